Source: an optimization exercise on an open RTL-to-GDS flow (aim: small area, a short achievable clock period and few clock cycles). Production flows keep margins and buffers that such runs may drop.
Only simulation tests tie the RTL to the original design; equivalence was not proved.
Order is by start time. A run may have started before the one above it ended, and the first run may already hold edits.
Some runs may be left out. An edit can pass the tests and still lose a function that they never use.

===== design/flow/run.sh =====
#!/bin/bash
# synth_recipe.tcl (not shown) runs the flow's synth.tcl, then flattens the netlist and writes it again
# the make line also repeats each setting of config.mk as NAME=value (left out here)
make -C /OpenROAD-flow-scripts/flow DESIGN_CONFIG=/design/flow/config.mk WORK_HOME=/design/flow/orfs CLKGATE_MAP_FILE= SYNTH_SCRIPT=/design/flow/synth_recipe.tcl finish

===== design/flow/config.mk =====
export PLATFORM = sky130hd
export DESIGN_NAME = gaTspTop
export DESIGN_NICKNAME = gaTspTop
export VERILOG_FILES = /design/flow/design.v
export SDC_FILE = /design/flow/constraint.sdc
export NUM_CORES = 4
export LEC_CHECK = 0
export CAP_MARGIN = 20
export CORE_MARGIN = 2
export CORE_UTILIZATION = 40
export SLEW_MARGIN = 20

===== design/flow/constraint.sdc =====
create_clock -name core_clock -period 10.0 [get_ports {CLK}]
set_input_delay 2.0000 -clock core_clock [delete_from_list [all_inputs] [get_ports {CLK}]]
set_output_delay 2.0000 -clock core_clock [all_outputs]
set_load 0.01 [all_outputs]

===== design/flow/design.v =====
`default_nettype none
module gaLfsr (
    input  logic       CLK,
    input  logic       RESET,
    input  logic       seedLoad,
    input  logic       randStep,
    output logic [9:0] randBits
);
    localparam logic [9:0] taps = 10'h0B8;
    logic       feedback;
    always_comb
    begin
        feedback = randBits[0]
                 ^ (taps[9] & randBits[1]) ^ (taps[8] & randBits[2])
                 ^ (taps[7] & randBits[3]) ^ (taps[5] & randBits[4])
                 ^ (taps[4] & randBits[5]) ^ (taps[3] & randBits[6])
                 ^ (taps[2] & randBits[7]) ^ (taps[1] & randBits[8])
                 ^ (taps[0] & randBits[9]);
    end
    always_ff @(posedge CLK)
    begin
        if (RESET || seedLoad)
            randBits <= 10'h00A;   
        else if (randStep)
            randBits <= {feedback, randBits[9:1]};   
    end
endmodule
`default_nettype wire
`default_nettype none
module tourEvaluator (
    input  logic      CLK,
    input  logic      RESET,
    input  logic      coordWrEn,
    input  logic [2:0]  coordWrAddr,
    input  logic [7:0]    coordWrX,
    input  logic [7:0]    coordWrY,
    input  logic      evalStart,
    output logic [3:0] evalRoute,
    output logic [2:0]  evalPos,
    input  logic [2:0]  evalCity,
    output logic      distValid,
    output logic [3:0] distRoute,
    output logic [11:0]     distValue,
    output logic      evalDone
);
    logic [7:0]    coordX [8];
    logic [7:0]    coordY [8];
    logic      active;
    logic [3:0] step;       
    logic [3:0] route;
    logic [2:0]  firstCity;
    logic [2:0]  prevCity;
    logic [11:0]     sum;
    function automatic logic [11:0] edgeLen(input logic [2:0] a, input logic [2:0] b);
        logic [7:0] dx;
        logic [7:0] dy;
        dx = (coordX[a] > coordX[b]) ? coordX[a] - coordX[b] : coordX[b] - coordX[a];
        dy = (coordY[a] > coordY[b]) ? coordY[a] - coordY[b] : coordY[b] - coordY[a];
        edgeLen = {4'd0, dx} + {4'd0, dy};
    endfunction
    always_ff @(posedge CLK)
    begin
        if (coordWrEn)
        begin
            coordX[coordWrAddr] <= coordWrX;
            coordY[coordWrAddr] <= coordWrY;
        end
    end
    always_ff @(posedge CLK)
    begin
        if (RESET)
            active <= 1'b0;
        else if (evalStart)
        begin
            active <= 1'b1;
            step   <= '0;
            route  <= '0;
        end
        else if (active)
        begin
            if (step == (8 + 1))
            begin
                step <= '0;
                if (route == (16 - 1))
                    active <= 1'b0;
                route <= route + 1'b1;
            end
            else
                step <= step + 1'b1;
        end
    end
    always_ff @(posedge CLK)
    begin
        if (step == 4'd1)
        begin
            firstCity <= evalCity;
            prevCity  <= evalCity;
            sum       <= '0;
        end
        else if (step >= 4'd2 && step <= 8)
        begin
            sum      <= sum + edgeLen(prevCity, evalCity);
            prevCity <= evalCity;
        end
    end
    assign evalRoute = route;
    assign evalPos   = step[2:0];
    assign distValid = active && (step == (8 + 1));
    assign distRoute = route;
    assign distValue = sum + edgeLen(prevCity, firstCity);   
    assign evalDone  = distValid && (route == (16 - 1));
endmodule
`default_nettype wire
`default_nettype none
module popStore (
    input  logic             CLK,
    input  logic             RESET,
    input  logic             initPop,
    input  logic             bankSwap,
    input  logic [3:0]        evalRoute,
    input  logic [2:0]         evalPos,
    output logic [2:0]         evalCity,
    input  logic [3:0]        bldRdRoute,
    input  logic [2:0]         bldRdPos,
    output logic [2:0]         bldRdCity,
    input  logic [3:0]        bldWrRoute,
    input  logic [2:0]         bldWrPos,
    input  logic [2:0]         bldWrCity,
    input  logic             bldWrEn,
    input  logic [2:0]         bestRdPos,
    output logic [2:0]         bestRdCity
);
    logic [2:0] bank [2][16][8];
    logic     bankSel;   
    always_ff @(posedge CLK)
    begin
        if (RESET)
            bankSel <= 1'b0;
        else if (bankSwap)
            bankSel <= !bankSel;
    end
    always_ff @(posedge CLK)
    begin
        if (initPop)
        begin
            for (int b = 0; b < 2; b++)
                for (int r = 0; r < 16; r++)
                    for (int c = 0; c < 8; c++)
                        bank[b][r][c] <= c[2:0];
        end
        else if (bldWrEn)
            bank[!bankSel][bldWrRoute][bldWrPos] <= bldWrCity;
    end
    always_ff @(posedge CLK)
    begin
        evalCity   <= bank[bankSel][evalRoute][evalPos];
        bldRdCity <= bank[bankSel][bldRdRoute][bldRdPos];
        bestRdCity <= bank[bankSel][0][bestRdPos];   
    end
endmodule
`default_nettype wire
`default_nettype none
module fitnessRanker (
    input  logic      CLK,
    input  logic      RESET,
    input  logic      evalStart,
    input  logic      distValid,
    input  logic [3:0] distRoute,
    input  logic [11:0]     distValue,
    input  logic [3:0] rankQuery,
    output logic [3:0] rankRoute,
    output logic [11:0]     bestDistance,
    output logic      rankDone
);
    logic [11:0]     rankDist [16];
    logic [3:0] rankIdx  [16];
    logic [$clog2(16):0] count;          
    logic [16-1:0]       displaced;      
    always_comb
    begin
        for (int i = 0; i < 16; i++)
            displaced[i] = (count > i) && (rankDist[i] > distValue);
    end
    always_ff @(posedge CLK)
    begin
        if (distValid)
        begin
            if (displaced[0] || count == 0)
            begin
                rankDist[0] <= distValue;
                rankIdx[0]  <= distRoute;
            end
            for (int i = 1; i < 16; i++)
            begin
                if (displaced[i-1])
                begin
                    rankDist[i] <= rankDist[i-1];
                    rankIdx[i]  <= rankIdx[i-1];
                end
                else if (displaced[i] || count == i)
                begin
                    rankDist[i] <= distValue;
                    rankIdx[i]  <= distRoute;
                end
            end
        end
    end
    always_ff @(posedge CLK)
    begin
        if (RESET)
        begin
            count        <= '0;
            rankDone     <= 1'b0;
            bestDistance <= '0;
        end
        else
        begin
            rankDone <= distValid && (count == 16 - 1);
            if (evalStart)
                count <= '0;
            else if (distValid)
                count <= count + 1'b1;
            if (rankDone)
                bestDistance <= rankDist[0];   
        end
    end
    assign rankRoute = rankIdx[rankQuery];
endmodule
`default_nettype wire
`default_nettype none
module offspringBuilder (
    input  logic          CLK,
    input  logic          RESET,
    input  logic          buildStart,
    input  logic [9:0]    randBits,
    output logic [3:0]     rankQuery,
    input  logic [3:0]     rankRoute,
    output logic [3:0]     bldRdRoute,
    output logic [2:0]      bldRdPos,
    input  logic [2:0]      bldRdCity,
    output logic [3:0]     bldWrRoute,
    output logic [2:0]      bldWrPos,
    output logic [2:0]      bldWrCity,
    output logic          bldWrEn,
    output logic          randStep,
    output logic          buildDone
);
    logic       active;
    logic [3:0] step;        
    logic [3:0]  slot;        
    logic [3:0]  parentRoute;
    logic       mutate;
    logic [2:0]   posA;
    logic [2:0]   posB;
    logic [3:0]  candA;
    logic [3:0]  candB;
    logic [3:0] rdStep;
    logic [3:0] wrStep;
    logic [2:0]   wrIdx;
    assign candA = randBits[9:6];
    assign candB = randBits[8:5];
    always_comb
    begin
        if (slot < 2)
            rankQuery = slot;   
        else
            rankQuery = (candA < candB) ? candA : candB;
    end
    always_ff @(posedge CLK)
    begin
        if (RESET)
            active <= 1'b0;
        else if (buildStart)
        begin
            active <= 1'b1;
            step   <= '0;
            slot   <= '0;
        end
        else if (active)
        begin
            if (step == (8 + 1))
            begin
                step <= '0;
                if (slot == (16 - 1))
                    active <= 1'b0;
                slot <= slot + 1'b1;
            end
            else
                step <= step + 1'b1;
        end
    end
    always_ff @(posedge CLK)
    begin
        if (active && step == 4'd0)
        begin
            parentRoute <= rankRoute;
            mutate      <= (slot >= 2) && (randBits[7:0] < 64);
        end
        if (active && step == 4'd1)
        begin
            posA <= randBits[9:7];
            posB <= randBits[2:0];
        end
    end
    assign rdStep = step - 4'd1;
    assign wrStep = step - 4'd2;
    assign wrIdx  = wrStep[2:0];
    assign bldRdRoute = parentRoute;
    assign bldRdPos   = rdStep[2:0];
    assign bldWrRoute = slot;
    assign bldWrCity  = bldRdCity;
    assign bldWrEn    = active && (step >= 4'd2);
    assign bldWrPos   = (mutate && wrIdx == posA) ? posB :
                         (mutate && wrIdx == posB) ? posA : wrIdx;
    assign randStep = active;
    assign buildDone = active && (step == (8 + 1))
                       && (slot == (16 - 1));
endmodule
`default_nettype wire
`default_nettype none
module gaController (
    input  logic      CLK,
    input  logic      RESET,
    input  logic      start,
    input  logic [7:0] numGenerations,
    input  logic      evalDone,
    input  logic      rankDone,
    input  logic      buildDone,
    output logic      initPop,
    output logic      evalStart,
    output logic      buildStart,
    output logic      bankSwap,
    output logic      genDone,
    output logic      busy,
    output logic      done
);
    localparam logic [2:0] IDLE  = 3'd0;
    localparam logic [2:0] EVAL  = 3'd1;
    localparam logic [2:0] RANK  = 3'd2;
    localparam logic [2:0] BUILD = 3'd3;
    localparam logic [2:0] SWAP  = 3'd4;
    localparam logic [2:0] DONE  = 3'd5;
    logic [2:0]  state;
    logic [7:0] genCnt;     
    logic [7:0] genLimit;   
    always_ff @(posedge CLK)
    begin
        if (RESET)
        begin
            state      <= IDLE;
            genCnt     <= '0;
            genLimit   <= '0;
            initPop    <= 1'b0;
            evalStart  <= 1'b0;
            buildStart <= 1'b0;
            bankSwap   <= 1'b0;
            genDone    <= 1'b0;
        end
        else
        begin
            initPop    <= 1'b0;
            evalStart  <= 1'b0;
            buildStart <= 1'b0;
            bankSwap   <= 1'b0;
            genDone    <= 1'b0;
            unique case (state)
                IDLE, DONE:
                begin
                    if (start)
                    begin
                        state     <= EVAL;
                        genCnt    <= '0;
                        genLimit  <= numGenerations;
                        initPop   <= 1'b1;   
                        evalStart <= 1'b1;
                    end
                end
                EVAL:
                begin
                    if (evalDone)
                        state <= RANK;
                end
                RANK:
                begin
                    if (rankDone)
                    begin
                        state      <= BUILD;
                        buildStart <= 1'b1;
                    end
                end
                BUILD:
                begin
                    if (buildDone)
                    begin
                        state    <= SWAP;
                        bankSwap <= 1'b1;
                        genDone  <= 1'b1;
                        genCnt   <= genCnt + 1'b1;
                    end
                end
                SWAP:
                begin
                    if (genCnt == genLimit)
                        state <= DONE;
                    else
                    begin
                        state     <= EVAL;
                        evalStart <= 1'b1;
                    end
                end
                default:
                    state <= IDLE;
            endcase
        end
    end
    assign busy = (state != IDLE) && (state != DONE);
    assign done = (state == DONE);
endmodule
`default_nettype wire
`default_nettype none
module gaTspTop (
    input  logic      CLK,
    input  logic      RESET,
    input  logic      coordWrEn,
    input  logic [2:0]  coordWrAddr,
    input  logic [7:0]  coordWrX,
    input  logic [7:0]  coordWrY,
    input  logic        start,
    input  logic [7:0]  numGenerations,
    input  logic [2:0]  bestRdPos,
    output logic        busy,
    output logic        genDone,
    output logic [11:0] bestDistance,
    output logic        done,
    output logic [2:0]  bestRdCity
);
    logic [9:0] randBits;
    logic       initPop;
    logic       evalStart;
    logic       buildStart;
    logic       bankSwap;
    logic       evalDone;
    logic       rankDone;
    logic       buildDone;
    logic [3:0]  evalRoute;
    logic [2:0]   evalPos;
    logic [2:0]   evalCity;
    logic       distValid;
    logic [3:0]  distRoute;
    logic [11:0]      distValue;
    logic [3:0]  rankQuery;
    logic [3:0]  rankRoute;
    logic       randStep;
    logic [3:0]  bldRdRoute;
    logic [2:0]   bldRdPos;
    logic [2:0]   bldRdCity;
    logic [3:0]  bldWrRoute;
    logic [2:0]   bldWrPos;
    logic [2:0]   bldWrCity;
    logic       bldWrEn;
    gaLfsr lfsr (
        .CLK      (CLK),
        .RESET    (RESET),
        .seedLoad (initPop),
        .randStep (randStep),
        .randBits (randBits)
    );
    tourEvaluator evaluator (
        .CLK         (CLK),
        .RESET       (RESET),
        .coordWrEn   (coordWrEn),
        .coordWrAddr (coordWrAddr),
        .coordWrX    (coordWrX),
        .coordWrY    (coordWrY),
        .evalStart   (evalStart),
        .evalRoute   (evalRoute),
        .evalPos     (evalPos),
        .evalCity    (evalCity),
        .distValid   (distValid),
        .distRoute   (distRoute),
        .distValue   (distValue),
        .evalDone    (evalDone)
    );
    popStore store (
        .CLK        (CLK),
        .RESET      (RESET),
        .initPop    (initPop),
        .bankSwap   (bankSwap),
        .evalRoute  (evalRoute),
        .evalPos    (evalPos),
        .evalCity   (evalCity),
        .bldRdRoute (bldRdRoute),
        .bldRdPos   (bldRdPos),
        .bldRdCity  (bldRdCity),
        .bldWrRoute (bldWrRoute),
        .bldWrPos   (bldWrPos),
        .bldWrCity  (bldWrCity),
        .bldWrEn    (bldWrEn),
        .bestRdPos  (bestRdPos),
        .bestRdCity (bestRdCity)
    );
    fitnessRanker ranker (
        .CLK          (CLK),
        .RESET        (RESET),
        .evalStart    (evalStart),
        .distValid    (distValid),
        .distRoute    (distRoute),
        .distValue    (distValue),
        .rankQuery    (rankQuery),
        .rankRoute    (rankRoute),
        .bestDistance (bestDistance),
        .rankDone     (rankDone)
    );
    offspringBuilder builder (
        .CLK        (CLK),
        .RESET      (RESET),
        .buildStart (buildStart),
        .randBits   (randBits),
        .rankQuery  (rankQuery),
        .rankRoute  (rankRoute),
        .bldRdRoute (bldRdRoute),
        .bldRdPos   (bldRdPos),
        .bldRdCity  (bldRdCity),
        .bldWrRoute (bldWrRoute),
        .bldWrPos   (bldWrPos),
        .bldWrCity  (bldWrCity),
        .bldWrEn    (bldWrEn),
        .randStep   (randStep),
        .buildDone  (buildDone)
    );
    gaController controller (
        .CLK            (CLK),
        .RESET          (RESET),
        .start          (start),
        .numGenerations (numGenerations),
        .evalDone       (evalDone),
        .rankDone       (rankDone),
        .buildDone      (buildDone),
        .initPop        (initPop),
        .evalStart      (evalStart),
        .buildStart     (buildStart),
        .bankSwap       (bankSwap),
        .genDone        (genDone),
        .busy           (busy),
        .done           (done)
    );
endmodule
`default_nettype wire

==> out/qor.yml, run 1 <==
clocking:
  postCtsHoldBufs: 0
  cts.sinks: 1266
  clk_pin_slew_ns: 0.06
  cts_root_buf: "clkbuf_16"
  clk_latency_ns: 0.80
  cts_inserted_buffers: 141
  cts_tree: "built"
  ctsHtreeMaxLevel: 4
  cts.path.max_buffers: 3
global_routing:
  grt_util_all_layers_pct: 23.9
  grt_overflow: 0
  grt_antenna_before_repair: 8
  grt_max_degree: 221
  grt_pass1_vias: 49625
  grt_first_pass_wirelength_um: 330000
synth:
  synth_cells: 5495
  synth_cell_types: 90
  synth_top_cell_area_share_pct: 48.7
  ys_async_sr_fraction_pct: 0
  yosys_warnings: 8
  ys_ff_latch: 1266
  synth_most_common_cell: "edfxtp_1"
  syn_area_mm2: 0.0731
  synth_area_per_cell_um2: 13.3
  synth_commonest_cells: "1,185 x edfxtp_1, 654 x nor2_1, 601 x nand2_1, 545 x mux4_2, 266 x clkbuf_1"
  yosys.area.top_type: "edfxtp_1"
  synth_edf_count: 1185
  ys_seq_area_share_pct: 50.9
  synthesis.nets: 5799
  synthTopCellsByArea: "edfxtp_1 49%, mux4_2 17%, ha_1 4.3%, nor2_1 3.4%, nand2_1 3.1%"
  ys.flop_type: "edfxtp_1"
worst_setup_path:
  critPathLaunchType: "register"
  cp.arrival_ns: 9.55
  crit_required_ns: 10.41
  crit_path_frequent_cell: "a21o_1"
  reg2reg_depth: 27
  cp-end-kind: "register"
  slowest_stage: "a21oi_1"
  path_class: "reg2reg"
  cp_max_fo: 22
  cpPeakStageDelay_ns: 0.73
drt:
  dr.pass1.iters: 6
  wl_per_cell_um: 28.4
  wl_met2_um: 108000
  drt_wl_total_um: 224000
  met3_length_um: 20000
  via_count: 48837
  vias_per_cell: 6.18
  top_layer_used: "met5"
  wl_met1_um: 88600
  drc: 0
  drtIter0Drc: 5589
  ant_nets: 0
sta:
  finalHoldViolCount: 0
  finalSetupViolCount: 0
  post-route-period-util_pct: 91.4
  tns_ns: 0
  setup_ws_ns: 0.863
  maxSlewHeadroom_pct: 10.9
  tightestPinTransition_ns: 1.34
  finClkSkew_ns: 0.0269
  final_max_slew_viol_count: 0
  period_minus_slack_ns: 9.14
  max_freq_ghz: 0.109
  rsz0062_at_grt: "no"
placement:
  dp_slack_ns: 0.266
  place_hpwl_um: 142000
  routabilityCongestion: 0.887
  port_buffers: 51
floorplanning:
  io_pins: 52
  dieArea_mm2: 0.186
  num_rows: 156
  core_area_mm2: 0.181
  start_util_pct: 40.4
  die_y_um: 431
  die_x_um: 431
worst_hold_path:
  whs_path_depth: 1
  hp-start: "evaluator.firstCity[2]"
  min_path_type: "reg2reg"
final_layout:
  layout-drive-gt1-share_pct: 21.8
  syn2layout_area_growth_pct: 10.8
  nets: 5724
status:
  outcome: "complete, no violations"
flow_run:
  max-cap-violations: 0
-- worst paths after layout --
check | end | slack [ns]
setup / recovery | ranker.rankDist[5][2] | 0.86
hold / removal | register | 0.47
setup reg to reg | ranker.rankDist[5][2] | 0.86
hold reg to reg | register | 0.47
-- state kept, by name, summed over array words and instances, names as in the netlist, 5 cells and up, named ones only --
register	count
controller.genCnt	8
controller.genLimit	8
evaluator.coordX	64
evaluator.coordY	64
evaluator.sum	12
lfsr.randBits	10
ranker.bestDistance	12
ranker.count	5
ranker.rankDist	192
ranker.rankIdx	64
store.bank	768
-- area by class of cell --
| type | count | area [um^2] |
|---|---|---|
| flip-flops and latches | 1266 | 37200 |
| diodes | 2 | 5.00 |
| inverters | 149 | 563 |
| repair buffers | 185 | 1630 |
| well taps | 2370 | 2970 |
| clock inverters | 81 | 873 |
| clock buffers | 176 | 3740 |
| multi-input cells | 3677 | 34000 |
| fillers | 16194 | 100000 |
-- cell usage in the layout, fill, tap and decap left out, types with 27 or more instances in the layout --
master	instances
edfxtp_1	1185
nor2_1	631
nand2_1	587
mux4_2	545
ha_1	250
mux2i_1	202
mux2_2	194
a21o_1	193
inv_1	145
clkbuf_16	144
a21oi_1	141
buf_4	125
o21bai_1	115
xnor2_1	94
o21ai_0	78
dfxtp_1	73
mux2_1	55
clkdlybuf4s50_1	49
nor3_1	40
nand3_1	34
nand4_1	30
xor2_1	30
o22ai_1	30
clkbuf_1	30
o221ai_1	29
clkinv_1	29
nor2b_1	28
nand2b_1	27
-- stage by stage --
| stage | hold slack [ns] | instance area [um^2] | cells | util, % |
|---|---|---|---|---|
| detailed placement | 0.455 | 76300 | 7646 | 42.1 |
| floorplan | 0.424 | 73100 | 5495 | - |
| finish | 0.471 | 81000 | 7906 | 44.7 |
| CTS | 0.469 | 80900 | 7903 | 44.7 |
| global route | 0.483 | 81000 | 7905 | 44.7 |
| global placement | 0.443 | 76300 | 7646 | 42.1 |
-- logic make-up after synthesis --
group / after synthesis / synth area share [%]
fa+ha+maj: 299 / 5.24
buf+inv: 552 / 3.09
xor+xnor: 131 / 1.60
compound gates: 742 / 7.07
mux: 1005 / 23.6
simple gates: 1500 / 8.54
flops: 1266 / 50.9
-- worst max-delay path: cells and delay by family, from the launching register on --
family	cells	cell delay [ns]
adder cells (fa/ha/maj)	4	1.53
buffers and inverters	3	0.86
AO/OA/AOI/OAI	10	3.11
flip-flops	1	0.62
XOR/XNOR	2	0.49
AND/OR/NAND/NOR	5	0.95
multiplexers	3	1.17
-- repair_timing --
item | CTS | global route
gates resized for setup | 0 | 7
setup endpoints to repair | 0 | 111
setup buffers | 0 | 0
-- metal layers --
layer	global-route usage, %	vias to the layer above
met5	0	-
met4	8.52	10
met3	5.16	460
met2	39.2	2414
met1	31.3	25092
li1	-	20861
Testbench counts, summed over its fixed seeds: cycles 470,412.
Power of run 1 is not shown: the default activity estimate is doubtful for this run.
==> run 2: changes to the inputs <==
==> design/flow/design.v (replaced) <==
`default_nettype none
module gaLfsr (
    input  logic       CLK,
    input  logic       seedLoad,    
    input  logic       pairIssue,   
    input  logic       lastPair,    
    output logic [3:0] qA,          
    output logic       mutA,
    output logic [2:0] posAA,
    output logic [2:0] posBA,
    output logic [3:0] qB,          
    output logic       mutB,
    output logic [2:0] posAB,
    output logic [2:0] posBB
);
    function automatic logic [9:0] step(input logic [9:0] r, input int n);
        logic [9:0] x;
        x = r;
        for (int i = 0; i < n; i++)
            x = {x[0] ^ x[3] ^ x[4] ^ x[5] ^ x[6], x[9:1]};
        step = x;
    endfunction
    logic [9:0] R;
    logic [9:0] Rn;
    logic [9:0] sA;    
    logic [9:0] sB;    
    always_comb
    begin
        Rn = lastPair ? step(R, 40) : step(R, 20);
        sA = Rn;
        sB = lastPair ? step(R, 50) : step(R, 30);
    end
    always_ff @(posedge CLK)
    begin
        if (seedLoad)
            R <= 10'h00A;
        else if (pairIssue)
        begin
            R     <= Rn;
            qA    <= (sA[9:6] < sA[8:5]) ? sA[9:6] : sA[8:5];
            mutA  <= (sA[7:0] < 64);
            posAA <= {sA[0] ^ sA[3] ^ sA[4] ^ sA[5] ^ sA[6], sA[9:8]};
            posBA <= sA[3:1];
            qB    <= (sB[9:6] < sB[8:5]) ? sB[9:6] : sB[8:5];
            mutB  <= (sB[7:0] < 64);
            posAB <= {sB[0] ^ sB[3] ^ sB[4] ^ sB[5] ^ sB[6], sB[9:8]};
            posBB <= sB[3:1];
        end
    end
endmodule
`default_nettype wire
`default_nettype none
module tourEvaluator (
    input  logic        CLK,
    input  logic        coordWrEn,
    input  logic [2:0]  coordWrAddr,
    input  logic [7:0]  coordWrX,
    input  logic [7:0]  coordWrY,
    input  logic [23:0] routeA,
    input  logic [23:0] routeB,
    output logic [11:0] distA,
    output logic [11:0] distB
);
    logic [7:0] coordX [8];
    logic [7:0] coordY [8];
    always_ff @(posedge CLK)
    begin
        if (coordWrEn)
        begin
            coordX[coordWrAddr] <= coordWrX;
            coordY[coordWrAddr] <= coordWrY;
        end
    end
    function automatic logic [7:0] absDiff(input logic [7:0] a, input logic [7:0] b);
        absDiff = (a > b) ? a - b : b - a;
    endfunction
    logic [8:0] edgeA [8];
    logic [8:0] edgeB [8];
    always_ff @(posedge CLK)
    begin
        for (int i = 0; i < 8; i++)
        begin
            edgeA[i] <= {1'b0, absDiff(coordX[routeA[3*i +: 3]], coordX[routeA[3*((i+1)%8) +: 3]])}
                      + {1'b0, absDiff(coordY[routeA[3*i +: 3]], coordY[routeA[3*((i+1)%8) +: 3]])};
            edgeB[i] <= {1'b0, absDiff(coordX[routeB[3*i +: 3]], coordX[routeB[3*((i+1)%8) +: 3]])}
                      + {1'b0, absDiff(coordY[routeB[3*i +: 3]], coordY[routeB[3*((i+1)%8) +: 3]])};
        end
    end
    always_ff @(posedge CLK)
    begin
        distA <= ({3'd0, edgeA[0]} + {3'd0, edgeA[1]}) + ({3'd0, edgeA[2]} + {3'd0, edgeA[3]})
               + ({3'd0, edgeA[4]} + {3'd0, edgeA[5]}) + ({3'd0, edgeA[6]} + {3'd0, edgeA[7]});
        distB <= ({3'd0, edgeB[0]} + {3'd0, edgeB[1]}) + ({3'd0, edgeB[2]} + {3'd0, edgeB[3]})
               + ({3'd0, edgeB[4]} + {3'd0, edgeB[5]}) + ({3'd0, edgeB[6]} + {3'd0, edgeB[7]});
    end
endmodule
`default_nettype wire
`default_nettype none
module popStore (
    input  logic         CLK,
    input  logic         snap,
    input  logic [383:0] snapRoutes,   
    input  logic [3:0]   rdRankA,
    output logic [23:0]  rdRouteA,
    input  logic [3:0]   rdRankB,
    output logic [23:0]  rdRouteB,
    output logic [23:0]  bestRoute     
);
    logic [23:0] par [16];
    always_ff @(posedge CLK)
    begin
        if (snap)
            for (int r = 0; r < 16; r++)
                par[r] <= snapRoutes[24*r +: 24];
    end
    assign rdRouteA  = par[rdRankA];
    assign rdRouteB  = par[rdRankB];
    assign bestRoute = par[0];
endmodule
`default_nettype wire
`default_nettype none
module fitnessRanker (
    input  logic         CLK,
    input  logic         RESET,
    input  logic         clearAll,     
    input  logic         keepElites,   
    input  logic         ins,
    input  logic [11:0]  distA,
    input  logic [23:0]  routeA,
    input  logic [11:0]  distB,
    input  logic [23:0]  routeB,
    output logic [383:0] nextRoutes,   
    output logic [11:0]  nextBest
);
    logic [11:0] sd [16];
    logic [23:0] sr [16];
    logic [16-1:0] sv;
    logic [11:0] nd [16];
    logic [23:0] nr [16];
    logic [16-1:0] gA;     
    logic [16-1:0] gB;
    logic [16-1:0] one;    
    logic [16-1:0] two;    
    logic        bFirst;
    logic [11:0] d1, d2;
    logic [23:0] r1, r2;
    always_comb
    begin
        for (int i = 0; i < 16; i++)
        begin
            gA[i] = !sv[i] || (sd[i] > distA);
            gB[i] = !sv[i] || (sd[i] > distB);
        end
        one = gA | gB;
        two = gA & gB;
        bFirst = distB < distA;
        d1 = bFirst ? distB  : distA;
        r1 = bFirst ? routeB : routeA;
        d2 = bFirst ? distA  : distB;
        r2 = bFirst ? routeA : routeB;
        for (int p = 0; p < 16; p++)
        begin
            if (!ins)
            begin
                nd[p] = sd[p];
                nr[p] = sr[p];
            end
            else if (p >= 2 && two[(p >= 2) ? p-2 : 0])
            begin
                nd[p] = sd[(p >= 2) ? p-2 : 0];
                nr[p] = sr[(p >= 2) ? p-2 : 0];
            end
            else if (p >= 1 && two[(p >= 1) ? p-1 : 0])
            begin
                nd[p] = d2;
                nr[p] = r2;
            end
            else if (p >= 1 && one[(p >= 1) ? p-1 : 0])
            begin
                nd[p] = sd[(p >= 1) ? p-1 : 0];
                nr[p] = sr[(p >= 1) ? p-1 : 0];
            end
            else if (one[p])
            begin
                nd[p] = d1;
                nr[p] = r1;
            end
            else
            begin
                nd[p] = sd[p];
                nr[p] = sr[p];
            end
        end
        for (int p = 0; p < 16; p++)
            nextRoutes[24*p +: 24] = nr[p];
        nextBest = nd[0];
    end
    always_ff @(posedge CLK)
    begin
        for (int p = 0; p < 16; p++)
        begin
            sd[p] <= nd[p];
            sr[p] <= nr[p];
        end
    end
    always_ff @(posedge CLK)
    begin
        if (RESET || clearAll)
            sv <= '0;
        else if (keepElites)
            sv <= 16'h0003;
        else if (ins)
            sv <= {sv[16-3:0], 2'b11};
    end
endmodule
`default_nettype wire
`default_nettype none
module offspringBuilder (
    input  logic [23:0] parent,
    input  logic        mutate,
    input  logic [2:0]  posA,
    input  logic [2:0]  posB,
    output logic [23:0] child
);
    logic [2:0] src;
    always_comb
    begin
        for (int i = 0; i < 8; i++)
        begin
            if (mutate && posA == i[2:0])
                src = posB;
            else if (mutate && posB == i[2:0])
                src = posA;
            else
                src = i[2:0];
            child[3*i +: 3] = parent[3*src +: 3];
        end
    end
endmodule
`default_nettype wire
`default_nettype none
module gaController (
    input  logic       CLK,
    input  logic       RESET,
    input  logic       start,
    input  logic [7:0] numGenerations,
    input  logic       evt0,         
    input  logic       evtE,         
    input  logic [11:0] dist0,       
    input  logic [11:0] rankBest,    
    output logic       runStart,     
    output logic       finalEvt,     
    output logic       issuing,
    output logic [2:0] pairIdx,
    output logic       first,        
    output logic       genDone,
    output logic       busy,
    output logic       done,
    output logic [11:0] bestDistance
);
    logic [7:0] genCnt;     
    logic [7:0] genLimit;
    logic       finish;
    assign runStart = start && !busy;
    assign finalEvt = (evt0 || evtE) && (genCnt + 8'd1 == genLimit);
    always_ff @(posedge CLK)
    begin
        if (RESET)
        begin
            busy         <= 1'b0;
            done         <= 1'b0;
            genDone      <= 1'b0;
            issuing      <= 1'b0;
            finish       <= 1'b0;
            first        <= 1'b0;
            bestDistance <= '0;
        end
        else
        begin
            genDone <= 1'b0;
            if (runStart)
            begin
                busy     <= 1'b1;
                done     <= 1'b0;
                genCnt   <= '0;
                genLimit <= numGenerations;
                first    <= 1'b1;
                issuing  <= 1'b1;
                pairIdx  <= '0;
            end
            else if (finish)
            begin
                busy   <= 1'b0;
                done   <= 1'b1;
                finish <= 1'b0;
            end
            else if (busy)
            begin
                if (issuing)
                begin
                    if (pairIdx == 3'd7)
                        issuing <= 1'b0;
                    pairIdx <= pairIdx + 3'd1;
                end
                if (evt0 || evtE)
                begin
                    genDone      <= 1'b1;
                    genCnt       <= genCnt + 8'd1;
                    bestDistance <= evtE ? rankBest : dist0;
                end
                if (evtE)
                    first <= 1'b0;
                if (finalEvt)
                begin
                    finish  <= 1'b1;
                    issuing <= 1'b0;
                end
                else if (evtE)
                begin
                    issuing <= 1'b1;
                    pairIdx <= 3'd1;
                end
            end
        end
    end
endmodule
`default_nettype wire
`default_nettype none
module gaTspTop (
    input  logic      CLK,
    input  logic      RESET,
    input  logic      coordWrEn,
    input  logic [2:0]  coordWrAddr,
    input  logic [7:0]  coordWrX,
    input  logic [7:0]  coordWrY,
    input  logic        start,
    input  logic [7:0]  numGenerations,
    input  logic [2:0]  bestRdPos,
    output logic        busy,
    output logic        genDone,
    output logic [11:0] bestDistance,
    output logic        done,
    output logic [2:0]  bestRdCity
);
    logic        runStart;
    logic        finalEvt;
    logic        issuing;
    logic [2:0]  pairIdx;
    logic        first;
    logic        evt0;
    logic        evtE;
    logic [3:0]  qA, qB;
    logic        mutA, mutB;
    logic [2:0]  posAA, posBA, posAB, posBB;
    logic [23:0] parA, parB, bestRoute;
    logic [23:0] childA, childB;
    logic [383:0] nextRoutes;
    logic [11:0] nextBest;
    logic [23:0] rA_a, rA_b, rE_a, rE_b, rD_a, rD_b;
    logic        vA, vE, vD;
    logic        lastA, lastE, lastD;
    logic        p0A, p0E, p0D;
    logic [11:0] dA, dB;
    gaController controller (
        .CLK            (CLK),
        .RESET          (RESET),
        .start          (start),
        .numGenerations (numGenerations),
        .evt0           (evt0),
        .evtE           (evtE),
        .dist0          (dA),
        .rankBest       (nextBest),
        .runStart       (runStart),
        .finalEvt       (finalEvt),
        .issuing        (issuing),
        .pairIdx        (pairIdx),
        .first          (first),
        .genDone        (genDone),
        .busy           (busy),
        .done           (done),
        .bestDistance   (bestDistance)
    );
    gaLfsr lfsr (
        .CLK       (CLK),
        .seedLoad  (runStart),
        .pairIssue (issuing),
        .lastPair  (pairIdx == 3'd7),
        .qA        (qA),
        .mutA      (mutA),
        .posAA     (posAA),
        .posBA     (posBA),
        .qB        (qB),
        .mutB      (mutB),
        .posAB     (posAB),
        .posBB     (posBB)
    );
    popStore store (
        .CLK        (CLK),
        .snap       (evtE),
        .snapRoutes (nextRoutes),
        .rdRankA    (qA),
        .rdRouteA   (parA),
        .rdRankB    (qB),
        .rdRouteB   (parB),
        .bestRoute  (bestRoute)
    );
    offspringBuilder buildA (
        .parent (first ? 24'o76543210 : parA),
        .mutate (mutA && pairIdx != 3'd0),
        .posA   (posAA),
        .posB   (posBA),
        .child  (childA)
    );
    offspringBuilder buildB (
        .parent (first ? 24'o76543210 : parB),
        .mutate (mutB && pairIdx != 3'd0),
        .posA   (posAB),
        .posB   (posBB),
        .child  (childB)
    );
    always_ff @(posedge CLK)
    begin
        rA_a <= childA;
        rA_b <= childB;
        rE_a <= rA_a;
        rE_b <= rA_b;
        rD_a <= rE_a;
        rD_b <= rE_b;
        lastA <= (pairIdx == 3'd7);
        lastE <= lastA;
        lastD <= lastE;
        p0A   <= (pairIdx == 3'd0);
        p0E   <= p0A;
        p0D   <= p0E;
    end
    always_ff @(posedge CLK)
    begin
        if (RESET || finalEvt)
        begin
            vA <= 1'b0;
            vE <= 1'b0;
            vD <= 1'b0;
        end
        else
        begin
            vA <= issuing;
            vE <= vA;
            vD <= vE;
        end
    end
    assign evt0 = vD && p0D;
    assign evtE = vD && lastD;
    tourEvaluator evaluator (
        .CLK         (CLK),
        .coordWrEn   (coordWrEn),
        .coordWrAddr (coordWrAddr),
        .coordWrX    (coordWrX),
        .coordWrY    (coordWrY),
        .routeA      (rA_a),
        .routeB      (rA_b),
        .distA       (dA),
        .distB       (dB)
    );
    fitnessRanker ranker (
        .CLK        (CLK),
        .RESET      (RESET),
        .clearAll   (runStart),
        .keepElites (evtE),
        .ins        (vD),
        .distA      (dA),
        .routeA     (rD_a),
        .distB      (dB),
        .routeB     (rD_b),
        .nextRoutes (nextRoutes),
        .nextBest   (nextBest)
    );
    always_ff @(posedge CLK)
        bestRdCity <= first ? bestRdPos : bestRoute[3*bestRdPos +: 3];
endmodule
`default_nettype wire
==> out/qor.yml, run 2 <==
synth:
  ys.flop_type: "dfxtp_1"
  yosys_warnings: 14
  yosys.area.top_type: "edfxtp_1"
  ys_async_sr_fraction_pct: 0
  syn_area_mm2: 0.122
  synth_area_per_cell_um2: 9.47
  synth_cells: 12925
  synth_top_cell_area_share_pct: 18.0
  ys_ff_latch: 1489
  synth_most_common_cell: "ha_1"
  synthesis.nets: 14197
  synth_edf_count: 733
  synthTopCellsByArea: "edfxtp_1 18%, dfxtp_1 12%, ha_1 11%, mux4_2 10%, a21oi_1 4.5%"
  synth_cell_types: 76
  ys_seq_area_share_pct: 30.4
  synth_commonest_cells: "1,110 x ha_1, 1,107 x a21oi_1, 1,001 x nand2_1, 921 x clkbuf_1, 906 x nor2_1"
final_layout:
  mostFrequentLayoutCells: "1,109 x ha_1, 1,099 x a21oi_1, 980 x nand2_1"
  final_common_cell: "ha_1"
  nets: 13724
  stdcell_count: 16803
  syn2layout_area_growth_pct: 9.58
  top_regs: "ranker.sr x384, store.par x384, ranker.sd x192"
  layout-drive-gt1-share_pct: 11.8
drt:
  drc: 0
  dr.pass1.iters: 13
  ant_nets: 0
  wl_per_cell_um: 31.1
  via_count: 112112
  drt_wl_total_um: 523000
  vias_per_cell: 6.67
  drtIter0Drc: 18050
sta:
  finClkSkew_ns: 0.100
  final_max_slew_viol_count: 0
  maxSlewHeadroom_pct: 10.3
  setup_ws_ns: 3.27
  finalSetupViolCount: 0
  hold_slack_ns: 0.315
  tns_ns: 0
  period_minus_slack_ns: 6.73
  tightestPinTransition_ns: 1.34
  max_freq_ghz: 0.149
  finalHoldViolCount: 0
  post-route-period-util_pct: 67.3
  rsz0062_at_grt: "no"
worst_setup_path:
  path_class: "reg2reg"
  critPathLaunchType: "register"
  cp.arrival_ns: 7.44
  crit_required_ns: 10.71
  cp-end-kind: "register"
  cp_max_fo: 33
floorplanning:
  core_area_mm2: 0.305
  start_util_pct: 40.1
  io_pins: 52
  num_rows: 203
  die_y_um: 557
  die_x_um: 557
  dieArea_mm2: 0.310
worst_hold_path:
  min_path_type: "reg2reg"
clocking:
  clk_latency_ns: 0.91
  cts_tree: "built"
  ctsResizeCount: 0
  cts_setup_buffers: 0
  cts.sinks: 1489
  cts_root_buf: "clkbuf_16"
  ctsHtreeMaxLevel: 4
  cts.path.max_buffers: 4
  postCtsHoldBufs: 0
  cts_inserted_buffers: 179
  clk_pin_slew_ns: 0.07
placement:
  routabilityCongestion: 0.986
  place_hpwl_um: 351000
  port_buffers: 51
  dp_cells: 16371
  dp_slack_ns: 3.18
global_routing:
  grt_util_all_layers_pct: 32.5
  grt_max_degree: 161
  grt_antenna_before_repair: 38
  grt_first_pass_wirelength_um: 741000
  grt_pass1_vias: 102362
  grt_overflow: 0
flow_run:
  max-cap-violations: 0
status:
  outcome: "complete, no violations"
-- run 2: cell families (layout without fill, tap and decap cells) --
| family | Yosys count | after routing | synth area share [%] |
|---|---|---|---|
| compound gates | 4006 | 4006 | 21.5 |
| simple gates | 2816 | 2816 | 10.3 |
| buf+inv | 1702 | 1377 | 5.24 |
| flops | 1489 | 1489 | 30.4 |
| fa+ha+maj | 1238 | 1238 | 13.4 |
| mux | 1153 | 1153 | 15.1 |
| xor+xnor | 521 | 521 | 3.95 |
| other cells | 0 | 103 | 0 |
-- run 2: routing by layer --
metal	part of all wire, %	up-vias	track usage (%)	routed length [um]
met4	7.4	12	19.9	38900
met1	38	53973	43.3	200000
met3	14	1801	10.1	72700
met2	40	8478	45.7	211000
met5	0.029	-	0.262	150
li1	-	47848	-	-
-- run 2: per-stage QoR --
| stage | utilization [%] | area (um^2) |
|---|---|---|
| 2_1_floorplan | - | 122000 |
| 3_3_place_gp | 41.9 | 128000 |
| 3_5_place_dp | 41.9 | 128000 |
| 4_1_cts | 43.9 | 134000 |
| 5_1_grt | 43.9 | 134000 |
| 6_report | 44.0 | 134000 |
-- run 2: worst max-delay path: stages, from the launching register on --
cell and delay, ns:
dfxtp_2 0.92, mux4_2 0.41, mux2i_1 0.60, inv_1 0.29
fa_1 0.47, a21o_1 0.18, a21o_1 0.19, a21o_1 0.17
a21o_1 0.18, a21o_1 0.18, a21oi_1 0.21, nor2_1 0.16
mux2i_1 0.15, a221o_1 0.31, a221o_1 0.36, a221o_1 0.32
a221oi_1 0.32, xnor2_1 0.25, ha_1 0.32, inv_1 0.08
nor2_1 0.05, o21ai_0 0.17, nand2b_1 0.08, a21o_1 0.17
-- run 2: final cells by class --
| cell class | instances | area, um^2 |
|---|---|---|
| multi-input combinational | 9734 | 79900 |
| fill | 29153 | 171000 |
| timing repair buffer | 391 | 3090 |
| sequential | 1489 | 37200 |
| clock buffer | 249 | 5230 |
| antenna | 103 | 258 |
| clock inverter | 80 | 846 |
| inverter | 657 | 2490 |
| tap | 4100 | 5130 |
-- run 2: final timing paths --
check,from,end,slack (ns),cells after the start
setup reg to reg,rA_a[22],evaluator.edgeA[7][8],3.27,23
hold / removal,rE_a[10],rD_a[10],0.32,0
setup / recovery,rA_a[22],evaluator.edgeA[7][8],3.27,23
hold reg to reg,rE_a[10],rD_a[10],0.32,0
Testbench counts for the RTL of run 2, summed over its fixed seeds: cycles 14,542.
Power of run 2 is not shown: default switching activity piles up to over one toggle a cycle in this logic, so the estimate is an artifact.
==> run 3: changes to the inputs <==
==> design/flow/design.v (replaced) <==
`default_nettype none
module gaLfsr (
    input  logic       CLK,
    input  logic       seedLoad,    
    input  logic       pairIssue,   
    input  logic       lastPair,    
    input  logic       runEnd,      
    output logic [3:0] qA,          
    output logic       mutA,
    output logic [2:0] posAA,
    output logic [2:0] posBA,
    output logic [3:0] qB,          
    output logic       mutB,
    output logic [2:0] posAB,
    output logic [2:0] posBB
);
    localparam logic [99:0] J20 = {10'h25A, 10'h12D, 10'h2AA, 10'h155, 10'h296, 10'h14B, 10'h299, 10'h370, 10'h1B8, 10'h0DC};
    localparam logic [99:0] J30 = {10'h392, 10'h1C9, 10'h2D8, 10'h16C, 10'h0B6, 10'h05B, 10'h211, 10'h334, 10'h19A, 10'h0CD};
    localparam logic [99:0] J40 = {10'h165, 10'h28E, 10'h147, 10'h29F, 10'h373, 10'h385, 10'h3FE, 10'h1FF, 10'h2C3, 10'h35D};
    localparam logic [99:0] J50 = {10'h12E, 10'h097, 10'h277, 10'h307, 10'h3BF, 10'h3E3, 10'h3CD, 10'h3DA, 10'h1ED, 10'h2CA};
    function automatic logic [9:0] jump(input logic [9:0] r, input logic [99:0] J);
        for (int i = 0; i < 10; i++)
            jump[i] = ^(r & J[10*i +: 10]);
    endfunction
    logic [9:0] R;
    logic [9:0] sA;    
    logic [9:0] sB;    
    always_comb
    begin
        sA = lastPair ? jump(R, J40) : jump(R, J20);
        sB = lastPair ? jump(R, J50) : jump(R, J30);
    end
    always_ff @(posedge CLK)
    begin
        if (seedLoad)
            R <= 10'h00A;
        else if (pairIssue)
            R <= sA;
    end
    always_ff @(posedge CLK)
    begin
        if (runEnd)
            qA <= '0;
        else if (pairIssue)
        begin
            qA    <= (sA[9:6] < sA[8:5]) ? sA[9:6] : sA[8:5];
            mutA  <= (sA[7:0] < 64);
            posAA <= {sA[0] ^ sA[3] ^ sA[4] ^ sA[5] ^ sA[6], sA[9:8]};
            posBA <= sA[3:1];
            qB    <= (sB[9:6] < sB[8:5]) ? sB[9:6] : sB[8:5];
            mutB  <= (sB[7:0] < 64);
            posAB <= {sB[0] ^ sB[3] ^ sB[4] ^ sB[5] ^ sB[6], sB[9:8]};
            posBB <= sB[3:1];
        end
    end
endmodule
`default_nettype wire
`default_nettype none
module tourEvaluator (
    input  logic        CLK,
    input  logic        coordWrEn,
    input  logic [2:0]  coordWrAddr,
    input  logic [7:0]  coordWrX,
    input  logic [7:0]  coordWrY,
    input  logic [23:0] route,
    output logic [10:0] key
);
    logic [7:0] coordX [8];
    logic [7:0] coordY [8];
    logic [11:0] S;
    always_ff @(posedge CLK)
    begin
        if (coordWrEn)
        begin
            coordX[coordWrAddr] <= coordWrX;
            coordY[coordWrAddr] <= coordWrY;
        end
    end
    logic [9:0] S4 [4];
    always_ff @(posedge CLK)
    begin
        for (int i = 0; i < 4; i++)
            S4[i] <= ({2'd0, coordX[2*i]} + {2'd0, coordY[2*i]})
                   + ({2'd0, coordX[2*i+1]} + {2'd0, coordY[2*i+1]});
        S <= ({2'd0, S4[0]} + {2'd0, S4[1]}) + ({2'd0, S4[2]} + {2'd0, S4[3]});
    end
    function automatic logic [7:0] max8(input logic [7:0] a, input logic [7:0] b);
        max8 = (a > b) ? a : b;
    endfunction
    logic [7:0] xA [8];
    logic [7:0] yA [8];
    always_comb
    begin
        for (int i = 0; i < 8; i++)
        begin
            xA[i] = '0;
            yA[i] = '0;
            for (int c = 0; c < 8; c++)
            begin
                xA[i] = xA[i] | ({8{route[3*i +: 3] == c[2:0]}} & coordX[c]);
                yA[i] = yA[i] | ({8{route[3*i +: 3] == c[2:0]}} & coordY[c]);
            end
        end
    end
    logic [8:0] edgeA [8];
    always_ff @(posedge CLK)
    begin
        for (int i = 0; i < 8; i++)
        begin
            edgeA[i] <= {1'b0, max8(xA[i], xA[(i+1)%8])} + {1'b0, max8(yA[i], yA[(i+1)%8])};
        end
    end
    function automatic logic [23:0] csa(input logic [11:0] a, input logic [11:0] b,
                                        input logic [11:0] c);
        csa[11:0]  = a ^ b ^ c;
        csa[23:12] = {(a[10:0] & b[10:0]) | (a[10:0] & c[10:0]) | (b[10:0] & c[10:0]), 1'b0};
    endfunction
    logic [11:0] t [9];
    logic [23:0] l1a, l1b, l1c, l2a, l2b, l3a, l4a;
    logic [11:0] sumA;
    always_comb
    begin
        for (int i = 0; i < 8; i++)
            t[i] = {3'd0, edgeA[i]};
        t[8] = ~S;    
        l1a = csa(t[0], t[1], t[2]);
        l1b = csa(t[3], t[4], t[5]);
        l1c = csa(t[6], t[7], t[8]);
        l2a = csa(l1a[11:0], l1a[23:12], l1b[11:0]);
        l2b = csa(l1b[23:12], l1c[11:0], l1c[23:12]);
        l3a = csa(l2a[11:0], l2a[23:12], l2b[11:0]);
        l4a = csa(l3a[11:0], l3a[23:12], l2b[23:12]);
        sumA = l4a[11:0] + l4a[23:12] + 12'd1;
    end
    assign key = sumA[10:0];
endmodule
`default_nettype wire
`default_nettype none
module popStore (
    input  logic         CLK,
    input  logic         snap,
    input  logic [63:0]  rankOf,      
    input  logic [175:0] keys,        
    input  logic         wrEn,
    input  logic [2:0]   wrPair,      
    input  logic [23:0]  wrRouteA,
    input  logic [23:0]  wrRouteB,
    input  logic [3:0]   rdRankA,
    output logic [23:0]  rdRouteA,
    output logic [10:0]  rdKeyA,
    input  logic [3:0]   rdRankB,
    output logic [23:0]  rdRouteB,
    output logic [10:0]  rdKeyB
);
    logic [23:0] C      [16];
    logic [23:0] par    [16];
    logic [10:0] parKey [16];
    always_ff @(posedge CLK)
    begin
        for (int p = 0; p < 16; p++)
        begin
            if (wrEn && rankOf[4*p +: 4] == {wrPair, 1'b0})
                C[p] <= wrRouteA;
            else if (wrEn && rankOf[4*p +: 4] == {wrPair, 1'b1})
                C[p] <= wrRouteB;
        end
    end
    always_ff @(posedge CLK)
    begin
        if (snap)
            for (int p = 0; p < 16; p++)
            begin
                par[p]    <= C[p];
                parKey[p] <= keys[11*p +: 11];
            end
    end
    always_comb
    begin
        rdRouteA = '0;
        rdRouteB = '0;
        rdKeyA   = '0;
        rdKeyB   = '0;
        for (int p = 0; p < 16; p++)
        begin
            rdRouteA = rdRouteA | ({24{rankOf[4*p +: 4] == rdRankA}} & par[p]);
            rdKeyA   = rdKeyA   | ({11{rankOf[4*p +: 4] == rdRankA}} & parKey[p]);
            rdRouteB = rdRouteB | ({24{rankOf[4*p +: 4] == rdRankB}} & par[p]);
            rdKeyB   = rdKeyB   | ({11{rankOf[4*p +: 4] == rdRankB}} & parKey[p]);
        end
    end
endmodule
`default_nettype wire
`default_nettype none
module fitnessRanker (
    input  logic        CLK,
    input  logic        RESET,
    input  logic        clearAll,    
    input  logic        snap,        
    input  logic        ins,
    input  logic [2:0]  insPair,
    input  logic [10:0] keyA,
    input  logic [10:0] keyB,
    output logic [63:0] rankOf,      
    output logic [175:0] keysNext,   
    output logic [10:0] bestNext     
);
    logic [10:0] D [16];
    logic [3:0]  r [16];
    logic [16-1:0] v;
    logic        snapped;
    logic [10:0] best;
    logic [16-1:0] wA, wB;    
    logic [16-1:0] ltA, ltB;  
    logic [16-1:0] leA, leB;
    logic        bFirst;
    logic [16-1:0] thA, thB;  
    logic [3:0]  rankA, rankB;
    logic [3:0]  rn [16];
    logic [10:0] dn [16];
    logic [10:0] m;
    logic        mLt;
    function automatic logic lt11(input logic [10:0] a, input logic [10:0] b);
        logic [15:0] l, g, e;
        l = '0;
        e = '1;
        for (int i = 0; i < 11; i++)
        begin
            l[i] = !a[i] && b[i];
            g[i] = a[i] && !b[i];
            e[i] = !l[i] && !g[i];
        end
        for (int w = 1; w < 16; w = w * 2)
            for (int i = 0; i + w < 16; i = i + 2 * w)
            begin
                l[i] = l[i + w] || (e[i + w] && l[i]);
                e[i] = e[i + w] && e[i];
            end
        lt11 = l[0];
    endfunction
    function automatic logic [3:0] thermCount(input logic [15:0] t);
        thermCount[3] = t[7];
        thermCount[2] = t[11] || (t[3] && !t[7]);
        thermCount[1] = t[13] || (t[9] && !t[11]) || (t[5] && !t[7]) || (t[1] && !t[3]);
        thermCount[0] = t[14] || (t[12] && !t[13]) || (t[10] && !t[11]) || (t[8] && !t[9])
                      || (t[6] && !t[7]) || (t[4] && !t[5]) || (t[2] && !t[3]) || (t[0] && !t[1]);
    endfunction
    always_comb
    begin
        for (int p = 0; p < 16; p++)
        begin
            wA[p]  = ins && rankOf[4*p +: 4] == {insPair, 1'b0};
            wB[p]  = ins && rankOf[4*p +: 4] == {insPair, 1'b1};
            ltA[p] = lt11(keyA, D[p]);
            ltB[p] = lt11(keyB, D[p]);
            leA[p] = v[p] && !ltA[p];
            leB[p] = v[p] && !ltB[p];
        end
        bFirst = lt11(keyB, keyA);
        thA = '0;
        thB = '0;
        for (int k = 0; k < 16; k++)
            for (int p = 0; p < 16; p++)
            begin
                thA[k] = thA[k] || (leA[p] && r[p] == k[3:0]);
                thB[k] = thB[k] || (leB[p] && r[p] == k[3:0]);
            end
        rankA = thermCount(bFirst ? {thA[14:0], 1'b1} : thA);
        rankB = thermCount(bFirst ? thB : {thB[14:0], 1'b1});
        for (int p = 0; p < 16; p++)
        begin
            if (wA[p])
                rn[p] = rankA;
            else if (wB[p])
                rn[p] = rankB;
            else if (ins && v[p] && ltA[p] && ltB[p])
                rn[p] = r[p] + 4'd2;
            else if (ins && v[p] && (ltA[p] || ltB[p]))
                rn[p] = r[p] + 4'd1;
            else
                rn[p] = r[p];
        end
        for (int p = 0; p < 16; p++)
        begin
            if (wA[p])
                dn[p] = keyA;
            else if (wB[p])
                dn[p] = keyB;
            else
                dn[p] = D[p];
            keysNext[11*p +: 11] = dn[p];
        end
        m   = bFirst ? keyB : keyA;
        mLt = bFirst ? lt11(keyB, best) : lt11(keyA, best);
        bestNext = (ins && mLt) ? m : best;
    end
    always_ff @(posedge CLK)
    begin
        for (int p = 0; p < 16; p++)
        begin
            r[p] <= rn[p];
            D[p] <= dn[p];
        end
    end
    always_ff @(posedge CLK)
    begin
        if (clearAll)
            best <= '1;
        else
            best <= bestNext;
    end
    always_ff @(posedge CLK)
    begin
        if (RESET || clearAll)
            v <= '0;
        else
            for (int p = 0; p < 16; p++)
            begin
                if (snapped)
                    v[p] <= (rankOf[4*p+1 +: 3] == 3'd0);
                else if (wA[p] || wB[p])
                    v[p] <= 1'b1;
            end
    end
    always_ff @(posedge CLK)
        snapped <= snap;
    always_ff @(posedge CLK)
    begin
        if (clearAll)
            for (int p = 0; p < 16; p++)
                rankOf[4*p +: 4] <= p[3:0];
        else if (snap)
            for (int p = 0; p < 16; p++)
                rankOf[4*p +: 4] <= rn[p];
    end
endmodule
`default_nettype wire
`default_nettype none
module offspringBuilder (
    input  logic [23:0] parent,
    input  logic        mutate,
    input  logic [2:0]  posA,
    input  logic [2:0]  posB,
    output logic [23:0] child
);
    logic [2:0] src;
    always_comb
    begin
        for (int i = 0; i < 8; i++)
        begin
            if (mutate && posA == i[2:0])
                src = posB;
            else if (mutate && posB == i[2:0])
                src = posA;
            else
                src = i[2:0];
            child[3*i +: 3] = parent[3*src +: 3];
        end
    end
endmodule
`default_nettype wire
`default_nettype none
module gaController (
    input  logic       CLK,
    input  logic       RESET,
    input  logic       start,
    input  logic [7:0] numGenerations,
    input  logic       both,         
    input  logic       evt0,         
    input  logic       evtE,         
    input  logic [10:0] bestKey,     
    output logic       runStart,     
    output logic       finalEvt,     
    output logic       issuing,
    output logic       sub,          
    output logic       advance,      
    output logic [2:0] pairIdx,
    output logic       first,        
    output logic       genDone,
    output logic       busy,
    output logic       done,
    output logic [11:0] bestDistance
);
    logic [7:0] genCnt;     
    logic [7:0] genLimit;
    logic       finish;
    logic       second;     
    assign runStart = start && !busy;
    assign sub      = issuing && both && !second;
    assign advance  = issuing && !sub;
    assign finalEvt = (evt0 || evtE) && (genCnt + 8'd1 == genLimit);
    always_ff @(posedge CLK)
    begin
        if (RESET)
        begin
            busy         <= 1'b0;
            done         <= 1'b0;
            genDone      <= 1'b0;
            issuing      <= 1'b0;
            finish       <= 1'b0;
            first        <= 1'b0;
            second       <= 1'b0;
            bestDistance <= '0;
        end
        else
        begin
            genDone <= 1'b0;
            if (runStart)
            begin
                busy     <= 1'b1;
                done     <= 1'b0;
                genCnt   <= '0;
                genLimit <= numGenerations;
                first    <= 1'b1;
                issuing  <= 1'b1;
                pairIdx  <= '0;
                second   <= 1'b0;
            end
            else if (finish)
            begin
                busy   <= 1'b0;
                done   <= 1'b1;
                finish <= 1'b0;
            end
            else if (busy)
            begin
                if (issuing)
                    second <= sub;
                if (advance)
                begin
                    if (pairIdx == 3'd7)
                        issuing <= 1'b0;
                    pairIdx <= pairIdx + 3'd1;
                end
                if (evt0 || evtE)
                begin
                    genDone      <= 1'b1;
                    genCnt       <= genCnt + 8'd1;
                    bestDistance <= {bestKey, 1'b0};
                end
                if (evtE)
                    first <= 1'b0;
                if (finalEvt)
                begin
                    finish  <= 1'b1;
                    issuing <= 1'b0;
                    second  <= 1'b0;
                end
                else if (evtE)
                begin
                    issuing <= 1'b1;
                    pairIdx <= 3'd1;
                end
            end
        end
    end
endmodule
`default_nettype wire
`default_nettype none
module gaTspTop (
    input  logic      CLK,
    input  logic      RESET,
    input  logic      coordWrEn,
    input  logic [2:0]  coordWrAddr,
    input  logic [7:0]  coordWrX,
    input  logic [7:0]  coordWrY,
    input  logic        start,
    input  logic [7:0]  numGenerations,
    input  logic [2:0]  bestRdPos,
    output logic        busy,
    output logic        genDone,
    output logic [11:0] bestDistance,
    output logic        done,
    output logic [2:0]  bestRdCity
);
    logic        runStart;
    logic        finalEvt;
    logic        issuing;
    logic        sub;
    logic        advance;
    logic [2:0]  pairIdx;
    logic        first;
    logic        evt0;
    logic        evtE;
    logic [3:0]  qA, qB;
    logic        mutA, mutB;
    logic [2:0]  posAA, posBA, posAB, posBB;
    logic        effA, effB;      
    logic [23:0] parA, parB;
    logic [10:0] pkA, pkB;
    logic [23:0] childA, childB;
    logic [63:0] rankOf;
    logic [175:0] keysNext;
    logic [10:0] bestKey;
    logic [23:0] rA;
    logic        vA, vE, vD;
    logic        cA, cE, cD;      
    logic [2:0]  jA, jE, jD;
    logic        eaA, eaE, eaD;   
    logic        ebA, ebE, ebD;
    logic        twA, twE, twD;   
    logic [10:0] kaA, kaE;        
    logic [10:0] kbA, kbE;
    logic [10:0] kEval;           
    logic [10:0] kHold;           
    logic [10:0] kId;             
    logic [10:0] insKeyA, insKeyB;
    assign effA = mutA && (posAA != posBA) && (pairIdx != 3'd0);
    assign effB = mutB && (posAB != posBB) && (pairIdx != 3'd0);
    gaController controller (
        .CLK            (CLK),
        .RESET          (RESET),
        .start          (start),
        .numGenerations (numGenerations),
        .both           (effA && effB),
        .evt0           (evt0),
        .evtE           (evtE),
        .bestKey        (bestKey),
        .runStart       (runStart),
        .finalEvt       (finalEvt),
        .issuing        (issuing),
        .sub            (sub),
        .advance        (advance),
        .pairIdx        (pairIdx),
        .first          (first),
        .genDone        (genDone),
        .busy           (busy),
        .done           (done),
        .bestDistance   (bestDistance)
    );
    gaLfsr lfsr (
        .CLK       (CLK),
        .seedLoad  (runStart),
        .pairIssue (advance),
        .lastPair  (pairIdx == 3'd7),
        .runEnd    (finalEvt),
        .qA        (qA),
        .mutA      (mutA),
        .posAA     (posAA),
        .posBA     (posBA),
        .qB        (qB),
        .mutB      (mutB),
        .posAB     (posAB),
        .posBB     (posBB)
    );
    popStore store (
        .CLK      (CLK),
        .snap     (evtE),
        .rankOf   (rankOf),
        .keys     (keysNext),
        .wrEn     (issuing),
        .wrPair   (pairIdx),
        .wrRouteA (childA),
        .wrRouteB (childB),
        .rdRankA  (qA),
        .rdRouteA (parA),
        .rdKeyA   (pkA),
        .rdRankB  (qB),
        .rdRouteB (parB),
        .rdKeyB   (pkB)
    );
    offspringBuilder buildA (
        .parent (first ? 24'o76543210 : parA),
        .mutate (effA),
        .posA   (posAA),
        .posB   (posBA),
        .child  (childA)
    );
    offspringBuilder buildB (
        .parent (first ? 24'o76543210 : parB),
        .mutate (effB),
        .posA   (posAB),
        .posB   (posBB),
        .child  (childB)
    );
    always_ff @(posedge CLK)
    begin
        rA  <= (effB && !sub) ? childB : childA;
        cA  <= !sub;
        jA  <= pairIdx;
        eaA <= effA || (pairIdx == 3'd0);
        ebA <= effB || (pairIdx == 3'd0);
        twA <= effA && effB;
        kaA <= pkA;
        kbA <= pkB;
        cE  <= cA;   cD  <= cE;
        jE  <= jA;   jD  <= jE;
        eaE <= eaA;
        ebE <= ebA;
        twE <= twA;
        kaE <= kaA;
        kbE <= kbA;
    end
    always_ff @(posedge CLK)
    begin
        if (vE && !cE)
            kHold <= kEval;
        if (vE && jE == 3'd0)
            kId <= kEval;
        if (eaE)
            insKeyA <= twE ? kHold : kEval;
        else
            insKeyA <= first ? kId : kaE;
        if (ebE)
            insKeyB <= kEval;
        else
            insKeyB <= first ? kId : kbE;
    end
    always_ff @(posedge CLK)
    begin
        if (RESET || finalEvt)
        begin
            vA <= 1'b0;
            vE <= 1'b0;
            vD <= 1'b0;
        end
        else
        begin
            vA <= issuing;
            vE <= vA;
            vD <= vE;
        end
    end
    assign evt0 = vD && cD && (jD == 3'd0);
    assign evtE = vD && cD && (jD == 3'd7);
    tourEvaluator evaluator (
        .CLK         (CLK),
        .coordWrEn   (coordWrEn),
        .coordWrAddr (coordWrAddr),
        .coordWrX    (coordWrX),
        .coordWrY    (coordWrY),
        .route       (rA),
        .key         (kEval)
    );
    fitnessRanker ranker (
        .CLK      (CLK),
        .RESET    (RESET),
        .clearAll (runStart),
        .snap     (evtE),
        .ins      (vD && cD),
        .insPair  (jD),
        .keyA     (insKeyA),
        .keyB     (insKeyB),
        .rankOf   (rankOf),
        .keysNext (keysNext),
        .bestNext (bestKey)
    );
    always_ff @(posedge CLK)
        bestRdCity <= first ? bestRdPos : parA[3*bestRdPos +: 3];
endmodule
`default_nettype wire
--- a/design/flow/config.mk
+++ b/design/flow/config.mk
@@ -7,5 +7,6 @@
 export LEC_CHECK = 0
 export CAP_MARGIN = 20
 export CORE_MARGIN = 2
-export CORE_UTILIZATION = 40
+export CORE_UTILIZATION = 35
+export SETUP_SLACK_MARGIN = 5
 export SLEW_MARGIN = 20
==> out/qor.yml, run 3 <==
status:
  outcome: "complete, no violations"
drt:
  via_count: 99203
  ant_nets: 0
  dr.pass1.iters: 10
  drtIter0Drc: 15810
  drc: 0
  wl_per_cell_um: 35.2
  vias_per_cell: 6.41
  drt_wl_total_um: 546000
floorplanning:
  start_util_pct: 35.2
  dieArea_mm2: 0.321
  core_area_mm2: 0.315
  num_rows: 206
  io_pins: 52
  die_y_um: 567
  die_x_um: 567
placement:
  place_hpwl_um: 365000
  port_buffers: 50
  routabilityCongestion: 1.10
sta:
  finalHoldViolCount: 0
  finClkSkew_ns: 0.122
  final_max_slew_viol_count: 0
  period_minus_slack_ns: 5.06
  max_freq_ghz: 0.198
  finalSetupViolCount: 0
  tns_ns: 0
  tightestPinTransition_ns: 1.28
  hold_slack_ns: 0.279
  post-route-period-util_pct: 50.6
  rsz0062_at_grt: "yes"
  maxSlewHeadroom_pct: 14.2
clocking:
  cts_inserted_buffers: 194
  cts.sinks: 1732
  clk_latency_ns: 0.95
  ctsHtreeMaxLevel: 4
  cts_root_buf: "clkbuf_16"
  clk_pin_slew_ns: 0.07
  cts.path.max_buffers: 4
  cts_tree: "built"
synth:
  ys_seq_area_share_pct: 41.5
  synth_edf_count: 1131
  synth_area_per_cell_um2: 10.1
  ys.flop_type: "edfxtp_1"
  synthesis.nets: 11830
  synth_most_common_cell: "edfxtp_1"
  ys_async_sr_fraction_pct: 0
  synth_cells: 10938
  ys_ff_latch: 1732
  yosys.area.top_type: "edfxtp_1"
  syn_area_mm2: 0.111
  synth_commonest_cells: "1,131 x edfxtp_1, 911 x nor2_1, 847 x a21oi_1, 757 x ha_1, 723 x nand2_1"
  synth_cell_types: 121
  synth_top_cell_area_share_pct: 30.6
  yosys_warnings: 19
  synthTopCellsByArea: "edfxtp_1 31%, dfxtp_1 11%, ha_1 8.5%, mux2i_1 4.7%, a21oi_1 3.8%"
final_layout:
  final_common_cell: "edfxtp_1"
  top_regs: "store.C x384, store.par x384"
  nets: 12033
  fin_util_pct: 41.2
  syn2layout_area_growth_pct: 17.1
  mostFrequentLayoutCells: "1,131 x edfxtp_1, 871 x nor2_1, 808 x a21oi_1"
  layout-drive-gt1-share_pct: 16.6
global_routing:
  grt_max_degree: 166
  grt_antenna_before_repair: 32
  grt_first_pass_wirelength_um: 732000
  grt_util_all_layers_pct: 32.2
  grt_pass1_vias: 90127
  grt_overflow: 0
worst_setup_path:
  critPathLaunchType: "register"
  path_class: "reg2reg"
  crit_chain: "buf_4 -> xor2_1 -> nor4_4 -> buf_4 -> buf_4 -> a22o_1 -> a221oi_1 -> nand3_1 -> nor3_1 -> buf_4 -> mux4_2 -> mux2_2 -> a21oi_2"
  slowest_stage: "buf_4"
  cpPeakStageDelay_ns: 0.68
  crit_path_frequent_cell: "buf_4"
  cp_max_fo: 24
  cp.arrival_ns: 5.79
  crit_required_ns: 10.73
  cp-end-kind: "register"
worst_hold_path:
  min_path_type: "reg2reg"
flow_run:
  max-cap-violations: 0
## run 3: cells by family (layout without fill, tap and decap cells)
family / count (synthesis) / count (layout) / synth area share (%)
flip-flops: 1732 / 1732 / 41.5
other: 1 / 24 / 0.00338
adder cells (fa/ha/maj): 862 / 862 / 10.4
multiplexers: 856 / 856 / 9.52
AO/OA/AOI/OAI: 2899 / 2902 / 17.9
AND/OR/NAND/NOR: 2804 / 2806 / 12.1
XOR/XNOR: 526 / 526 / 4.15
buffers and inverters: 1258 / 1619 / 4.49
## run 3: cell type report
class,instances,area (um^2)
Clock buffer,253,5310
Fill cell,30293,185000
Clock inverter,106,1360
Tap cell,4160,5200
Multi-Input combinational cell,7953,63000
Antenna cell,23,57.6
Timing Repair Buffer,742,6900
Sequential cell,1732,46100
Inverter,518,2010
## run 3: final timing paths
path,to,startpoint,cells after the start,slack (ns)
hold / removal,jE[1],jA[1],0,0.28
setup reg to reg,rA[10],ranker.rankOf[40],13,4.94
setup / recovery,rA[10],ranker.rankOf[40],13,4.94
hold reg to reg,jE[1],jA[1],0,0.28
## run 3: layer usage
layer | wire length [um] | vias up | global-route usage [%]
li1 | - | 41497 | -
met1 | 210000 | 48171 | 42.0
met2 | 222000 | 7492 | 46.3
met3 | 70700 | 2021 | 9.94
met4 | 42900 | 22 | 20.2
met5 | 694 | - | 0.372
## run 3: critical path, delay by kind of cell, from the launching register on
kind / cells / cell delay [ns]
AOI/OAI and AO/OA: 3 / 0.92
DFF: 1 / 0.35
and+or+nand+nor: 3 / 0.58
xor gates and xnor gates: 1 / 0.21
buffers and inverters: 4 / 1.90
muxes: 2 / 0.95
## run 3: through the flow
stage	std cells	worst slack, ns	instance area (um^2)
global placement	14723	3.22	117000
floorplan	10938	5.03	111000
CTS	15232	4.96	126000
finish	15487	4.94	130000
detailed placement	14727	3.35	117000
global route	15465	4.93	130000
## run 3: repair_timing
action / in CTS / in global routing
endpoints found under the setup margin: 471 / 286
pin swaps: 41 / 69
resized for setup: 292 / 299
setup buffers: 142 / 224
hold buffers: 0 / 0
cloned: 4 / 8
Testbench counts for the RTL of run 3, summed over its fixed seeds: cycles 15,126.
Power of run 3 is not shown: the default activity estimate is doubtful for this run.
==> run 4: changes to the inputs <==
--- a/design/flow/config.mk
+++ b/design/flow/config.mk
@@ -8,5 +8,4 @@
 export CAP_MARGIN = 20
 export CORE_MARGIN = 2
 export CORE_UTILIZATION = 35
-export SETUP_SLACK_MARGIN = 5
 export SLEW_MARGIN = 20
==> out/qor.yml, run 4 <==
worst_hold_path:
  hold_end: "store.par[5][11]"
  hp-start: "store.C[5][11]"
  min_path_type: "reg2reg"
  whs_path_depth: 0
worst_setup_path:
  path_class: "reg2reg"
  cp-end-kind: "register"
  cp.arrival_ns: 7.48
  reg2reg_slack_ns: 3.28
  timing.rr.start: "insKeyB[2]"
  crit_required_ns: 10.76
  timing.rr.end: "ranker.rankOf[32]"
  reg2reg_depth: 15
  cp_max_fo: 24
  critPathLaunchType: "register"
drt:
  wl_met2_um: 220000
  drt_wl_total_um: 537000
  drc: 0
  wl_per_cell_um: 35.5
  vias_per_cell: 6.41
  via_count: 97024
  ant_nets: 0
  wl_met1_um: 210000
  dr.pass1.iters: 12
  drtIter0Drc: 15686
  top_layer_used: "met5"
  met3_length_um: 67500
clocking:
  ctsResizeCount: 0
  cts.path.max_buffers: 4
  cts_root_buf: "clkbuf_16"
  cts.sinks: 1732
  cts_setup_buffers: 0
  ctsHtreeMaxLevel: 4
  postCtsHoldBufs: 0
  cts_inserted_buffers: 195
  clk_latency_ns: 0.97
  clk_pin_slew_ns: 0.07
  cts_tree: "built"
placement:
  routabilityCongestion: 1.07
  port_buffers: 50
  place_hpwl_um: 370000
sta:
  maxSlewHeadroom_pct: 17.0
  post-route-period-util_pct: 67.2
  finalSetupViolCount: 0
  tightestPinTransition_ns: 1.24
  max_freq_ghz: 0.149
  final_max_slew_viol_count: 0
  tns_ns: 0
  hold_slack_ns: 0.312
  period_minus_slack_ns: 6.72
  rsz0062_at_grt: "no"
  finClkSkew_ns: 0.139
  finalHoldViolCount: 0
synth:
  synth_area_per_cell_um2: 10.1
  synth_most_common_cell: "edfxtp_1"
  ys.flop_type: "edfxtp_1"
  syn_area_mm2: 0.111
  ys_seq_area_share_pct: 41.5
  ys_async_sr_fraction_pct: 0
  ys_ff_latch: 1732
  yosys_warnings: 19
  synthesis.nets: 11830
  yosys.area.top_type: "edfxtp_1"
  synth_edf_count: 1131
  synth_cells: 10938
  synthTopCellsByArea: "edfxtp_1 31%, dfxtp_1 11%, ha_1 8.5%, mux2i_1 4.7%, a21oi_1 3.8%"
  synth_top_cell_area_share_pct: 30.6
  synth_cell_types: 121
  synth_commonest_cells: "1,131 x edfxtp_1, 911 x nor2_1, 847 x a21oi_1, 757 x ha_1, 723 x nand2_1"
floorplanning:
  io_pins: 52
  start_util_pct: 35.2
  die_y_um: 567
  num_rows: 206
  core_area_mm2: 0.315
  dieArea_mm2: 0.321
  die_x_um: 567
global_routing:
  grt_max_degree: 148
  grt_antenna_before_repair: 45
  grt_overflow: 0
  grt_pass1_vias: 88471
  grt_util_all_layers_pct: 32.1
  grt_first_pass_wirelength_um: 726000
final_layout:
  mostFrequentLayoutCells: "1,131 x edfxtp_1, 894 x nor2_1, 845 x a21oi_1"
  final_common_cell: "edfxtp_1"
  layout-drive-gt1-share_pct: 11.1
  syn2layout_area_growth_pct: 11.4
  fillers: 30708
  nets: 11692
  top_regs: "store.C x384, store.par x384"
status:
  outcome: "complete, no violations"
flow_run:
  max-cap-violations: 0
-- run 4: cell count changes in the layout (fill, tap and decap cells not counted), moves of 19 or more --
| cell | change |
|---|---|
| nor2_1 | +23 |
| buf_6 | -36 |
| buf_4 | -218 |
| a21oi_1 | +37 |
| mux2i_2 | -20 |
| a221oi_1 | +19 |
| nor4_1 | +21 |
| dfxtp_4 | -24 |
| clkinvlp_4 | -22 |
| mux2i_1 | +31 |
| a21oi_2 | -30 |
| buf_12 | -56 |
-- run 4: worst max-delay path, stage by stage (launching register included) --
cell,delay (ns)
dfxtp_1,0.72
inv_1,0.09
buf_4,0.26
ha_1,0.32
o21ai_0,0.08
a22oi_1,0.76
nand2_1,0.34
nand2_1,0.70
o221ai_1,0.43
or3b_1,0.48
nor4b_1,0.55
mux2_2,0.41
a2111oi_2,0.24
nand2_2,0.47
mux2_2,0.48
a31o_1,0.21
-- run 4: layout make-up --
cell class	instances	area (um^2)	area share, %
Multi-Input combinational cell	7948	60500	49.0
Sequential cell	1732	46000	37.2
Clock buffer	247	5320	4.30
Tap cell	4160	5200	4.21
Timing Repair Buffer	405	3210	2.60
Inverter	518	1950	1.58
Clock inverter	116	1330	1.07
Antenna cell	18	45.0	0.0364
-- run 4: metrics by stage --
step | instances | utilization, % | worst slack, ns | instance area [um^2]
2_1_floorplan | 10938 | - | 0.0230 | 111000
3_3_place_gp | 14758 | 37.0 | 3.35 | 117000
3_5_place_dp | 14761 | 37.1 | 3.61 | 117000
4_1_cts | 15124 | 39.2 | 3.56 | 123000
5_1_grt | 15128 | 39.2 | 3.04 | 124000
6_report | 15144 | 39.2 | 3.28 | 124000
-- run 4: routing by layer --
| metal | vias to the layer above | GRT usage, % |
|---|---|---|
| li1 | 40770 | - |
| met1 | 47251 | 42.2 |
| met2 | 7185 | 46.1 |
| met3 | 1794 | 9.67 |
| met4 | 24 | 19.6 |
| met5 | - | 0.104 |
-- run 4: worst max-delay path by stage --
stage                        endpoint  slack (ns)        from  cells past startpoint
floorplan           ranker.rankOf[36]        0.02       jD[1]                      8
global placement    ranker.rankOf[38]        3.35  insKeyB[2]                     15
detailed placement  ranker.rankOf[32]        3.61  insKeyB[9]                     16
CTS                  ranker.rankOf[4]        3.56  insKeyB[9]                     16
global route         ranker.rankOf[4]        3.04  insKeyB[9]                     16
finish              ranker.rankOf[32]        3.28  insKeyB[2]                     15
-- run 4: cell families (layout without fill, tap and decap cells) --
| kind of cell | count (synthesis) | after routing | synth area share [%] |
|---|---|---|---|
| AO/OA/AOI/OAI | 2899 | 2899 | 17.9 |
| AND/OR/NAND/NOR | 2804 | 2804 | 12.1 |
| flip-flops | 1732 | 1732 | 41.5 |
| buffers and inverters | 1258 | 1286 | 4.49 |
| adder cells (fa/ha/maj) | 862 | 862 | 10.4 |
| multiplexers | 856 | 856 | 9.52 |
| XOR/XNOR | 526 | 526 | 4.15 |
| other | 1 | 19 | 0.00338 |
Power of run 4 is not shown: the default activity estimate is doubtful for this run.
==> run 5: changes to the inputs <==
--- a/design/flow/design.v
+++ b/design/flow/design.v
@@ -220,20 +220,19 @@
     logic [10:0] m;
     logic        mLt;
     function automatic logic lt11(input logic [10:0] a, input logic [10:0] b);
-        logic [15:0] l, g, e;
+        logic [15:0] l, g;
         l = '0;
-        e = '1;
+        g = '0;
         for (int i = 0; i < 11; i++)
         begin
             l[i] = !a[i] && b[i];
             g[i] = a[i] && !b[i];
-            e[i] = !l[i] && !g[i];
         end
         for (int w = 1; w < 16; w = w * 2)
             for (int i = 0; i + w < 16; i = i + 2 * w)
             begin
-                l[i] = l[i + w] || (e[i + w] && l[i]);
-                e[i] = e[i + w] && e[i];
+                l[i] = l[i + w] || (!g[i + w] && l[i]);
+                g[i] = g[i + w] || (!l[i + w] && g[i]);
             end
         lt11 = l[0];
     endfunction
--- a/design/flow/config.mk
+++ b/design/flow/config.mk
@@ -8,4 +8,5 @@
 export CAP_MARGIN = 20
 export CORE_MARGIN = 2
 export CORE_UTILIZATION = 35
+export SETUP_SLACK_MARGIN = 5
 export SLEW_MARGIN = 20
==> out/qor.yml, run 5 <==
flow_run:
  max-cap-violations: 0
floorplanning:
  start_util_pct: 35.3
  die_x_um: 562
  io_pins: 52
  core_area_mm2: 0.309
  dieArea_mm2: 0.316
  num_rows: 204
  die_y_um: 562
synth:
  yosys.area.top_type: "edfxtp_1"
  synthesis.nets: 11513
  syn_area_mm2: 0.109
  synth_commonest_cells: "1,131 x edfxtp_1, 912 x nor2_1, 803 x a21oi_1, 682 x mux2i_1, 623 x nand2_1"
  synth_most_common_cell: "edfxtp_1"
  ys_seq_area_share_pct: 42.2
  synth_area_per_cell_um2: 9.94
  ys_async_sr_fraction_pct: 0
  yosys_warnings: 19
  ys_ff_latch: 1732
  synthTopCellsByArea: "edfxtp_1 31%, dfxtp_1 11%, mux2i_1 6.3%, ha_1 4.7%, a21oi_1 3.7%"
  synth_cell_types: 112
  synth_edf_count: 1131
  synth_cells: 10971
  synth_top_cell_area_share_pct: 31.1
  ys.flop_type: "edfxtp_1"
status:
  outcome: "complete, no violations"
clocking:
  postCtsHoldBufs: 0
  cts.path.max_buffers: 4
  cts_inserted_buffers: 196
  cts.sinks: 1732
  cts_tree: "built"
  ctsHtreeMaxLevel: 4
  cts_root_buf: "clkbuf_16"
  clk_pin_slew_ns: 0.07
  clk_latency_ns: 0.92
global_routing:
  grt_max_degree: 179
  grt_util_all_layers_pct: 30.6
  grt_first_pass_wirelength_um: 695000
  grt_antenna_before_repair: 29
  grt_pass1_vias: 89021
  grt_overflow: 0
placement:
  routabilityCongestion: 1.08
  dp_slack_ns: 3.65
  place_hpwl_um: 336000
  port_buffers: 50
  place_area_mm2: 0.115
final_layout:
  syn2layout_area_growth_pct: 15.9
  top_regs: "store.C x384, store.par x384"
  multi_input_area_mm2: 0.0600
  fillers: 29921
  nets: 11607
  layout-drive-gt1-share_pct: 14.7
  ff_latch_area_mm2: 0.0461
  final_common_cell: "edfxtp_1"
  fin_area_mm2: 0.126
  mostFrequentLayoutCells: "1,131 x edfxtp_1, 891 x nor2_1, 769 x a21oi_1"
drt:
  wl_met2_um: 209000
  ant_nets: 0
  drc: 0
  via_count: 98898
  wl_met1_um: 195000
  drt_wl_total_um: 510000
  drtIter0Drc: 15914
  met3_length_um: 70000
  wl_per_cell_um: 33.2
  vias_per_cell: 6.44
  top_layer_used: "met5"
  dr.pass1.iters: 9
sta:
  finClkSkew_ns: 0.0845
  post-route-period-util_pct: 51.5
  setup_ws_ns: 4.85
  tightestPinTransition_ns: 1.25
  max_freq_ghz: 0.194
  rsz0062_at_grt: "yes"
  finalSetupViolCount: 0
  maxSlewHeadroom_pct: 16.0
  finalHoldViolCount: 0
  tns_ns: 0
  period_minus_slack_ns: 5.15
  final_max_slew_viol_count: 0
worst_setup_path:
  slowest_stage: "buf_4"
  crit_chain: "buf_4 -> xor2_1 -> nor4_2 -> buf_4 -> buf_4 -> a22oi_1 -> nand4_1 -> nor2_1 -> nor2_1 -> mux4_2 -> mux2_2 -> nor2_1 -> a21oi_2"
  cpPeakStageDelay_ns: 0.65
  path_class: "reg2reg"
  cp_max_fo: 24
  crit_required_ns: 10.71
  reg2reg_depth: 13
  cp-end-kind: "register"
  critPathLaunchType: "register"
  cp.arrival_ns: 5.86
worst_hold_path:
  min_path_type: "reg2reg"
  whs_path_depth: 0
## run 5: cell type report
type                            instances  share of cell area [%]
Inverter                              540                    1.64
Tap cell                             4120                    4.08
Timing Repair Buffer                  692                    5.04
Clock inverter                        101                   0.916
Multi-Input combinational cell       7902                    47.5
Timing Repair inverter                  1                 0.00594
Sequential cell                      1732                    36.5
Clock buffer                          255                    4.28
Antenna cell                           25                  0.0495
## run 5: worst paths after layout
kind                      from      to  slack, ns
max          ranker.rankOf[28]   rA[7]       4.85
min                     kbA[4]  kbE[4]       0.31
max reg2reg  ranker.rankOf[28]   rA[7]       4.85
min reg2reg             kbA[4]  kbE[4]       0.31
## run 5: critical path: cells and delay by family (launching register included)
kind	cells	cell delay [ns]
multiplexers	2	0.74
AO/OA/AOI/OAI	2	0.78
buffers and inverters	3	1.63
XOR/XNOR	1	0.17
AND/OR/NAND/NOR	5	1.27
flip-flops	1	0.31
## run 5: through the flow
| stage | hold WS, ns | std cells | util (%) |
|---|---|---|---|
| final | 0.315 | 15368 | 40.8 |
| after global routing | 0.325 | 15347 | 40.8 |
| after floorplan | 0.310 | 10971 | - |
| after global placement | 0.311 | 14735 | 37.2 |
| after CTS | 0.319 | 15165 | 39.9 |
| after detailed placement | 0.312 | 14735 | 37.2 |
## run 5: logic make-up (layout without fill, tap and decap cells)
| family | Yosys count | in the layout | synth area share (%) |
|---|---|---|---|
| AOI/OAI and AO/OA | 3060 | 3060 | 19.1 |
| xor gates and xnor gates | 520 | 520 | 4.18 |
| adders and majority gates | 593 | 593 | 7.30 |
| buffers and inverters | 1340 | 1589 | 4.74 |
| DFF | 1732 | 1732 | 42.2 |
| muxes | 941 | 941 | 10.2 |
| other | 1 | 26 | 0.00344 |
| and+or+nand+nor | 2784 | 2787 | 12.2 |
## run 5: timing repair
| item | in CTS | in global routing |
|---|---|---|
| pin swaps | 11 | 21 |
| gates resized for setup | 173 | 231 |
| endpoints found under the setup margin | 300 | 235 |
| setup buffers | 73 | 169 |
| gates cloned | 1 | 9 |
## run 5: layer usage
metal | GRT usage [%] | up-vias
met5 | 0.693 | -
li1 | - | 41318
met1 | 40.8 | 48110
met2 | 44.0 | 7574
met3 | 9.16 | 1878
met4 | 17.2 | 18
Testbench counts for the RTL of run 5, summed over its fixed seeds: cycles 15,126.
Power of run 5 is not shown: the default activity estimate is doubtful for this run.
==> run 6: changes to the inputs <==
--- a/design/flow/config.mk
+++ b/design/flow/config.mk
@@ -7,6 +7,6 @@
 export LEC_CHECK = 0
 export CAP_MARGIN = 20
 export CORE_MARGIN = 2
-export CORE_UTILIZATION = 35
+export CORE_UTILIZATION = 45
 export SETUP_SLACK_MARGIN = 5
 export SLEW_MARGIN = 20
==> out/qor.yml, run 6 <==
status:
  outcome: "complete, no violations"
clocking:
  cts.sinks: 1732
  ctsHtreeMaxLevel: 4
  clk_pin_slew_ns: 0.07
  cts.path.max_buffers: 3
  cts_tree: "built"
  postCtsHoldBufs: 0
  cts_inserted_buffers: 188
  clk_latency_ns: 0.90
  cts_root_buf: "clkbuf_16"
final_layout:
  layout-drive-gt1-share_pct: 14.5
  syn2layout_area_growth_pct: 14.5
  nets: 11575
  fillers: 21458
  top_regs: "store.C x384, store.par x384"
  mostFrequentLayoutCells: "1,131 x edfxtp_1, 889 x nor2_1, 774 x a21oi_1"
  final_common_cell: "edfxtp_1"
sta:
  finClkSkew_ns: 0.0949
  tightestPinTransition_ns: 1.23
  max_freq_ghz: 0.197
  period_minus_slack_ns: 5.08
  tns_ns: 0
  finalHoldViolCount: 0
  post-route-period-util_pct: 50.8
  final_max_slew_viol_count: 0
  finalSetupViolCount: 0
  maxSlewHeadroom_pct: 18.0
  rsz0062_at_grt: "yes"
worst_setup_path:
  crit_required_ns: 10.68
  cp-end-kind: "register"
  slowest_stage: "a31oi_1"
  cpPeakStageDelay_ns: 0.65
  critPathLaunchType: "register"
  timing.rr.start: "ranker.rankOf[24]"
  cp_top_family: "buffers and inverters"
  critPathLaunch: "ranker.rankOf[24]"
  crit_path_frequent_cell: "buf_4"
  crit_chain: "buf_6 -> xor2_1 -> nor4_2 -> buf_4 -> buf_4 -> a22o_1 -> a221oi_1 -> and3_1 -> a31oi_1 -> mux2i_1 -> a21oi_1 -> o21ai_1 -> buf_4 -> mux2i_1"
  path_class: "reg2reg"
  cp_max_fo: 21
  worst-path-buf-inv: 4
  cp.arrival_ns: 5.76
drt:
  via_count: 100273
  ant_nets: 0
  wl_per_cell_um: 36.3
  dr.pass1.iters: 9
  vias_per_cell: 6.96
  drc: 0
  drt_wl_total_um: 523000
  drtIter0Drc: 16034
synth:
  synthAdderAreaFrac_pct: 7.30
  ys.flop_type: "edfxtp_1"
  synth_cell_types: 112
  synth_compound_area_share_pct: 19.1
  synth_cells: 10971
  synth_edf_count: 1131
  synth_comb_area_leader: "compound AO/OA/AOI/OAI gates"
  synth_top_cell_area_share_pct: 31.1
  synth_commonest_cells: "1,131 x edfxtp_1, 912 x nor2_1, 803 x a21oi_1, 682 x mux2i_1, 623 x nand2_1"
  ys_ff_latch: 1732
  synthMuxAreaShare_pct: 10.2
  synthesis.nets: 11513
  ys_seq_area_share_pct: 42.2
  ys_async_sr_fraction_pct: 0
  syn_area_mm2: 0.109
  synthTopCellsByArea: "edfxtp_1 31%, dfxtp_1 11%, mux2i_1 6.3%, ha_1 4.7%, a21oi_1 3.7%"
  synth_most_common_cell: "edfxtp_1"
  synth-xor-area-share_pct: 4.18
  yosys_warnings: 19
  yosys.area.top_type: "edfxtp_1"
  synth_area_per_cell_um2: 9.94
  yosys.area_share.simple_pct: 12.2
global_routing:
  grt_pass1_vias: 92830
  grt_max_degree: 149
  grt_antenna_before_repair: 26
  grt_overflow: 0
  grt_util_all_layers_pct: 40.8
  grt_first_pass_wirelength_um: 711000
worst_hold_path:
  hp-start: "kbA[5]"
  min_path_type: "reg2reg"
floorplanning:
  io_pins: 52
  die_y_um: 496
  die_x_um: 496
  dieArea_mm2: 0.246
  num_rows: 180
  start_util_pct: 45.3
  core_area_mm2: 0.241
flow_run:
  max-cap-violations: 0
placement:
  port_buffers: 50
  place_hpwl_um: 348000
  routabilityCongestion: 1.15
## run 6: cell counts after synthesis
Identical to the previous run, type by type.
## run 6: final timing paths
check,endpoint,depth (start not counted),slack (ns)
max,rA[12],14,4.92
min,kbE[5],0,0.27
max reg2reg,rA[12],14,4.92
min reg2reg,kbE[5],0,0.27
## run 6: stage by stage
stage / instances / area (um^2) / utilization, % / hold WS, ns / setup WS [ns]
final: 14397 / 125000 / 51.9 / 0.272 / 4.92
after global placement: 13783 / 114000 / 47.3 / 0.311 / 4.05
after floorplan: 10971 / 109000 / - / 0.310 / 5.03
after global routing: 14388 / 125000 / 51.9 / 0.291 / 4.93
after detailed placement: 13786 / 114000 / 47.4 / 0.312 / 3.94
after CTS: 14192 / 122000 / 50.6 / 0.281 / 4.98
## run 6: logic make-up (layout without fill, tap and decap cells)
group | Yosys count | in the layout
compound gates | 3060 | 3060
simple gates | 2784 | 2784
flops | 1732 | 1732
buf+inv | 1340 | 1566
mux | 941 | 941
fa+ha+maj | 593 | 593
xor+xnor | 520 | 520
other cells | 1 | 16
## run 6: what timing repair did
| item | 4_1_cts | 5_1_grt |
|---|---|---|
| gates resized for setup | 162 | 219 |
| pin swaps | 11 | 26 |
| gates cloned | 2 | 6 |
| setup endpoints to repair | 396 | 277 |
| setup buffers | 50 | 182 |
## run 6: layout make-up
type                    instances  area (um^2)  area share, %
multi-input cells            7899        59900           48.0
flip-flops and latches       1732        46100           36.9
repair buffers                670         6180           4.95
clock buffers                 235         5010           4.02
well taps                    3185         3990           3.19
inverters                     540         2090           1.68
clock inverters               119         1560           1.25
diodes                         15         37.5         0.0301
repair inverters                2         12.5         0.0100
## run 6: metal layers
layer / track usage [%] / wire length (um) / up-vias
met2: 59.2 / 219000 / 8021
met1: 50.4 / 188000 / 48782
met3: 13.4 / 69600 / 2255
met5: 0 / 196 / -
li1: - / - / 41193
met4: 30.3 / 46200 / 22
## run 6: worst register-to-register path, delay by kind of cell (launching register included)
family | cells | cell delay (ns)
DFF | 1 | 0.33
muxes | 2 | 0.77
xor gates and xnor gates | 1 | 0.16
buffers and inverters | 4 | 1.89
AOI/OAI and AO/OA | 5 | 1.24
and+or+nand+nor | 2 | 0.46
Power of run 6 is not shown: the default activity estimate is doubtful for this run.
==> run 7: changes to the inputs <==
--- a/design/flow/config.mk
+++ b/design/flow/config.mk
@@ -10,3 +10,4 @@
 export CORE_UTILIZATION = 45
 export SETUP_SLACK_MARGIN = 5
 export SLEW_MARGIN = 20
+export TNS_END_PERCENT = 20
==> out/qor.yml, run 7 <==
drt:
  met3_length_um: 70100
  drc: 0
  top_layer_used: "met5"
  via_count: 100006
  drtIter0Drc: 16258
  drt_wl_total_um: 523000
  wl_per_cell_um: 36.3
  vias_per_cell: 6.95
  dr.pass1.iters: 9
  ant_nets: 0
  wl_met2_um: 218000
  wl_met1_um: 187000
placement:
  place_hpwl_um: 348000
  routabilityCongestion: 1.15
  place_area_mm2: 0.114
  port_buffers: 50
synth:
  ys_async_sr_fraction_pct: 0
  synth_cells: 10971
  yosys.area.top_type: "edfxtp_1"
  synth_edf_count: 1131
  synth_top_cell_area_share_pct: 31.1
  synth_area_per_cell_um2: 9.94
  syn_area_mm2: 0.109
  synth_cell_types: 112
  synthTopCellsByArea: "edfxtp_1 31%, dfxtp_1 11%, mux2i_1 6.3%, ha_1 4.7%, a21oi_1 3.7%"
  ys_ff_latch: 1732
  synth_commonest_cells: "1,131 x edfxtp_1, 912 x nor2_1, 803 x a21oi_1, 682 x mux2i_1, 623 x nand2_1"
  ys_seq_area_share_pct: 42.2
  synth_most_common_cell: "edfxtp_1"
  synthesis.nets: 11513
  yosys_warnings: 19
  ys.flop_type: "edfxtp_1"
sta:
  maxSlewHeadroom_pct: 18.4
  tightestPinTransition_ns: 1.22
  finalSetupViolCount: 0
  max_freq_ghz: 0.196
  rsz0062_at_grt: "yes"
  period_minus_slack_ns: 5.09
  post-route-period-util_pct: 50.9
  final_max_slew_viol_count: 0
  finClkSkew_ns: 0.0915
  tns_ns: 0
  finalHoldViolCount: 0
global_routing:
  grt_first_pass_wirelength_um: 710000
  grt_util_all_layers_pct: 40.8
  grt_max_degree: 149
  grt_antenna_before_repair: 29
  grt_pass1_vias: 92790
  grt_overflow: 0
clocking:
  clk_pin_slew_ns: 0.06
  clk_latency_ns: 0.89
  ctsHtreeMaxLevel: 4
  cts_inserted_buffers: 188
  cts_root_buf: "clkbuf_16"
  cts.path.max_buffers: 3
  cts.sinks: 1732
  cts_tree: "built"
worst_setup_path:
  timing.rr.start: "ranker.rankOf[12]"
  reg2reg_slack_ns: 4.91
  critPathLaunchType: "register"
  timing.rr.end: "rA[7]"
  path_class: "reg2reg"
  endpoint: "rA[7]"
  cp.arrival_ns: 5.79
  reg2reg_depth: 13
  crit_required_ns: 10.70
  cp-end-kind: "register"
  critPathLaunch: "ranker.rankOf[12]"
  cp_max_fo: 22
floorplanning:
  dieArea_mm2: 0.246
  die_x_um: 496
  num_rows: 180
  die_y_um: 496
  io_pins: 52
  start_util_pct: 45.3
  core_area_mm2: 0.241
final_layout:
  nets: 11576
  fin_area_mm2: 0.125
  final_common_cell: "edfxtp_1"
  mostFrequentLayoutCells: "1,131 x edfxtp_1, 891 x nor2_1, 775 x a21oi_1"
  syn2layout_area_growth_pct: 14.5
  top_regs: "store.C x384, store.par x384"
  fillers: 21460
  layout-drive-gt1-share_pct: 14.4
  ff_latch_area_mm2: 0.0461
  multi_input_area_mm2: 0.0599
status:
  outcome: "complete, no violations"
worst_hold_path:
  min_path_type: "reg2reg"
flow_run:
  max-cap-violations: 0
-- run 7: changes by cell type in the layout (fill, tap and decap cells not counted), sizes merged --
cell | previous run | this run
buf | 610 | 612
clkbuf | 245 | 243
diode | 15 | 14
o21ai | 494 | 495
-- run 7: worst max-delay path: stages, from the launching register on --
cell      delay, ns
dfxtp_1        0.31
buf_4          0.53
xor2_1         0.16
nor4_2         0.27
buf_4          0.61
buf_4          0.50
a22o_1         0.23
a221oi_1       0.05
and3_1         0.21
a31oi_2        0.48
mux4_2         0.35
mux2_2         0.39
nor2_1         0.09
a21oi_1        0.66
-- run 7: what timing repair did --
| action | 4_1_cts | 5_1_grt |
|---|---|---|
| gates cloned | 2 | 6 |
| gates resized for setup | 157 | 219 |
| setup buffers | 50 | 183 |
| hold buffers | 0 | 0 |
| endpoints found under the setup margin | 396 | 256 |
| pin swaps | 10 | 24 |
| endpoints found under the hold margin | 0 | 0 |
-- run 7: cell type report --
class,count,area share (%)
inverter,540,1.68
clock inverter,119,1.25
multi-input combinational,7900,48.0
tap,3185,3.19
timing repair buffer,670,4.97
antenna,14,0.0281
sequential,1732,36.9
timing repair inverter,2,0.0100
clock buffer,235,4.02
-- run 7: cells by family (layout without fill, tap and decap cells) --
logic type / count (synthesis) / after routing / share of synthesized area [%]
adder cells (fa/ha/maj): 593 / 593 / 7.30
buffers and inverters: 1340 / 1566 / 4.74
AO/OA/AOI/OAI: 3060 / 3061 / 19.1
other: 1 / 15 / 0.00344
XOR/XNOR: 520 / 520 / 4.18
flip-flops: 1732 / 1732 / 42.2
multiplexers: 941 / 941 / 10.2
AND/OR/NAND/NOR: 2784 / 2784 / 12.2
-- run 7: worst min path at each step --
stage	from	to	slack (ns)	depth (start not counted)
2_1_floorplan	cA	cE	0.31	0
3_3_place_gp	jA[1]	jE[1]	0.31	0
3_5_place_dp	jA[2]	jE[2]	0.31	0
4_1_cts	kbA[5]	kbE[5]	0.28	0
5_1_grt	kbA[5]	kbE[5]	0.29	0
6_report	kbA[5]	kbE[5]	0.27	0
-- run 7: metal layers --
metal  vias up  global-route usage [%]
met5         -                       0
li1      41205                       -
met4        18                    30.2
met2      7984                    59.3
met3      2288                    13.2
met1     48511                    50.5
-- run 7: per-stage QoR --
step                      util (%)  hold slack, ns  cells  worst slack (ns)
after floorplan                  -           0.310  10971              5.03
after global placement        47.3           0.311  13783              4.05
after detailed placement      47.4           0.312  13786              3.94
after CTS                     50.6           0.281  14192              4.86
after global routing          51.9           0.291  14386              4.88
final                         51.9           0.273  14397              4.91
Power of run 7 is not shown: the default activity estimate is doubtful for this run.
==> run 8: changes to the inputs <==
--- a/design/flow/config.mk
+++ b/design/flow/config.mk
@@ -7,7 +7,6 @@
 export LEC_CHECK = 0
 export CAP_MARGIN = 20
 export CORE_MARGIN = 2
-export CORE_UTILIZATION = 45
+export CORE_UTILIZATION = 55
 export SETUP_SLACK_MARGIN = 5
 export SLEW_MARGIN = 20
-export TNS_END_PERCENT = 20
==> out/qor.yml, run 8 <==
final_layout:
  mostFrequentLayoutCells: "1,131 x edfxtp_1, 888 x nor2_1, 769 x a21oi_1"
  fin_area_mm2: 0.124
  nets: 11601
  top_regs: "store.C x384, store.par x384"
  fin_util_pct: 62.9
  fillers: 15818
  final_common_cell: "edfxtp_1"
  layout-drive-gt1-share_pct: 14.7
  stdcell_count: 13874
  syn2layout_area_growth_pct: 13.7
clocking:
  cts_inserted_buffers: 178
  clk_latency_ns: 0.90
  postCtsHoldBufs: 0
  cts_tree: "built"
  ctsHtreeMaxLevel: 4
  cts_root_buf: "clkbuf_16"
  cts.path.max_buffers: 3
  clk_pin_slew_ns: 0.07
  cts.sinks: 1732
synth:
  synthTopCellsByArea: "edfxtp_1 31%, dfxtp_1 11%, mux2i_1 6.3%, ha_1 4.7%, a21oi_1 3.7%"
  synth_area_per_cell_um2: 9.94
  yosys_warnings: 19
  synthesis.nets: 11513
  synth_most_common_cell: "edfxtp_1"
  yosys.area.top_type: "edfxtp_1"
  synth_top_cell_area_share_pct: 31.1
  ys_ff_latch: 1732
  ys_seq_area_share_pct: 42.2
  synth_cell_types: 112
  ys_async_sr_fraction_pct: 0
  ys.flop_type: "edfxtp_1"
  synth_commonest_cells: "1,131 x edfxtp_1, 912 x nor2_1, 803 x a21oi_1, 682 x mux2i_1, 623 x nand2_1"
  synth_edf_count: 1131
  syn_area_mm2: 0.109
  synth_cells: 10971
sta:
  post-route-period-util_pct: 52.0
  rsz0062_at_grt: "yes"
  tightestPinTransition_ns: 1.24
  maxSlewHeadroom_pct: 17.1
  finClkSkew_ns: 0.0935
  finalSetupViolCount: 0
  tns_ns: 0
  max_freq_ghz: 0.192
  period_minus_slack_ns: 5.20
  finalHoldViolCount: 0
  final_max_slew_viol_count: 0
global_routing:
  grt_first_pass_wirelength_um: 708000
  grt_max_degree: 157
  grt_pass1_vias: 95154
  grt_overflow: 0
  grt_util_all_layers_pct: 48.9
  grt_antenna_before_repair: 29
worst_setup_path:
  reg2reg_depth: 13
  crit_required_ns: 10.63
  cp.depth: 13
  cp.arrival_ns: 5.83
  path_class: "reg2reg"
  crit_chain: "buf_4 -> xor2_1 -> nor4_2 -> buf_4 -> buf_4 -> a22oi_1 -> nand4_1 -> nor2_1 -> nor2_1 -> mux4_2 -> mux2_2 -> nor2_1 -> a21oi_2"
  critPathLaunch: "ranker.rankOf[20]"
  slowest_stage: "buf_4"
  critPathLaunchType: "register"
  timing.rr.start: "ranker.rankOf[20]"
  cp_top_family: "buffers and inverters"
  reg2reg_slack_ns: 4.80
  cp-end-kind: "register"
  cp_max_fo: 21
  cpPeakStageDelay_ns: 0.61
  worst-path-buf-inv: 3
drt:
  vias_per_cell: 7.39
  drtIter0Drc: 19957
  ant_nets: 0
  drc: 0
  wl_per_cell_um: 37.3
  drt_wl_total_um: 517000
  dr.pass1.iters: 14
  via_count: 102488
floorplanning:
  io_pins: 52
  die_y_um: 449
  die_x_um: 449
  start_util_pct: 55.3
  core_area_mm2: 0.197
  dieArea_mm2: 0.202
  num_rows: 163
placement:
  port_buffers: 50
  dp_cells: 13219
  place_area_mm2: 0.113
  routabilityCongestion: 1.18
  place_hpwl_um: 347000
worst_hold_path:
  min_path_type: "reg2reg"
  whs_path_depth: 0
  hp-start: "kaA[1]"
flow_run:
  max-cap-violations: 0
status:
  outcome: "complete, no violations"
## run 8: final timing paths
path,to
hold / removal,kaE[1]
setup / recovery,rA[10]
hold reg to reg,kaE[1]
setup reg to reg,rA[10]
## run 8: per-layer routing
layer	wire (um)	vias up	global-route usage (%)
li1	-	41269	-
met3	78200	3020	19.2
met2	212000	9382	70.5
met1	174000	48783	58.4
met4	52900	34	37.5
met5	768	-	1.73
## run 8: area by class of cell
class	instances	area (um^2)	area share, %
Clock buffer	233	4930	3.98
Inverter	540	2090	1.68
Clock inverter	97	1130	0.908
Tap cell	2640	3300	2.66
Multi-Input combinational cell	7900	60100	48.4
Sequential cell	1732	46100	37.1
Antenna cell	25	62.6	0.0504
Timing Repair inverter	1	7.51	0.00605
Timing Repair Buffer	706	6360	5.13
## run 8: what timing repair did
item	in CTS	in global routing
gates cloned	1	3
setup buffers	66	229
resized for setup	164	236
endpoints found under the setup margin	301	288
pin swaps	10	30
## run 8: cell families after synthesis
group,share of synthesized area [%]
compound gates,19.1
xor+xnor,4.18
fa+ha+maj,7.30
buf+inv,4.74
flops,42.2
mux,10.2
other cells,0.00344
simple gates,12.2
## run 8: metrics by stage
step | worst slack (ns) | hold slack [ns]
final | 4.80 | 0.315
after CTS | 4.91 | 0.322
after global placement | 4.00 | 0.310
after floorplan | 5.03 | 0.310
after global routing | 4.88 | 0.323
after detailed placement | 4.00 | 0.312
Power of run 8 is not shown: the default activity estimate is doubtful for this run.
==> run 9: changes to the inputs <==
--- a/design/flow/config.mk
+++ b/design/flow/config.mk
@@ -7,6 +7,8 @@
 export LEC_CHECK = 0
 export CAP_MARGIN = 20
 export CORE_MARGIN = 2
-export CORE_UTILIZATION = 55
+export CORE_UTILIZATION = 50
+export CTS_BUF_LIST = sky130_fd_sc_hd__clkbuf_4 sky130_fd_sc_hd__clkbuf_8
+export CTS_CLUSTER_SIZE = 30
 export SETUP_SLACK_MARGIN = 5
 export SLEW_MARGIN = 20
==> out/qor.yml, run 9 <==
synth:
  ys_async_sr_fraction_pct: 0
  synth-xor-area-share_pct: 4.18
  syn_area_mm2: 0.109
  ys_seq_area_share_pct: 42.2
  synth_area_per_cell_um2: 9.94
  yosys.area_share.simple_pct: 12.2
  yosys_warnings: 19
  synth_comb_area_leader: "compound AO/OA/AOI/OAI gates"
  synth_edf_count: 1131
  ys.flop_type: "edfxtp_1"
  synthAdderAreaFrac_pct: 7.30
  synth_cell_types: 112
  synth_commonest_cells: "1,131 x edfxtp_1, 912 x nor2_1, 803 x a21oi_1, 682 x mux2i_1, 623 x nand2_1"
  synth_top_cell_area_share_pct: 31.1
  synth_most_common_cell: "edfxtp_1"
  synthesis.nets: 11513
  synth_cells: 10971
  synthTopCellsByArea: "edfxtp_1 31%, dfxtp_1 11%, mux2i_1 6.3%, ha_1 4.7%, a21oi_1 3.7%"
  synthMuxAreaShare_pct: 10.2
  synth_compound_area_share_pct: 19.1
  yosys.area.top_type: "edfxtp_1"
  ys_ff_latch: 1732
worst_hold_path:
  whs_path_depth: 0
  hp-start: "kbA[4]"
  hold_end: "kbE[4]"
  min_path_type: "reg2reg"
worst_setup_path:
  critPathLaunchType: "register"
  timing.rr.end: "rA[23]"
  reg2reg_depth: 14
  path_class: "reg2reg"
  timing.rr.start: "lfsr.qB[1]"
  cp-end-kind: "register"
  cp.arrival_ns: 6.02
  cp_max_fo: 23
  crit_required_ns: 10.88
  reg2reg_slack_ns: 4.86
clocking:
  cts.sinks: 1732
  clk_pin_slew_ns: 0.07
  ctsHtreeMaxLevel: 5
  cts_tree: "built"
  postCtsHoldBufs: 0
  cts.path.max_buffers: 4
  cts_root_buf: "clkbuf_8"
  cts_inserted_buffers: 310
  clk_latency_ns: 1.12
placement:
  place_area_mm2: 0.114
  dp_cells: 13463
  place_hpwl_um: 361000
  port_buffers: 50
  routabilityCongestion: 1.11
global_routing:
  grt_antenna_before_repair: 28
  grt_pass1_vias: 95207
  grt_overflow: 0
  grt_first_pass_wirelength_um: 727000
  grt_util_all_layers_pct: 46.1
  grt_max_degree: 177
final_layout:
  final_common_cell: "edfxtp_1"
  fillers: 18499
  top_regs: "store.C x384, store.par x384"
  nets: 11781
  stdcell_count: 14335
  fin_area_mm2: 0.125
  mostFrequentLayoutCells: "1,131 x edfxtp_1, 887 x nor2_1, 766 x a21oi_1"
  syn2layout_area_growth_pct: 14.6
  layout-drive-gt1-share_pct: 16.7
drt:
  top_layer_used: "met5"
  via_count: 101757
  wl_per_cell_um: 37.3
  met3_length_um: 73500
  drc: 0
  ant_nets: 0
  drtIter0Drc: 16995
  dr.pass1.iters: 10
  vias_per_cell: 7.10
  wl_met2_um: 223000
  wl_met1_um: 187000
  drt_wl_total_um: 534000
sta:
  finalHoldViolCount: 0
  tns_ns: 0
  rsz0062_at_grt: "yes"
  finClkSkew_ns: 0.154
  tightestPinTransition_ns: 1.20
  final_max_slew_viol_count: 0
  maxSlewHeadroom_pct: 20.1
  post-route-period-util_pct: 51.4
  max_freq_ghz: 0.194
  finalSetupViolCount: 0
  period_minus_slack_ns: 5.14
floorplanning:
  num_rows: 171
  io_pins: 52
  dieArea_mm2: 0.222
  core_area_mm2: 0.217
  die_x_um: 471
  start_util_pct: 50.3
  die_y_um: 471
flow_run:
  max-cap-violations: 0
status:
  outcome: "complete, no violations"
-- run 9: worst max-delay path by stage --
stage,depth (start not counted),to,from
2_1_floorplan,27,evaluator.edgeA[1][8],rA[3]
3_3_place_gp,14,ranker.rankOf[28],insKeyA[0]
3_5_place_dp,17,ranker.rankOf[14],insKeyB[10]
4_1_cts,16,ranker.rankOf[28],insKeyA[0]
5_1_grt,20,evaluator.edgeA[2][7],evaluator.coordY[3][2]
6_report,14,rA[23],lfsr.qB[1]
-- run 9: timing repair --
action,4_1_cts,5_1_grt
gates cloned,2,4
pin swaps,11,31
resized for setup,154,258
endpoints found under the setup margin,331,257
setup buffers,86,224
-- run 9: layout make-up --
| class | count | area, um^2 | area share, % |
|---|---|---|---|
| timing repair buffer | 752 | 6850 | 5.48 |
| timing repair inverter | 2 | 15.0 | 0.0120 |
| inverter | 540 | 2090 | 1.68 |
| antenna | 18 | 45.0 | 0.0360 |
| clock inverter | 114 | 1040 | 0.833 |
| sequential | 1732 | 46100 | 36.9 |
| clock buffer | 422 | 5220 | 4.18 |
| multi-input combinational | 7901 | 60000 | 48.1 |
| tap | 2854 | 3570 | 2.86 |
-- run 9: metal layers --
metal	track usage [%]	vias to the layer above
met2	67.9	8487
li1	-	41663
met5	0.151	-
met1	55.7	49060
met4	35.0	26
met3	15.5	2521
-- run 9: logic make-up after synthesis --
kind of cell / count (synthesis)
AO/OA/AOI/OAI: 3060
AND/OR/NAND/NOR: 2784
flip-flops: 1732
buffers and inverters: 1340
multiplexers: 941
adder cells (fa/ha/maj): 593
XOR/XNOR: 520
other: 1
-- run 9: worst max-delay path, stage by stage (launching register included) --
cell and delay (ns):
edfxtp_1 0.42, buf_12 0.18, xor2_1 0.16, nor4_2 0.55
buf_4 0.45, buf_4 0.62, a22o_1 0.26, a221oi_1 0.05
nand4_1 0.17, a211o_1 0.48, nand2b_1 0.18, o211ai_1 0.09
o211ai_1 0.13, o21a_1 0.71, mux2_2 0.40
-- run 9: per-stage QoR --
step / hold slack (ns) / setup slack (ns) / utilization (%)
after global placement: 0.310 / 3.54 / 52.4
final: 0.326 / 4.86 / 57.6
after global routing: 0.331 / 4.93 / 57.6
after detailed placement: 0.312 / 3.65 / 52.4
after floorplan: 0.310 / 5.03 / -
after CTS: 0.326 / 4.96 / 56.0
Power of run 9 is not shown: the default activity estimate is doubtful for this run.

static timing again, ports no longer ideal:
Ports are ideal in the flow. The routed layouts listed here were re-timed in OpenROAD.
Step 1, drivers: a clkbuf_16 drives CLK and a buf_2 each remaining input, both assumed.
Step 2 also shifts input and output timing later by t, the mid clock arrival at the registers, as if the neighbouring blocks saw the same clock.
Slacks: ideal ports / drivers / drivers and shift; pairs: ideal ports / drivers.
run | shift t [ns] | setup WS [ns] | hold WS [ns] | worst register clock-pin slew, ns | cell pins on the clock port's net
run 1 | 0.868 | 0.863 / 0.863 / 0.863 | 0.471 / 0.471 / 0.471 | 0.07 / 0.07 | 1
run 2 | 0.972 | 3.269 / 3.269 / 3.269 | 0.315 / 0.315 / 0.315 | 0.08 / 0.08 | 1
run 3 | 0.981 | 4.937 / 4.937 / 4.937 | 0.279 / 0.279 / 0.279 | 0.07 / 0.07 | 1
run 4 | 1.002 | 3.284 / 3.284 / 3.284 | 0.312 / 0.312 / 0.312 | 0.08 / 0.08 | 1
run 5 | 0.974 | 4.846 / 4.846 / 4.846 | 0.315 / 0.315 / 0.315 | 0.08 / 0.08 | 1
run 6 | 0.939 | 4.920 / 4.920 / 4.920 | 0.272 / 0.272 / 0.272 | 0.07 / 0.07 | 1
run 7 | 0.932 | 4.910 / 4.910 / 4.910 | 0.273 / 0.273 / 0.273 | 0.07 / 0.07 | 1
run 8 | 0.940 | 4.800 / 4.800 / 4.800 | 0.315 / 0.315 / 0.315 | 0.07 / 0.07 | 1
run 9 | 1.124 | 4.857 / 4.857 / 4.857 | 0.326 / 0.326 / 0.326 | 0.08 / 0.08 | 1
After both steps every run listed still meets setup and hold.
